Context: an optimization exercise on an open-source flow, tuned for small area. The choices shown serve that exercise and are no tape-out recipe.
RTL that was checked went through simulation tests only; none was proved equivalent to the original.
Order is by start time. A run may have started before the one above it ended, and the first run may already hold edits.
Not every run is shown, and edits may drop behaviour that the tests do not exercise.
Only the layout flow was run in runs 1 to 3; the RTL was not checked for function there.
No activity file was given, so power comes from the tool's default toggle rates.

## flow/run.sh

```bash
#!/bin/bash
# synth_recipe.tcl (not shown) runs the flow's synth.tcl, then flattens the netlist and writes it again
# the make line also repeats each setting of config.mk as NAME=value (left out here)
make -C /OpenROAD-flow-scripts/flow DESIGN_CONFIG=/design/flow/config.mk WORK_HOME=/design/flow/orfs CLKGATE_MAP_FILE= SYNTH_SCRIPT=/design/flow/synth_recipe.tcl finish
```

## flow/config.mk

```make
export PLATFORM = sky130hd
export DESIGN_NAME = median_mc_stream
export DESIGN_NICKNAME = median_mc_stream
export VERILOG_FILES = /design/flow/design.v
export SDC_FILE = /design/flow/constraint.sdc
export NUM_CORES = 4
export LEC_CHECK = 0
export ABC_AREA = 1
export CAP_MARGIN = 20
export CORE_MARGIN = 2
export CORE_UTILIZATION = 40
export SLEW_MARGIN = 20
```

## flow/constraint.sdc

```tcl
create_clock -name core_clock -period 4.5 [get_ports {i_clk}]
set_input_delay 0.9000 -clock core_clock [delete_from_list [all_inputs] [get_ports {i_clk}]]
set_output_delay 0.9000 -clock core_clock [all_outputs]
set_load 0.01 [all_outputs]
```

## flow/design.v

```verilog
package median_pkg;
    localparam int WIN_PIX  = 9;
    localparam int WIN_ROWS = 3;
    localparam int ROW_LEN  = 3;
endpackage
import median_pkg::*;
module median3x3_core #(
    parameter int DW = 8
) (
    input  logic [median_pkg::WIN_PIX*DW-1:0] i_win,
    output logic [DW-1:0]                     o_med
);
    function automatic logic gt(input logic [DW-1:0] a, input logic [DW-1:0] b);
        logic [DW-1:0] g, p;
        int w;
        g = a & ~b;
        p = a | ~b;
        for (w = 1; w < DW; w = w * 2)
            for (int i = DW - 1; i >= 0; i--)
                if (i % (2 * w) == 2 * w - 1 && i - w >= 0) begin
                    g[i] = g[i] | (p[i] & g[i - w]);
                    p[i] = p[i] & p[i - w];
                end
        gt = g[DW-1];
    endfunction
    function automatic logic [DW-1:0] pick(input logic sa, input logic sb, input logic sc,
                                           input logic [DW-1:0] a, input logic [DW-1:0] b,
                                           input logic [DW-1:0] c);
        pick = ({DW{sa}} & a) | ({DW{sb}} & b) | ({DW{sc}} & c);
    endfunction
    function automatic logic [DW-1:0] min3(input logic [DW-1:0] a, input logic [DW-1:0] b,
                                           input logic [DW-1:0] c);
        logic ab, bc, ac, sa, sb;
        ab = gt(a, b);
        bc = gt(b, c);
        ac = gt(a, c);
        sa = !ab && !ac;
        sb = ab && !bc;
        min3 = pick(sa, sb, !sa && !sb, a, b, c);
    endfunction
    function automatic logic [DW-1:0] max3(input logic [DW-1:0] a, input logic [DW-1:0] b,
                                           input logic [DW-1:0] c);
        logic ab, bc, ac, sc, sb;
        ab = gt(a, b);
        bc = gt(b, c);
        ac = gt(a, c);
        sc = !ac && !bc;
        sb = bc && !ab;
        max3 = pick(!sc && !sb, sb, sc, a, b, c);
    endfunction
    function automatic logic [DW-1:0] med3(input logic [DW-1:0] a, input logic [DW-1:0] b,
                                           input logic [DW-1:0] c);
        logic ab, bc, ac, sb, sa;
        ab = gt(a, b);
        bc = gt(b, c);
        ac = gt(a, c);
        sb = (ab == bc);
        sa = !sb && (ab ^ ac);
        med3 = pick(sa, sb, !sa && !sb, a, b, c);
    endfunction
    logic [WIN_ROWS-1:0][DW-1:0] lo, mid, hi;
    always_comb begin
        for (int r = 0; r < WIN_ROWS; r++) begin
            lo[r]  = min3(i_win[(r*ROW_LEN+0)*DW +: DW], i_win[(r*ROW_LEN+1)*DW +: DW],
                          i_win[(r*ROW_LEN+2)*DW +: DW]);
            mid[r] = med3(i_win[(r*ROW_LEN+0)*DW +: DW], i_win[(r*ROW_LEN+1)*DW +: DW],
                          i_win[(r*ROW_LEN+2)*DW +: DW]);
            hi[r]  = max3(i_win[(r*ROW_LEN+0)*DW +: DW], i_win[(r*ROW_LEN+1)*DW +: DW],
                          i_win[(r*ROW_LEN+2)*DW +: DW]);
        end
        o_med = med3(max3(lo[0], lo[1], lo[2]), med3(mid[0], mid[1], mid[2]),
                     min3(hi[0], hi[1], hi[2]));
    end
endmodule
import median_pkg::*;
module median_mc_stream #(
    parameter int DW         = 8,
    parameter int NUM_CH     = 4,
    parameter int FIFO_DEPTH = 16,
    parameter int PROG_FULL  = 12
) (
    input  logic                          i_clk,
    input  logic                          i_rst,
    input  logic                          s_valid,
    output logic                          s_ready,
    input  logic [NUM_CH*median_pkg::WIN_PIX*DW-1:0]  s_data,
    output logic                          m_valid,
    input  logic                          m_ready,
    output logic [DW-1:0]                 m_data,
    output logic [((NUM_CH > 1) ? $clog2(NUM_CH) : 1)-1:0] m_chan,
    output logic                          m_last,
    output logic                          o_prog_full,
    output logic [$clog2(FIFO_DEPTH):0]   o_fifo_count
);
    localparam int IW = (NUM_CH > 1) ? $clog2(NUM_CH) : 1;
    localparam int AW = $clog2(FIFO_DEPTH);
    localparam int CW = AW + 1;
    localparam logic [CW-1:0] PF_C = CW'(PROG_FULL);
    logic                 r_v1, r_v2, r_v3;
    logic [NUM_CH*DW-1:0] w_meds, r_m1, r_m2, r_m3;
    logic                 w_adv, w_pop, w_full, w_push;
    logic [DW-1:0]        r_mem [FIFO_DEPTH];
    logic [AW-1:0]        r_wr_ptr, r_rd_ptr;
    logic [CW-1:0]        r_count;
    for (genvar ch = 0; ch < NUM_CH; ch++) begin : g_ch
        median3x3_core #(.DW(DW)) u_core (
            .i_win (s_data[ch*WIN_PIX*DW +: WIN_PIX*DW]),
            .o_med (w_meds[ch*DW +: DW])
        );
    end
    always_comb begin
        w_pop   = m_valid && m_ready;
        w_full  = r_count[AW] && !w_pop;
        w_push  = r_v3 && !w_full;
        w_adv   = !(r_v3 && !(w_push && (r_wr_ptr[IW-1:0] == IW'(NUM_CH - 1))));
        s_ready = w_adv && !i_rst;
    end
    assign m_valid      = (r_count != '0);
    assign m_data       = r_mem[r_rd_ptr];
    assign m_chan       = r_rd_ptr[IW-1:0];
    assign m_last       = (r_rd_ptr[IW-1:0] == IW'(NUM_CH - 1));
    assign o_prog_full  = (r_count >= PF_C);
    assign o_fifo_count = r_count;
    always_ff @(posedge i_clk) begin
        if (i_rst) begin
            r_v1     <= 1'b0;
            r_v2     <= 1'b0;
            r_v3     <= 1'b0;
            r_wr_ptr <= '0;
            r_rd_ptr <= '0;
            r_count  <= '0;
        end else begin
            if (w_adv) begin
                r_v1 <= s_valid;
                r_v2 <= r_v1;
                r_v3 <= r_v2;
            end
            if (w_push)
                r_wr_ptr <= r_wr_ptr + 1'b1;
            if (w_pop)
                r_rd_ptr <= r_rd_ptr + 1'b1;
            r_count <= r_count + CW'(w_push) - CW'(w_pop);
        end
    end
    always_ff @(posedge i_clk) begin
        if (w_adv) begin
            r_m1 <= w_meds;
            r_m2 <= r_m1;
            r_m3 <= r_m2;
        end
    end
    for (genvar a = 0; a < FIFO_DEPTH; a++) begin : g_mem
        always_ff @(posedge i_clk) begin
            if (w_push && (r_wr_ptr == AW'(a)))
                r_mem[a] <= r_m3[(a % NUM_CH)*DW +: DW];
        end
    end
endmodule
```

==> impl_metrics.py, run 1 <==
metrics = {
    "drt": {
        "drc": 0,
        "routed_via_density": 5.16,
        "wirelength_um": 140000,
        "drt-initial-drc-count": 3313,
        "wire_per_inst_um": 16.1,
        "via_count": 44900,
        "dr.pass1.iters": 16,
        "antenna_left": 0,
    },
    "logic_synthesis": {
        "synth_cells": 5744,
        "syn_area_um2": 32100,
        "seq_area_frac_synth": 0.220,
        "yosys_warnings": 3,
        "synthTopCellsByArea": "nand2_1, edfxtp_1, inv_1",
        "synth_cell_types": 61,
        "synth_flop_cell": "edfxtp_1",
        "ys_ff_latch": 240,
        "async_flop_share": 0,
        "synth_top_cell_by_area": "nand2_1",
        "synth_edf_count": 224,
        "syn_avg_cell_area_um2": 5.58,
        "synth_top_area_frac": 0.250,
        "synth_fp_nets": 6089,
    },
    "global_route": {
        "top_usage_layer": "met2",
        "gr-usage-all-layers": 0.312,
        "grt_pass1_vias": 41700,
        "antenna_found_initial": 0,
        "overflow": 0,
        "grt.met3_usage": 0.0190,
        "gr-usage-met2": 0.572,
        "gr-usage-met1": 0.387,
        "grt_pass1_wl_um": 211000,
        "grt_max_degree": 40,
    },
    "final_layout": {
        "diodes": 0,
        "final_cell_mix": "nand2_1, buf_4, inv_1, nor2_1, nand3_1",
        "fillers": 6886,
        "drive_above_1_share": 0.452,
        "area_growth_pct": 69.9,
        "nets": 7978,
        "postLayoutCoreUtil": 0.689,
        "final_common_cell": "nand2_1",
    },
    "run": {
        "cap_violations": 0,
    },
    "worst_setup_path": {
        "r2r_cells": 10,
        "cp_slowest_cell": "a21oi_4",
        "worst-setup-path-type": "primary input to flip-flop",
        "endpoint_kind": "flip-flop",
        "critPathMaxFanout": 5,
        "path_common_cell": "nand2_2",
        "worstPathRequired_ps": 4780,
        "startpoint_type": "primary input",
        "cp.arrival_ps": 4830,
        "slowest_delay_ps": 270,
    },
    "timing": {
        "min_period_ps": 4550,
        "setup_slack_ps": -52.5,
        "fin_worst_skew_ps": 20.2,
        "rsz0062_at_grt": "yes",
        "slew_headroom": 0.344,
        "finalSetupTns_ps": -234,
        "hold_viol": 0,
        "finalCritPeriodShare": 1.01,
        "slew_violations": 0,
        "fmax_mhz": 220,
        "setup_viol": 13,
        "tightestPinTransition_ps": 980,
    },
    "die": {
        "die_h_um": 287,
        "start_util": 0.405,
        "rows": 103,
        "fp.dieW_um": 287,
        "core_area_um2": 79100,
        "io_pins": 311,
        "die-area_um2": 82500,
    },
    "cts": {
        "cts-root-buf": "clkbuf_16",
        "clock_path_buffers": 3,
        "htree_levels": 1,
        "path_clk_slew_ps": 60,
        "hold_buffers": 0,
        "cts_sinks": 240,
        "cts_tree": "built",
        "clkLatencyLatePin_ps": 520,
        "cts_made_buffers": 24,
    },
    "power": {
        "sw_frac_of_total": 0.520,
        "powerDensity_nw_per_um2": 639,
        "ir_drop_mv": 0.688,
        "switchingPower_mw": 18.1,
        "internal_power_mw": 16.7,
        "p_leak_nw": 28.3,
        "clkPwrFrac": 0.059,
        "combPwrFrac": 0.830,
        "p_total_mw": 34.8,
        "sequentialPowerShare": 0.111,
    },
    "placed_design": {
        "dp_hpwl_um": 107000,
        "io_buffers": 310,
        "gp_congestion": 0.983,
    },
    "hold_path": {
        "hold_class": "flip-flop to flip-flop",
        "holdPathStages": 0,
    },
    "run_status": {
        "so.violations": "setup timing",
        "status": "complete, but fails checks",
    },
}
==> cell families (layout without fill, tap and decap cells) <==
group	count (synthesis)	count (layout)	share of synthesized area
AOI/OAI and AO/OA	736	737	0.146
and+or+nand+nor	3695	3713	0.490
adders and majority gates	55	55	0.0215
buffers and inverters	1018	2906	0.123
DFF	240	240	0.220
==> registers in the layout (all words and copies together), names as in the netlist <==
signal    flops
r_v3          1
r_v1          1
r_rd_ptr      4
r_m1         32
r_mem       128
r_v2          1
r_m2         32
r_count       5
r_wr_ptr      4
r_m3         32
==> cell type report <==
cell class              instances  area (µm²)  share of cell area
flip-flops and latches        240        7050               0.129
inverters                     966        3940              0.0722
clock buffers                  27         633              0.0116
well taps                    1050        1310              0.0241
repair buffers               1896       14500               0.266
multi-input cells            4505       26900               0.493
clock inverters                17         193             0.00354
==> path summary, 6_finish.rpt <==
path	endpoint	slack, ps	from
max reg2reg	r_mem[11][1]$_DFFE_PP_	1720	r_count[2]$_SDFF_PP0_
max	r_m1[21]$_DFFE_PN_	-50	s_data[153]
min reg2reg	r_m3[28]$_DFFE_PN_	420	r_m2[28]$_DFFE_PN_
min	r_m3[28]$_DFFE_PN_	420	r_m2[28]$_DFFE_PN_
==> metrics by stage <==
step	std cells	hold WS (ps)	area (µm²)	worst slack, ps
global route	8701	422	54500	-245
finish	8701	415	54500	-52.5
CTS	8555	415	50700	-29.9
global placement	8353	401	46600	-1260
detailed placement	8353	405	46600	-1310
floorplan	5744	400	32700	0.430
==> power by group through the flow <==
stage	Combinational (mW)	Sequential (mW)	Clock, mW
detailed placement	21.4	3.91	0
finish	28.9	3.86	2.06
CTS	24.4	3.86	2.09
floorplan	13.4	3.74	0
global placement	21.1	3.89	0
global route	31.3	3.91	2.18
==> worst max-delay path: cells and delay by family <==
family,cells,cell delay [ps]
buf+inv,8,990
simple gates,18,1430
fa+ha+maj,1,260
compound gates,8,1240
==> repair_timing <==
item | 4_1_cts | 5_1_grt
resized for setup | 1157 | 1612
setup buffers | 148 | 149
gates cloned | 14 | 5
setup endpoints to repair | 32 | 32
pin swaps | 296 | 542
==> cell usage after synthesis (10+ instances only) <==
cell type / number
nor3_1: 38
ha_1: 52
a21oi_2: 48
nand3_1: 584
inv_2: 106
o21bai_1: 10
clkinv_1: 36
inv_1: 823
nand2_1: 2139
o21ai_1: 86
o22ai_1: 83
nand3b_1: 29
dfxtp_1: 16
o221ai_1: 30
o211ai_1: 18
nand2_4: 33
nor2_2: 54
a31oi_1: 38
nand3_2: 11
buf_4: 11
o21ai_0: 209
a21oi_1: 141
buf_2: 20
a21oi_4: 25
nand4_1: 37
edfxtp_1: 224
nor2_1: 660
nand2_2: 76
==> metal layers <==
metal  up-vias  part of all wire
met5         -                 0
met4         0             0.042
met3       375             0.049
met2      1548              0.50
met1     20800              0.41
li1      22200                 -
==> run 2, diff against run 1 <==
--- a/flow/config.mk
+++ b/flow/config.mk
@@ -10,3 +10,4 @@
 export CORE_MARGIN = 2
 export CORE_UTILIZATION = 40
+export GPL_TIMING_DRIVEN = 0
 export SLEW_MARGIN = 20
==> impl_metrics.py, run 2 <==
metrics = {
    "run_status": {
        "status": "complete, but fails checks",
        "so.violations": "setup timing",
    },
    "cts": {
        "cts_tree": "built",
        "clkLatencyLatePin_ps": 520,
        "htree_levels": 1,
        "path_clk_slew_ps": 60,
        "hold_buffers": 0,
        "cts-root-buf": "clkbuf_16",
        "cts_made_buffers": 25,
        "cts_sinks": 240,
        "clock_path_buffers": 3,
    },
    "hold_path": {
        "hold_class": "flip-flop to flip-flop",
    },
    "die": {
        "fp.dieW_um": 287,
        "rows": 103,
        "die_h_um": 287,
        "io_pins": 311,
        "core_area_um2": 79100,
        "die-area_um2": 82500,
        "start_util": 0.405,
    },
    "drt": {
        "drt-initial-drc-count": 3071,
        "wirelength_um": 131000,
        "routed_via_density": 5.35,
        "antenna_left": 0,
        "dr.pass1.iters": 8,
        "wire_per_inst_um": 16.9,
        "via_count": 41300,
        "drc": 0,
    },
    "worst_setup_path": {
        "startpoint_type": "primary input",
        "rr_endpoint": "r_mem[3][3]$_DFFE_PP_",
        "rr_startpoint": "r_count[2]$_SDFF_PP0_",
        "cp.arrival_ps": 4980,
        "path_common_cell": "nand2_2",
        "worstPathRequired_ps": 4750,
        "worst-setup-path-type": "primary input to flip-flop",
        "cp_slowest_cell": "ha_4",
        "startpoint": "s_data[231]",
        "critPathMaxFanout": 8,
        "rrSetupSlack_ps": 1370,
        "r2r_cells": 9,
        "crit_end": "r_m1[31]$_DFFE_PN_",
        "endpoint_kind": "flip-flop",
        "slowest_delay_ps": 260,
    },
    "placed_design": {
        "dp_slack_ps": -1970,
        "postPlaceCellArea_um2": 37000,
        "gp_congestion": 0.982,
        "dp_hpwl_um": 94900,
        "io_buffers": 297,
        "dp_cells": 7092,
    },
    "power": {
        "sequentialPowerShare": 0.118,
        "p_leak_nw": 23.6,
        "p_total_mw": 32.5,
        "combPwrFrac": 0.818,
        "sw_frac_of_total": 0.549,
        "switchingPower_mw": 17.8,
        "ir_drop_mv": 0.677,
        "powerDensity_nw_per_um2": 686,
        "clkPwrFrac": 0.065,
        "internal_power_mw": 14.7,
    },
    "logic_synthesis": {
        "synth_common_cells": "nand2_1, inv_1, nor2_1",
        "seq_area_frac_synth": 0.220,
        "syn_avg_cell_area_um2": 5.58,
        "synth_edf_count": 224,
        "synth_top_cell_by_area": "nand2_1",
        "ys_ff_latch": 240,
        "yosys_warnings": 3,
        "synth_flop_cell": "edfxtp_1",
        "synthTopCellsByArea": "nand2_1, edfxtp_1, inv_1",
        "synth_cell_types": 61,
        "syn_area_um2": 32100,
        "synth_fp_nets": 6089,
        "synth_cells": 5744,
        "synth.most_common_cell": "nand2_1",
        "async_flop_share": 0,
        "synth_top_area_frac": 0.250,
    },
    "global_route": {
        "overflow": 0,
        "antenna_found_initial": 0,
        "grt_pass1_vias": 37300,
        "grt_pass1_wl_um": 196000,
        "gr-usage-all-layers": 0.291,
        "grt_max_degree": 64,
    },
    "timing": {
        "min_period_ps": 4730,
        "tightestPinTransition_ps": 1060,
        "hold_viol": 0,
        "slew_violations": 0,
        "fin_worst_skew_ps": 14.1,
        "finalCritPeriodShare": 1.05,
        "hold_slack_ps": 416,
        "slew_headroom": 0.293,
        "fmax_mhz": 212,
        "setup_slack_ps": -226,
        "setup_viol": 22,
        "finalSetupTns_ps": -3220,
        "rsz0062_at_grt": "yes",
    },
    "final_layout": {
        "final_cell_mix": "nand2_1, inv_1, buf_4, nor2_1, nand3_1",
        "fin_cells": 7711,
        "drive_above_1_share": 0.361,
        "fin_area_um2": 47400,
        "largest_reg_flops": 128,
        "final_common_cell": "nand2_1",
        "nets": 6989,
        "diodes": 0,
        "postLayoutCoreUtil": 0.599,
        "largest_register": "r_mem",
        "area_growth_pct": 47.8,
    },
    "run": {
        "cap_violations": 0,
    },
}
[run 2: cell counts after synthesis]
Identical to the previous run, type by type.
[run 2: kinds of logic (layout without fill, tap and decap cells)]
group / count (synthesis) / in the layout / synth area share
and+or+nand+nor: 3695 / 3710 / 0.490
buffers and inverters: 1018 / 1919 / 0.123
AOI/OAI and AO/OA: 736 / 737 / 0.146
DFF: 240 / 240 / 0.220
adders and majority gates: 55 / 55 / 0.0215
[run 2: timing repair]
item / 4_1_cts / 5_1_grt
pin swaps: 333 / 512
setup buffers: 389 / 192
gates cloned: 11 / 6
setup endpoints to repair: 32 / 32
gates resized for setup: 1752 / 1261
[run 2: cell type report]
type | count | area (µm²)
plain buffers | 32 | 282
clock buffers | 26 | 629
clock inverters | 18 | 211
fillers | 7432 | 31700
inverters | 966 | 4020
multi-input cells | 4502 | 26700
flip-flops and latches | 240 | 7050
well taps | 1050 | 1310
repair buffers | 877 | 7160
[run 2: power by group through the flow]
stage / logic [mW] / clock network [mW] / registers, mW
6_report: 26.6 / 2.10 / 3.83
4_1_cts: 21.9 / 2.14 / 3.84
3_3_place_gp: 17.7 / 0 / 3.87
2_1_floorplan: 13.4 / 0 / 3.74
5_1_grt: 28.9 / 2.23 / 3.89
3_5_place_dp: 17.8 / 0 / 3.88
[run 2: worst min path at each step]
| stage | from | end | slack (ps) | cells past startpoint |
|---|---|---|---|---|
| detailed placement | r_m1[27]$_DFFE_PN_ | r_m2[27]$_DFFE_PN_ | 400 | 0 |
| global route | r_m2[27]$_DFFE_PN_ | r_m3[27]$_DFFE_PN_ | 420 | 0 |
| floorplan | r_m1[0]$_DFFE_PN_ | r_m2[0]$_DFFE_PN_ | 400 | 0 |
| CTS | r_m2[29]$_DFFE_PN_ | r_m3[29]$_DFFE_PN_ | 420 | 0 |
| finish | r_m2[29]$_DFFE_PN_ | r_m3[29]$_DFFE_PN_ | 420 | 0 |
| global placement | r_m2[27]$_DFFE_PN_ | r_m3[27]$_DFFE_PN_ | 400 | 0 |
[run 2: worst max-delay path, delay by kind of cell]
family / cells / cell delay [ps]
AOI/OAI and AO/OA: 6 / 960
and+or+nand+nor: 18 / 1950
adders and majority gates: 1 / 260
buffers and inverters: 8 / 900
[run 2: routing by layer]
metal / share of wire / wire length, µm / GRT usage / vias to the layer above
li1: - / - / - / 20300
met1: 0.40 / 52600 / 0.367 / 18900
met2: 0.49 / 64000 / 0.516 / 1710
met3: 0.061 / 8000 / 0.0219 / 370
met4: 0.047 / 6100 / 0.108 / 0
met5: 0 / 0 / 0 / -
==> run 3, diff against run 2 <==
--- a/flow/design.v
+++ b/flow/design.v
@@ -12,63 +12,45 @@
 );
     function automatic logic gt(input logic [DW-1:0] a, input logic [DW-1:0] b);
-        logic [DW-1:0] g, p;
-        int w;
-        g = a & ~b;
-        p = a | ~b;
-        for (w = 1; w < DW; w = w * 2)
-            for (int i = DW - 1; i >= 0; i--)
-                if (i % (2 * w) == 2 * w - 1 && i - w >= 0) begin
-                    g[i] = g[i] | (p[i] & g[i - w]);
-                    p[i] = p[i] & p[i - w];
-                end
-        gt = g[DW-1];
+        logic g;
+        g = 1'b0;
+        for (int i = 0; i < DW; i++)
+            g = (a[i] & ~b[i]) | ((a[i] | ~b[i]) & g);
+        gt = g;
     endfunction
-    function automatic logic [DW-1:0] pick(input logic sa, input logic sb, input logic sc,
-                                           input logic [DW-1:0] a, input logic [DW-1:0] b,
-                                           input logic [DW-1:0] c);
-        pick = ({DW{sa}} & a) | ({DW{sb}} & b) | ({DW{sc}} & c);
+    function automatic logic ex4(input logic [7:0] v);
+        logic [7:0] s;
+        logic       t;
+        s = v;
+        for (int p = 1; p < 8; p = p * 2)
+            for (int k = p; k >= 1; k = k / 2)
+                for (int j = k % p; j + k < 8; j += 2 * k)
+                    for (int i = 0; i < k; i++)
+                        if (i + j + k < 8 && (i + j) / (2 * p) == (i + j + k) / (2 * p)) begin
+                            t            = s[i + j] & s[i + j + k];
+                            s[i + j + k] = s[i + j] | s[i + j + k];
+                            s[i + j]     = t;
+                        end
+        ex4 = s[4] & ~s[3];
     endfunction
-    function automatic logic [DW-1:0] min3(input logic [DW-1:0] a, input logic [DW-1:0] b,
-                                           input logic [DW-1:0] c);
-        logic ab, bc, ac, sa, sb;
-        ab = gt(a, b);
-        bc = gt(b, c);
-        ac = gt(a, c);
-        sa = !ab && !ac;
-        sb = ab && !bc;
-        min3 = pick(sa, sb, !sa && !sb, a, b, c);
-    endfunction
-    function automatic logic [DW-1:0] max3(input logic [DW-1:0] a, input logic [DW-1:0] b,
-                                           input logic [DW-1:0] c);
-        logic ab, bc, ac, sc, sb;
-        ab = gt(a, b);
-        bc = gt(b, c);
-        ac = gt(a, c);
-        sc = !ac && !bc;
-        sb = bc && !ab;
-        max3 = pick(!sc && !sb, sb, sc, a, b, c);
-    endfunction
-    function automatic logic [DW-1:0] med3(input logic [DW-1:0] a, input logic [DW-1:0] b,
-                                           input logic [DW-1:0] c);
-        logic ab, bc, ac, sb, sa;
-        ab = gt(a, b);
-        bc = gt(b, c);
-        ac = gt(a, c);
-        sb = (ab == bc);
-        sa = !sb && (ab ^ ac);
-        med3 = pick(sa, sb, !sa && !sb, a, b, c);
-    endfunction
-    logic [WIN_ROWS-1:0][DW-1:0] lo, mid, hi;
+    logic [WIN_PIX-1:0][DW-1:0]      x;
+    logic [WIN_PIX-1:0][WIN_PIX-1:0] below;    
+    logic [WIN_PIX-1:0][7:0]         others;   
+    logic [WIN_PIX-1:0]              sel;
     always_comb begin
-        for (int r = 0; r < WIN_ROWS; r++) begin
-            lo[r]  = min3(i_win[(r*ROW_LEN+0)*DW +: DW], i_win[(r*ROW_LEN+1)*DW +: DW],
-                          i_win[(r*ROW_LEN+2)*DW +: DW]);
-            mid[r] = med3(i_win[(r*ROW_LEN+0)*DW +: DW], i_win[(r*ROW_LEN+1)*DW +: DW],
-                          i_win[(r*ROW_LEN+2)*DW +: DW]);
-            hi[r]  = max3(i_win[(r*ROW_LEN+0)*DW +: DW], i_win[(r*ROW_LEN+1)*DW +: DW],
-                          i_win[(r*ROW_LEN+2)*DW +: DW]);
+        x     = i_win;
+        below = '0;
+        for (int i = 0; i < WIN_PIX; i++)
+            for (int j = i + 1; j < WIN_PIX; j++) begin
+                below[i][j] = gt(x[i], x[j]);
+                below[j][i] = !below[i][j];
+            end
+        for (int i = 0; i < WIN_PIX; i++) begin
+            for (int j = 0; j < WIN_PIX - 1; j++)
+                others[i][j] = below[i][(j < i) ? j : j + 1];
+            sel[i] = ex4(others[i]);
         end
-        o_med = med3(max3(lo[0], lo[1], lo[2]), med3(mid[0], mid[1], mid[2]),
-                     min3(hi[0], hi[1], hi[2]));
+        o_med = '0;
+        for (int i = 0; i < WIN_PIX; i++)
+            o_med = o_med | ({DW{sel[i]}} & x[i]);
     end
 endmodule
==> flow/flow/run.sh (new file) <==
#!/bin/bash
# Own layout flow: the standard ORFS flow, except that ABC maps the logic for area
# (map -a) instead of with ORFS's delay-biased area script. Everything else, including the
# registers and their names, is the standard synthesis and layout; ports are buffered with
# buf_2 rather than the delay buffer buffer_ports picks by default.
set -euo pipefail
W=$(pwd)
export FLOW_ABC_SCRIPT="$W/flow/abc.script"
{
  echo 'proc abc {args} {'
  echo '  set i [lsearch -exact $args -script]'
  echo '  if { $i >= 0 } { set args [lreplace $args [expr {$i + 1}] [expr {$i + 1}] $::env(FLOW_ABC_SCRIPT)] }'
  echo '  yosys abc {*}$args'
  echo '}'
  cat "$W/synth_recipe.tcl"
} > "$W/flow_synth.tcl"
bash "$W/standard.sh" SYNTH_SCRIPT="$W/flow_synth.tcl" BUFFER_PORTS_ARGS="-buffer_cell sky130_fd_sc_hd__buf_2" finish > "$W/flow_make.log" 2>&1
==> flow/flow/abc.script (new file) <==
strash
dch
map -a
topo
==> flow/standard.sh (new file) <==
#!/bin/bash
# synth_recipe.tcl (not shown) runs the flow's synth.tcl, then flattens the netlist and writes it again
# the make line also repeats each setting of config.mk as NAME=value (left out here)
make -C /OpenROAD-flow-scripts/flow DESIGN_CONFIG=/design/flow/config.mk WORK_HOME=/design/flow/orfs CLKGATE_MAP_FILE= SYNTH_SCRIPT=/design/flow/synth_recipe.tcl "${@:-finish}"
--- a/flow/config.mk
+++ b/flow/config.mk
@@ -6,8 +6,6 @@
 export NUM_CORES = 4
 export LEC_CHECK = 0
-export ABC_AREA = 1
 export CAP_MARGIN = 20
 export CORE_MARGIN = 2
 export CORE_UTILIZATION = 40
-export GPL_TIMING_DRIVEN = 0
 export SLEW_MARGIN = 20
removed: flow/run.sh
==> impl_metrics.py, run 3 <==
metrics = {
    "timing": {
        "finalCritPeriodShare": 0.943,
        "tightestPinTransition_ps": 987,
        "finalSetupTns_ps": 0,
        "hold_viol": 0,
        "min_period_ps": 4250,
        "slew_violations": 0,
        "slew_headroom": 0.337,
        "setup_slack_ps": 255,
        "fmax_mhz": 236,
        "fin_worst_skew_ps": 10.9,
        "setup_viol": 0,
    },
    "final_layout": {
        "nets": 4633,
        "largest_reg_flops": 128,
        "fillers": 6042,
        "final_common_cell": "buf_4",
        "final_cell_mix": "buf_4, o21ai_0, o22ai_1, clkinv_1, a21oi_1",
        "drive_above_1_share": 0.231,
        "area_growth_pct": 31.8,
        "largest_register": "r_mem",
    },
    "die": {
        "start_util": 0.405,
        "die_h_um": 252,
        "core_area_um2": 60500,
        "die-area_um2": 63300,
        "fp.dieW_um": 252,
        "io_pins": 311,
        "rows": 90,
    },
    "logic_synthesis": {
        "syn_area_um2": 24500,
        "ys_ff_latch": 240,
        "syn_avg_cell_area_um2": 7.18,
        "synth_top_area_frac": 0.274,
        "synth_fp_nets": 3724,
        "async_flop_share": 0,
        "synth_top_cell_by_area": "edfxtp_1",
        "synth_flop_cell": "edfxtp_1",
        "synthTopCellsByArea": "edfxtp_1, o22ai_1, o21ai_0",
        "yosys_warnings": 3,
        "synth_edf_count": 224,
        "synth.most_common_cell": "o21ai_0",
        "synth_cells": 3415,
        "seq_area_frac_synth": 0.288,
        "synth_common_cells": "o21ai_0, o22ai_1, clkinv_1",
        "synth_cell_types": 46,
    },
    "drt": {
        "wirelength_um": 112000,
        "drt-initial-drc-count": 4193,
        "met1_length_um": 47100,
        "dr.pass1.iters": 6,
        "via_count": 33100,
        "wl_met2_um": 51400,
        "maxUsedRoutingLayer": "met4",
        "drc": 0,
        "wire_per_inst_um": 21.9,
        "antenna_left": 0,
        "wl_met3_um": 9160,
        "routed_via_density": 6.46,
    },
    "worst_setup_path": {
        "rrSetupSlack_ps": 1650,
        "r2r_cells": 10,
        "critPathMaxFanout": 8,
        "slowest_delay_ps": 290,
        "crit_chain": "buf_2 > clkinv_1 > buf_4 > o22ai_1 > o221ai_1 > o221ai_1 > o21ai_0 > o21ai_0 > o221ai_1 > o21ai_0 > a21oi_1 > o22ai_1 > or2_2 > nand2_1 > o22ai_1 > o221ai_1 > xnor2_1 > buf_12 > o221ai_1 > a221oi_1 > o221a_2 > o221ai_1",
        "rr_endpoint": "r_m1[23]$_DFFE_PN_",
        "endpoint_kind": "flip-flop",
        "worstPathRequired_ps": 4730,
        "path_common_cell": "o221ai_1",
        "worst-setup-path-type": "primary input to flip-flop",
        "cp_slowest_cell": "o22ai_1",
        "cp.arrival_ps": 4470,
        "rr_startpoint": "r_count[2]$_SDFF_PP0_",
        "startpoint_type": "primary input",
    },
    "placed_design": {
        "io_buffers": 310,
        "dp_hpwl_um": 89800,
        "dp_slack_ps": -284,
        "gp_congestion": 1.04,
    },
    "cts": {
        "path_clk_slew_ps": 60,
        "clkLatencyLatePin_ps": 500,
        "hold_buffers": 0,
        "htree_levels": 1,
        "clock_path_buffers": 3,
        "cts_made_buffers": 23,
        "cts_sinks": 240,
        "cts-root-buf": "clkbuf_16",
        "cts_tree": "built",
    },
    "power": {
        "ir_drop_mv": 0.264,
        "p_total_mw": 10.2,
        "p_leak_nw": 11.7,
        "powerDensity_nw_per_um2": 317,
    },
    "global_route": {
        "grt_pass1_wl_um": 171000,
        "overflow": 0,
        "gr-usage-all-layers": 0.333,
        "antenna_found_initial": 2,
        "grt_max_degree": 58,
        "grt_pass1_vias": 30800,
    },
    "hold_path": {
        "holdPathStages": 0,
        "hp-start": "r_m2[7]$_DFFE_PN_",
        "hold_class": "flip-flop to flip-flop",
        "min_to": "r_m3[7]$_DFFE_PN_",
    },
    "run": {
        "cap_violations": 0,
    },
    "run_status": {
        "status": "complete, no violations",
    },
}
==> run 3: changes by cell type in the layout (fill, tap and decap cells not counted), sizes merged, moves of 204 or more <==
| cell | before | now |
|---|---|---|
| a21oi | 215 | 419 |
| inv | 921 | 2 |
| clkinv | 51 | 449 |
| o22ai | 83 | 472 |
| nand2 | 2255 | 295 |
| o21ai | 303 | 520 |
| nor2 | 722 | 288 |
| nand3 | 610 | 24 |
==> run 3: repair_timing <==
action | CTS | global route
gates resized for setup | 0 | 27
endpoints found under the hold margin | 0 | 0
setup endpoints to repair | 0 | 10
setup buffers | 0 | 5
==> run 3: how the worst max path moves through the flow <==
stage	startpoint	endpoint	slack, ps
4_1_cts	s_data[161]	r_m1[16]$_DFFE_PN_	220
6_report	s_data[144]	r_m1[18]$_DFFE_PN_	250
3_3_place_gp	s_data[161]	r_m1[16]$_DFFE_PN_	-340
2_1_floorplan	s_data[17]	r_m1[7]$_DFFE_PN_	440
5_1_grt	s_data[161]	r_m1[16]$_DFFE_PN_	-20
3_5_place_dp	s_data[161]	r_m1[16]$_DFFE_PN_	-280
==> run 3: worst max-delay path, delay by kind of cell <==
family | cells | cell delay, ps
xor gates and xnor gates | 1 | 280
AOI/OAI and AO/OA | 15 | 2280
and+or+nand+nor | 2 | 260
buffers and inverters | 4 | 740
==> run 3: layout make-up <==
| class | instances | area [µm²] | share of cell area |
|---|---|---|---|
| antenna | 2 | 5.00 | 0.000155 |
| multi-input combinational | 2726 | 15900 | 0.491 |
| inverter | 447 | 1700 | 0.0525 |
| timing repair buffer | 886 | 5980 | 0.185 |
| clock buffer | 29 | 618 | 0.0191 |
| sequential | 240 | 7050 | 0.218 |
| clock inverter | 10 | 101 | 0.00314 |
| tap | 782 | 978 | 0.0303 |
==> run 3: logic make-up (layout without fill, tap and decap cells) <==
family | after synthesis | count (layout) | share of synthesized area
and+or+nand+nor | 699 | 699 | 0.117
adders and majority gates | 21 | 21 | 0.0106
AOI/OAI and AO/OA | 1974 | 1974 | 0.504
DFF | 240 | 240 | 0.288
xor gates and xnor gates | 32 | 32 | 0.0114
other | 0 | 2 | 0
buffers and inverters | 449 | 1372 | 0.0691
==> run 3: through the flow <==
step                utilization  cells  cell area [µm²]  hold slack [ps]
CTS                       0.531   5115            32100              414
global placement          0.519   5076            31400              401
global route              0.534   5122            32300              424
floorplan                     -   3415            24500              400
finish                    0.534   5122            32300              417
detailed placement        0.519   5076            31400              405
==> run 3: metal layers <==
layer  vias to the layer above  GRT usage
met2                      2004      0.549
met3                       347     0.0317
met4                         0      0.117
met5                         -          0
li1                      15500          -
met1                     15200      0.454
==> run 3: where the power goes <==
group	internal [mW]	leakage, nW	switching, mW
clock network	1.08	0.358	0.786
registers	2.74	2.03	0.132
logic	2.18	9.33	3.31
total	6.00	11.7	4.23
==> run 4, diff against run 3 <==
--- a/flow/design.v
+++ b/flow/design.v
@@ -11,4 +11,5 @@
     output logic [DW-1:0]                     o_med
 );
+    localparam int N = median_pkg::WIN_PIX;
     function automatic logic gt(input logic [DW-1:0] a, input logic [DW-1:0] b);
         logic g;
@@ -33,25 +34,24 @@
         ex4 = s[4] & ~s[3];
     endfunction
-    logic [WIN_PIX-1:0][DW-1:0]      x;
-    logic [WIN_PIX-1:0][WIN_PIX-1:0] below;    
-    logic [WIN_PIX-1:0][7:0]         others;   
-    logic [WIN_PIX-1:0]              sel;
-    always_comb begin
-        x     = i_win;
-        below = '0;
-        for (int i = 0; i < WIN_PIX; i++)
-            for (int j = i + 1; j < WIN_PIX; j++) begin
-                below[i][j] = gt(x[i], x[j]);
-                below[j][i] = !below[i][j];
-            end
-        for (int i = 0; i < WIN_PIX; i++) begin
-            for (int j = 0; j < WIN_PIX - 1; j++)
-                others[i][j] = below[i][(j < i) ? j : j + 1];
-            sel[i] = ex4(others[i]);
+    logic [N*N-1:0]  below;    
+    logic [N-1:0]    sel;
+    logic [DW-1:0]   acc [N+1];
+    for (genvar i = 0; i < N; i++) begin : g_pair
+        assign below[i*N+i] = 1'b0;
+        for (genvar j = i + 1; j < N; j++) begin : g_cmp
+            assign below[i*N+j] = gt(i_win[i*DW +: DW], i_win[j*DW +: DW]);
+            assign below[j*N+i] = ~below[i*N+j];
         end
-        o_med = '0;
-        for (int i = 0; i < WIN_PIX; i++)
-            o_med = o_med | ({DW{sel[i]}} & x[i]);
     end
+    assign acc[0] = '0;
+    for (genvar i = 0; i < N; i++) begin : g_sel
+        logic [N-2:0] others;    
+        for (genvar j = 0; j < N - 1; j++) begin : g_o
+            assign others[j] = below[i*N + ((j < i) ? j : j + 1)];
+        end
+        assign sel[i]   = ex4(others);
+        assign acc[i+1] = acc[i] | ({DW{sel[i]}} & i_win[i*DW +: DW]);
+    end
+    assign o_med = acc[N];
 endmodule
 import median_pkg::*;
--- a/flow/flow/run.sh
+++ b/flow/flow/run.sh
@@ -1,5 +1,5 @@
 #!/bin/bash
-# Own layout flow: the standard ORFS flow, except that ABC maps the logic for area
-# (map -a) instead of with ORFS's delay-biased area script. Everything else, including the
+# Own layout flow: the standard ORFS flow, except that ABC maps the logic with
+# flow/abc.script (area recovery under a 2.3 ns delay target) instead of ORFS's script. Everything else, including the
 # registers and their names, is the standard synthesis and layout; ports are buffered with
 # buf_2 rather than the delay buffer buffer_ports picks by default.
==> flow/flow/abc.script (replaced) <==
strash
dch
map -D 2300
topo
--- a/flow/config.mk
+++ b/flow/config.mk
@@ -9,3 +9,5 @@
 export CORE_MARGIN = 2
 export CORE_UTILIZATION = 40
+export GPL_TIMING_DRIVEN = 0
+export SETUP_SLACK_MARGIN = 0.1
 export SLEW_MARGIN = 20
==> impl_metrics.py, run 4 <==
metrics = {
    "run_status": {
        "status": "complete, no violations",
    },
    "timing": {
        "finalSetupTns_ps": 0,
        "fin_worst_skew_ps": 13.7,
        "tightestPinTransition_ps": 1060,
        "finalCritPeriodShare": 0.951,
        "fmax_mhz": 234,
        "min_period_ps": 4280,
        "slew_headroom": 0.294,
        "rsz0062_at_grt": "yes",
        "slew_violations": 0,
        "hold_viol": 0,
        "setup_viol": 0,
        "hold_slack_ps": 414,
    },
    "cts": {
        "hold_buffers": 0,
        "cts-root-buf": "clkbuf_16",
        "path_clk_slew_ps": 60,
        "cts_sinks": 240,
        "cts_tree": "built",
        "clock_path_buffers": 3,
        "clkLatencyLatePin_ps": 510,
        "cts_made_buffers": 23,
        "htree_levels": 1,
    },
    "logic_synthesis": {
        "synth_fp_nets": 3734,
        "seq_area_frac_synth": 0.285,
        "syn_avg_cell_area_um2": 7.21,
        "ys_ff_latch": 240,
        "yosys_warnings": 4,
        "async_flop_share": 0,
        "synth_flop_cell": "edfxtp_1",
        "synthTopCellsByArea": "edfxtp_1, o22ai_1, o21ai_0",
        "syn_area_um2": 24700,
        "synth.most_common_cell": "o21ai_0",
        "synth_top_area_frac": 0.272,
        "synth_top_cell_by_area": "edfxtp_1",
        "synth_cell_types": 51,
        "synth_common_cells": "o21ai_0, o22ai_1, clkinv_1",
        "synth_edf_count": 224,
        "synth_cells": 3425,
    },
    "drt": {
        "antenna_left": 0,
        "wirelength_um": 105000,
        "wire_per_inst_um": 22.8,
        "dr.pass1.iters": 7,
        "via_count": 31600,
        "drt-initial-drc-count": 4581,
        "drc": 0,
        "routed_via_density": 6.84,
    },
    "power": {
        "ir_drop_mv": 0.269,
        "powerDensity_nw_per_um2": 339,
        "p_leak_nw": 9.40,
    },
    "die": {
        "rows": 91,
        "start_util": 0.402,
        "io_pins": 311,
        "fp.dieW_um": 252,
        "core_area_um2": 61400,
        "die-area_um2": 63800,
        "die_h_um": 252,
    },
    "worst_setup_path": {
        "cp.arrival_ps": 4490,
        "path_common_cell": "a21oi_1",
        "crit_chain": "buf_2 > clkinvlp_4 > o22ai_1 > o21ai_0 > o21ai_0 > a21oi_1 > a21oi_1 > a21oi_1 > a221oi_1 > o22ai_2 > or4_2 > o311ai_0 > xor2_1 > buf_4 > o22ai_1 > nor2_1 > nand4_1",
        "critical-path-top-delay-family": "compound AO/OA/AOI/OAI gates",
        "cp_slowest_cell": "or4_2",
        "worst-setup-path-type": "primary input to flip-flop",
        "path_buf_inv": 3,
        "slowest_delay_ps": 650,
        "startpoint_type": "primary input",
        "critPathMaxFanout": 9,
        "endpoint_kind": "flip-flop",
        "worstPathRequired_ps": 4710,
    },
    "global_route": {
        "gr-usage-all-layers": 0.309,
        "grt_pass1_vias": 28200,
        "antenna_found_initial": 7,
        "grt_pass1_wl_um": 160000,
        "overflow": 0,
        "grt_max_degree": 69,
    },
    "final_layout": {
        "fillers": 6328,
        "largest_register": "r_mem",
        "drive_above_1_share": 0.159,
        "largest_reg_flops": 128,
        "final_cell_mix": "o21ai_0, o22ai_1, clkinv_1, a21oi_1, nand2_1",
        "area_growth_pct": 17.9,
        "nets": 4116,
        "final_common_cell": "o21ai_0",
    },
    "run": {
        "cap_violations": 0,
    },
    "placed_design": {
        "dp_hpwl_um": 80100,
        "io_buffers": 310,
        "gp_congestion": 1.04,
    },
    "hold_path": {
        "hold_class": "flip-flop to flip-flop",
    },
}
-- run 4: cell types whose count changed in the layout (fill, tap and decap cells not counted), moves of 21 or more --
cell,previous run,this run
clkinv_1,443,377
o221ai_1,182,145
clkinvlp_4,4,27
a221oi_1,111,87
a22oi_1,122,144
buf_4,568,42
a21oi_1,416,367
nor2_1,288,267
-- run 4: report_power, final --
part           total [mW]  internal, mW  switching (mW)
Sequential           2.85          2.73           0.121
Combinational        5.17          1.87            3.29
Clock                1.85          1.06           0.792
-- run 4: per-stage QoR --
step	total power, mW	setup slack [ps]	area [µm²]	util	instances
after floorplan	5.71	641	24700	-	3425
after global placement	7.32	-871	27200	0.444	4525
after detailed placement	7.34	-778	27300	0.444	4526
after CTS	9.32	101	28200	0.459	4571
after global routing	10.4	-22.4	29100	0.475	4619
final	9.86	220	29100	0.475	4619
-- run 4: cell families (layout without fill, tap and decap cells) --
logic type      after synthesis  in the layout  synth area share
compound gates             1989           1989             0.506
xor+xnor                     28             28           0.00993
fa+ha+maj                    24             24            0.0118
buf+inv                     404            802            0.0617
flops                       240            240             0.285
other cells                   0              6                 0
simple gates                740            740             0.126
-- run 4: path summary, 6_finish.rpt --
check	start	to	slack, ps	cells past startpoint
setup / recovery	s_data[122]	r_m1[9]$_DFFE_PN_	220	17
hold / removal	r_m2[7]$_DFFE_PN_	r_m3[7]$_DFFE_PN_	410	0
setup reg to reg	r_count[2]$_SDFF_PP0_	r_m2[0]$_DFFE_PN_	1520	10
hold reg to reg	r_m2[7]$_DFFE_PN_	r_m3[7]$_DFFE_PN_	410	0
-- run 4: area by class of cell --
cell class | count | area, µm² | share of cell area
multi-input combinational | 2781 | 16700 | 0.574
sequential | 240 | 7050 | 0.242
timing repair buffer | 357 | 2010 | 0.0689
inverter | 402 | 1610 | 0.0553
tap | 790 | 988 | 0.0339
clock buffer | 25 | 583 | 0.0200
clock inverter | 16 | 139 | 0.00477
buffer | 2 | 15.0 | 0.000515
antenna | 6 | 15.0 | 0.000515
-- run 4: routing by layer --
layer	vias to the layer above	share of wire	track usage	routed length, µm
li1	14600	-	-	-
met1	14700	0.43	0.452	45200
met2	1975	0.44	0.488	46800
met3	276	0.095	0.0320	9990
met4	2	0.030	0.0727	3140
met5	-	0.000095	0	10
-- run 4: timing repair --
action	in CTS	in global routing
pin swaps	4	19
gates resized for setup	20	131
setup buffers	4	42
endpoints found under the setup margin	27	36
hold endpoints to repair	0	0
gates cloned	0	0
==> run 5, diff against run 4 <==
--- a/flow/flow/run.sh
+++ b/flow/flow/run.sh
@@ -3,5 +3,5 @@
 # flow/abc.script (area recovery under a 2.3 ns delay target) instead of ORFS's script. Everything else, including the
 # registers and their names, is the standard synthesis and layout; ports are buffered with
-# buf_2 rather than the delay buffer buffer_ports picks by default.
+# buf_1 rather than the delay buffer buffer_ports picks by default.
 set -euo pipefail
 W=$(pwd)
@@ -15,3 +15,3 @@
   cat "$W/synth_recipe.tcl"
 } > "$W/flow_synth.tcl"
-bash "$W/standard.sh" SYNTH_SCRIPT="$W/flow_synth.tcl" BUFFER_PORTS_ARGS="-buffer_cell sky130_fd_sc_hd__buf_2" finish > "$W/flow_make.log" 2>&1
+bash "$W/standard.sh" SYNTH_SCRIPT="$W/flow_synth.tcl" BUFFER_PORTS_ARGS="-buffer_cell sky130_fd_sc_hd__buf_1" finish > "$W/flow_make.log" 2>&1
--- a/flow/config.mk
+++ b/flow/config.mk
@@ -9,4 +9,5 @@
 export CORE_MARGIN = 2
 export CORE_UTILIZATION = 40
+export CTS_BUF_LIST = sky130_fd_sc_hd__clkbuf_2 sky130_fd_sc_hd__clkbuf_4 sky130_fd_sc_hd__clkbuf_8
 export GPL_TIMING_DRIVEN = 0
 export SETUP_SLACK_MARGIN = 0.1
==> impl_metrics.py, run 5 <==
metrics = {
    "die": {
        "die-area_um2": 63800,
        "fp.dieW_um": 252,
        "rows": 91,
        "start_util": 0.402,
        "die_h_um": 252,
        "io_pins": 311,
        "core_area_um2": 61400,
    },
    "drt": {
        "via_count": 31800,
        "drc": 0,
        "routed_via_density": 6.82,
        "wire_per_inst_um": 22.5,
        "wirelength_um": 105000,
        "dr.pass1.iters": 9,
        "drt-initial-drc-count": 4316,
        "antenna_left": 0,
    },
    "logic_synthesis": {
        "synth_edf_count": 224,
        "synth_common_cells": "o21ai_0, o22ai_1, clkinv_1",
        "synth_cells": 3425,
        "ys_ff_latch": 240,
        "synth_cell_types": 51,
        "syn_avg_cell_area_um2": 7.21,
        "async_flop_share": 0,
        "synth_fp_nets": 3734,
        "synth_top_cell_by_area": "edfxtp_1",
        "seq_area_frac_synth": 0.285,
        "syn_area_um2": 24700,
        "yosys_warnings": 4,
        "synth_top_area_frac": 0.272,
        "synth.most_common_cell": "o21ai_0",
        "synthTopCellsByArea": "edfxtp_1, o22ai_1, o21ai_0",
        "synth_flop_cell": "edfxtp_1",
    },
    "final_layout": {
        "nets": 4160,
        "final_common_cell": "o21ai_0",
        "fillers": 6429,
        "largest_register": "r_mem",
        "area_growth_pct": 17.2,
        "seq_area_um2": 7050,
        "drive_above_1_share": 0.119,
        "largest_reg_flops": 128,
        "final_cell_mix": "o21ai_0, o22ai_1, a21oi_1, clkinv_1, nand2_1",
        "fin_cells": 4667,
        "multiInputGateArea_um2": 16700,
    },
    "global_route": {
        "antenna_found_initial": 3,
        "grt_max_degree": 69,
        "grt_pass1_vias": 28600,
        "grt_pass1_wl_um": 161000,
        "gr-usage-all-layers": 0.312,
        "overflow": 0,
    },
    "worst_setup_path": {
        "rr_startpoint": "r_count[2]$_SDFF_PP0_",
        "rrSetupSlack_ps": 1490,
        "startpoint": "s_data[184]",
        "endpoint_kind": "flip-flop",
        "rr_endpoint": "r_m1[15]$_DFFE_PN_",
        "crit_end": "r_m1[22]$_DFFE_PN_",
        "worst-setup-path-type": "primary input to flip-flop",
        "worstPathRequired_ps": 4730,
        "r2r_cells": 10,
        "critPathMaxFanout": 8,
        "startpoint_type": "primary input",
        "cp.arrival_ps": 4520,
    },
    "hold_path": {
        "hold_class": "flip-flop to flip-flop",
        "holdPathStages": 0,
    },
    "cts": {
        "htree_levels": 2,
        "hold_buffers": 0,
        "cts-root-buf": "clkbuf_8",
        "cts_tree": "built",
        "cts_made_buffers": 37,
        "clock_path_buffers": 3,
        "path_clk_slew_ps": 60,
        "clkLatencyLatePin_ps": 530,
        "cts_sinks": 240,
    },
    "timing": {
        "rsz0062_at_grt": "yes",
        "setup_slack_ps": 214,
        "fin_worst_skew_ps": 15.6,
        "slew_headroom": 0.240,
        "fmax_mhz": 233,
        "min_period_ps": 4290,
        "tightestPinTransition_ps": 1130,
        "hold_viol": 0,
        "finalCritPeriodShare": 0.952,
        "setup_viol": 0,
        "slew_violations": 0,
    },
    "power": {
        "p_leak_nw": 8.98,
        "powerDensity_nw_per_um2": 333,
        "ir_drop_mv": 0.165,
    },
    "run_status": {
        "status": "complete, no violations",
    },
    "placed_design": {
        "dp_cells": 4526,
        "dp_slack_ps": -1120,
        "gp_congestion": 1.02,
        "io_buffers": 310,
        "dp_hpwl_um": 79900,
    },
    "run": {
        "cap_violations": 0,
    },
}
## run 5: worst min path at each step
stage	start	endpoint	slack, ps
finish	r_m2[7]$_DFFE_PN_	r_m3[7]$_DFFE_PN_	410
global route	r_m2[25]$_DFFE_PN_	r_m3[25]$_DFFE_PN_	420
CTS	r_m2[7]$_DFFE_PN_	r_m3[7]$_DFFE_PN_	410
detailed placement	r_m1[20]$_DFFE_PN_	r_m2[20]$_DFFE_PN_	400
global placement	r_m2[16]$_DFFE_PN_	r_m3[16]$_DFFE_PN_	400
floorplan	r_m1[0]$_DFFE_PN_	r_m2[0]$_DFFE_PN_	400
## run 5: area by class of cell
type / count / share of cell area
Multi-Input combinational cell: 2781 / 0.576
Sequential cell: 240 / 0.243
Timing Repair Buffer: 386 / 0.0660
Inverter: 402 / 0.0565
Tap cell: 790 / 0.0341
Clock buffer: 51 / 0.0212
Clock inverter: 11 / 0.00195
Buffer: 2 / 0.000519
Antenna cell: 3 / 0.000259
Timing Repair inverter: 1 / 0.000173
## run 5: layer usage
layer  share of wire  vias to the layer above  track usage
li1                -                    14600            -
met1            0.43                    14700        0.449
met2            0.44                     2139        0.490
met3           0.094                      313       0.0334
met4           0.035                        0       0.0945
met5               0                        -            0
## run 5: through the flow
| stage | total power [mW] | hold WS, ps | setup TNS, ps | instance area, µm² | utilization |
|---|---|---|---|---|---|
| final | 9.63 | 408 | 0 | 28900 | 0.472 |
| after global routing | 10.2 | 420 | 0 | 28900 | 0.472 |
| after CTS | 9.30 | 411 | 0 | 28100 | 0.457 |
| after detailed placement | 7.29 | 405 | -29680 | 26900 | 0.438 |
| after global placement | 7.27 | 402 | -29660 | 26900 | 0.438 |
| after floorplan | 5.71 | 400 | 0 | 24700 | - |
## run 5: worst max-delay path, cell delays in order
cell       delay [ps]
buf_1             310
clkinv_1          190
a211oi_1          270
o22ai_1           140
a21oi_1           150
o22ai_1           120
o21ai_0           110
o21ai_0           130
o21ai_0           120
o221ai_1          140
o21ai_0           250
clkinv_1          270
o21a_1            260
o22ai_1           150
o221ai_1          190
xnor2_2           170
buf_4             190
nand2_1            60
o221a_2           210
o2111ai_1         170
## run 5: cells by family (layout without fill, tap and decap cells)
kind of cell | count (synthesis) | after routing | share of synthesized area
adders and majority gates | 24 | 24 | 0.0118
DFF | 240 | 240 | 0.285
xor gates and xnor gates | 28 | 28 | 0.00993
buffers and inverters | 404 | 853 | 0.0617
and+or+nand+nor | 740 | 740 | 0.126
AOI/OAI and AO/OA | 1989 | 1989 | 0.506
other | 0 | 3 | 0
## run 5: power breakdown
group | internal [mW] | leakage, nW | switching [mW] | total (mW)
clock | 0.883 | 0.355 | 0.779 | 1.66
combinational | 1.82 | 6.59 | 3.30 | 5.12
sequential | 2.73 | 2.03 | 0.118 | 2.85
total | 5.43 | 8.98 | 4.20 | 9.63
## run 5: repair_timing
| item | 4_1_cts | 5_1_grt |
|---|---|---|
| setup buffers | 17 | 58 |
| cloned | 0 | 1 |
| resized for setup | 65 | 185 |
| endpoints found under the hold margin | 0 | 0 |
| endpoints found under the setup margin | 32 | 36 |
| pin swaps | 14 | 19 |
==> run 6, diff against run 5 <==
==> flow/flow/run.sh (replaced) <==
#!/bin/bash
# Own layout flow: the standard ORFS flow, except that ABC maps the logic with
# flow/abc.script (area recovery under a 2.1 ns delay target) instead of ORFS's script. Everything else, including the
# registers and their names, is the standard synthesis and layout; ports are buffered with
# buf_2 rather than the delay buffer buffer_ports picks by default.
set -euo pipefail
W=$(pwd)
export FLOW_ABC_SCRIPT="$W/flow/abc.script"
{
  echo 'proc abc {args} {'
  echo '  set i [lsearch -exact $args -script]'
  echo '  if { $i >= 0 } { set args [lreplace $args [expr {$i + 1}] [expr {$i + 1}] $::env(FLOW_ABC_SCRIPT)] }'
  echo '  yosys abc {*}$args'
  echo '}'
  cat "$W/synth_recipe.tcl"
} > "$W/flow_synth.tcl"
bash "$W/standard.sh" SYNTH_SCRIPT="$W/flow_synth.tcl" BUFFER_PORTS_ARGS="-buffer_cell sky130_fd_sc_hd__buf_2" finish > "$W/flow_make.log" 2>&1
==> flow/flow/abc.script (replaced) <==
strash
dch
map -D 2100
topo
--- a/flow/config.mk
+++ b/flow/config.mk
@@ -9,5 +9,4 @@
 export CORE_MARGIN = 2
 export CORE_UTILIZATION = 40
-export CTS_BUF_LIST = sky130_fd_sc_hd__clkbuf_2 sky130_fd_sc_hd__clkbuf_4 sky130_fd_sc_hd__clkbuf_8
 export GPL_TIMING_DRIVEN = 0
 export SETUP_SLACK_MARGIN = 0.1
==> impl_metrics.py, run 6 <==
metrics = {
    "run_status": {
        "status": "complete, no violations",
    },
    "logic_synthesis": {
        "seq_area_frac_synth": 0.277,
        "synth_edf_count": 224,
        "syn_area_um2": 25400,
        "synth_cells": 3551,
        "synth_common_cells": "o21ai_0, o22ai_1, clkinv_1",
        "async_flop_share": 0,
        "synth.most_common_cell": "o21ai_0",
        "ys_ff_latch": 240,
        "synth_top_cell_by_area": "edfxtp_1",
        "syn_avg_cell_area_um2": 7.17,
        "synthTopCellsByArea": "edfxtp_1, o21ai_0, o22ai_1",
        "synth_cell_types": 56,
        "synth_flop_cell": "edfxtp_1",
        "synth_top_area_frac": 0.264,
        "yosys_warnings": 4,
        "synth_fp_nets": 3860,
    },
    "die": {
        "fp.dieW_um": 256,
        "io_pins": 311,
        "start_util": 0.404,
        "die-area_um2": 65600,
        "die_h_um": 256,
        "rows": 92,
        "core_area_um2": 63000,
    },
    "worst_setup_path": {
        "crit_chain": "buf_2 > clkinv_1 > o22ai_1 > o21ai_0 > o21ai_0 > a21oi_1 > a21oi_1 > a21oi_1 > a221oi_1 > o22ai_1 > or2_2 > nand2_1 > nor2_1 > o21ba_2 > or2b_2 > nand3_1 > and3_2 > nand4_1",
        "crit_end": "r_m1[15]$_DFFE_PN_",
        "worstPathRequired_ps": 4720,
        "worst-setup-path-type": "primary input to flip-flop",
        "rr_startpoint": "r_count[2]$_SDFF_PP0_",
        "cp.depth": 18,
        "critical-path-top-delay-family": "compound AO/OA/AOI/OAI gates",
        "cp_slowest_cell": "or2b_2",
        "r2r_cells": 10,
        "cp.arrival_ps": 4470,
        "startpoint": "s_data[114]",
        "startpoint_type": "primary input",
        "endpoint_kind": "flip-flop",
        "slowest_delay_ps": 400,
        "critPathMaxFanout": 9,
        "rrSetupSlack_ps": 1470,
        "rr_endpoint": "r_m2[10]$_DFFE_PN_",
        "path_buf_inv": 2,
        "path_common_cell": "a21oi_1",
    },
    "timing": {
        "hold_viol": 0,
        "finalCritPeriodShare": 0.946,
        "tightestPinTransition_ps": 1060,
        "fmax_mhz": 235,
        "setup_viol": 0,
        "rsz0062_at_grt": "yes",
        "fin_worst_skew_ps": 15.3,
        "slew_violations": 0,
        "slew_headroom": 0.291,
        "min_period_ps": 4260,
        "hold_slack_ps": 418,
    },
    "cts": {
        "clkLatencyLatePin_ps": 510,
        "clock_path_buffers": 3,
        "path_clk_slew_ps": 60,
        "htree_levels": 1,
        "cts_sinks": 240,
        "cts_tree": "built",
        "cts_made_buffers": 22,
        "cts-root-buf": "clkbuf_16",
    },
    "drt": {
        "drc": 0,
        "routed_via_density": 6.84,
        "drt-initial-drc-count": 4966,
        "dr.pass1.iters": 9,
        "antenna_left": 0,
        "wire_per_inst_um": 23.3,
        "via_count": 32500,
        "wirelength_um": 111000,
    },
    "hold_path": {
        "hold_class": "flip-flop to flip-flop",
    },
    "global_route": {
        "grt_pass1_wl_um": 172000,
        "gr-usage-all-layers": 0.320,
        "grt_pass1_vias": 29600,
        "overflow": 0,
        "antenna_found_initial": 1,
        "grt_max_degree": 51,
    },
    "placed_design": {
        "gp_congestion": 0.986,
        "io_buffers": 310,
        "dp_hpwl_um": 85000,
        "dp_cells": 4708,
    },
    "run": {
        "cap_violations": 0,
    },
    "power": {
        "ir_drop_mv": 0.168,
        "p_total_mw": 9.30,
        "p_leak_nw": 9.48,
        "powerDensity_nw_per_um2": 319,
    },
    "final_layout": {
        "drive_above_1_share": 0.135,
        "largest_register": "r_mem",
        "nets": 4198,
        "final_cell_mix": "o21ai_0, o22ai_1, clkinv_1, nand2_1, buf_2",
        "postLayoutCoreUtil": 0.463,
        "largest_reg_flops": 128,
        "area_growth_pct": 14.6,
        "final_common_cell": "o21ai_0",
        "fillers": 6682,
        "diodes": 0,
        "fin_cells": 4751,
    },
}
[run 6: changes by cell type after synthesis, sizes merged, moves of 20 or more]
cell    change
nand3     +119
a21oi      -72
nor2       -41
o21ai      +38
nand2      +36
o21a       +29
a221oi     -28
o22ai      -28
a32oi      +25
a22oi      +20
[run 6: routing by layer]
metal / track usage / wire length (µm)
met1: 0.452 / 47500
met2: 0.509 / 49400
met3: 0.0343 / 9780
met4: 0.103 / 4140
met5: 0 / 8
[run 6: kinds of logic after synthesis]
logic type / synth area share
simple gates: 0.151
xor+xnor: 0.00172
flops: 0.277
fa+ha+maj: 0.00944
buf+inv: 0.0609
compound gates: 0.500
[run 6: worst min path at each step]
stage	slack, ps	cells after the start	end	start
6_report	420	0	r_m3[9]$_DFFE_PN_	r_m2[9]$_DFFE_PN_
5_1_grt	420	0	r_m2[9]$_DFFE_PN_	r_m1[9]$_DFFE_PN_
4_1_cts	420	0	r_m3[6]$_DFFE_PN_	r_m2[6]$_DFFE_PN_
3_5_place_dp	400	0	r_m2[22]$_DFFE_PN_	r_m1[22]$_DFFE_PN_
3_3_place_gp	400	0	r_m3[3]$_DFFE_PN_	r_m2[3]$_DFFE_PN_
2_1_floorplan	400	0	r_m2[0]$_DFFE_PN_	r_m1[0]$_DFFE_PN_
[run 6: repair_timing]
item | in CTS | in global routing
endpoints found under the setup margin | 19 | 37
setup buffers | 0 | 3
gates resized for setup | 7 | 86
pin swaps | 0 | 3
hold buffers | 0 | 0
[run 6: final cells by class]
cell class,instances,area (µm²),share of cell area
Sequential cell,240,7050,0.242
Clock buffer,27,569,0.0195
Tap cell,846,1060,0.0363
Buffer,2,15.0,0.000515
Clock inverter,13,105,0.00360
Multi-Input combinational cell,2900,17200,0.589
Inverter,409,1590,0.0544
Timing Repair Buffer,314,1610,0.0554
[run 6: report_power, final]
group | internal (mW) | switching [mW] | leakage, nW
Sequential | 2.67 | 0.107 | 2.02
Clock | 0.966 | 0.786 | 0.324
Combinational | 1.59 | 3.19 | 7.13
[run 6: through the flow]
stage	worst slack, ps	TNS, ps	instance area, µm²
5_1_grt	100	0	29200
6_report	244	0	29200
4_1_cts	110	0	28800
3_3_place_gp	-639	-16520	28100
3_5_place_dp	-597	-13380	28100
2_1_floorplan	832	0	25400
==> run 7, diff against run 6 <==
--- a/flow/design.v
+++ b/flow/design.v
@@ -16,5 +16,5 @@
         g = 1'b0;
         for (int i = 0; i < DW; i++)
-            g = (a[i] & ~b[i]) | ((a[i] | ~b[i]) & g);
+            g = (a[i] & ~b[i]) | (~(a[i] ^ b[i]) & g);
         gt = g;
     endfunction
--- a/flow/flow/run.sh
+++ b/flow/flow/run.sh
@@ -1,6 +1,7 @@
 #!/bin/bash
 # Own layout flow: the standard ORFS flow, except that ABC maps the logic with
-# flow/abc.script (area recovery under a 2.1 ns delay target) instead of ORFS's script. Everything else, including the
-# registers and their names, is the standard synthesis and layout; ports are buffered with
+# flow/abc.script (area recovery under a 2.3 ns delay target) instead of ORFS's script. Everything else, including the
+# registers and their names, is the standard synthesis and layout, except that Yosys's
+# extract_fa is skipped so ABC maps the comparators' XORs freely; ports are buffered with
 # buf_2 rather than the delay buffer buffer_ports picks by default.
 set -euo pipefail
@@ -8,4 +9,5 @@
 export FLOW_ABC_SCRIPT="$W/flow/abc.script"
 {
+  echo 'proc extract_fa {args} {}'
   echo 'proc abc {args} {'
   echo '  set i [lsearch -exact $args -script]'
==> flow/flow/abc.script (replaced) <==
strash
dch
map -D 2300
topo
==> impl_metrics.py, run 7 <==
metrics = {
    "run_status": {
        "status": "complete, no violations",
    },
    "logic_synthesis": {
        "synth_flop_cell": "edfxtp_1",
        "yosys_warnings": 4,
        "synthTopCellsByArea": "edfxtp_1, o22ai_1, a22oi_1",
        "ys_ff_latch": 240,
        "synth_fp_nets": 3531,
        "synth_cells": 3239,
        "syn_avg_cell_area_um2": 7.48,
        "synth_edf_count": 224,
        "async_flop_share": 0,
        "synth_top_area_frac": 0.278,
        "syn_area_um2": 24200,
        "seq_area_frac_synth": 0.291,
        "synth_cell_types": 29,
        "synth_common_cells": "o22ai_1, a22oi_1, clkinv_1",
        "synth.most_common_cell": "o22ai_1",
        "synth_top_cell_by_area": "edfxtp_1",
    },
    "worst_setup_path": {
        "rr_endpoint": "r_mem[7][0]$_DFFE_PP_",
        "worstPathRequired_ps": 3600,
        "endpoint_kind": "output port",
        "critPathMaxFanout": 9,
        "startpoint_type": "flip-flop",
        "critical-path-top-delay-family": "simple AND/OR/NAND/NOR gates",
        "cp_slowest_cell": "nor2_1",
        "worst-setup-path-type": "flip-flop to output port",
        "r2r_cells": 8,
        "rrSetupSlack_ps": 1750,
        "crit_chain": "clkinv_1 > nor2_1 > clkinv_1 > nor2_1 > a32oi_1 > nand3_1 > a311oi_1 > nand3_1 > buf_2",
        "path_buf_inv": 3,
        "slowest_delay_ps": 660,
        "cp.arrival_ps": 3380,
        "rr_startpoint": "r_v3$_SDFFE_PP0N_",
    },
    "placed_design": {
        "dp_cells": 4333,
        "dp_hpwl_um": 78200,
        "gp_congestion": 1.03,
        "io_buffers": 310,
    },
    "global_route": {
        "grt_pass1_wl_um": 156000,
        "gr-usage-all-layers": 0.308,
        "grt_max_degree": 51,
        "grt_pass1_vias": 26500,
        "antenna_found_initial": 1,
        "overflow": 0,
    },
    "cts": {
        "cts_made_buffers": 21,
        "cts_sinks": 240,
        "clock_path_buffers": 3,
        "cts-root-buf": "clkbuf_16",
        "cts_tree": "built",
        "clkLatencyLatePin_ps": 500,
        "htree_levels": 1,
        "path_clk_slew_ps": 60,
    },
    "drt": {
        "wl_met3_um": 11400,
        "wl_met2_um": 45000,
        "met1_length_um": 43200,
        "via_count": 30500,
        "drc": 0,
        "dr.pass1.iters": 7,
        "wirelength_um": 103000,
        "wire_per_inst_um": 23.5,
        "drt-initial-drc-count": 4383,
        "routed_via_density": 6.96,
        "antenna_left": 0,
        "maxUsedRoutingLayer": "met5",
    },
    "power": {
        "ir_drop_mv": 0.222,
        "powerDensity_nw_per_um2": 334,
        "p_leak_nw": 9.11,
    },
    "run": {
        "cap_violations": 0,
    },
    "die": {
        "die_h_um": 250,
        "fp.dieW_um": 250,
        "die-area_um2": 62600,
        "start_util": 0.403,
        "io_pins": 311,
        "rows": 90,
        "core_area_um2": 60100,
    },
    "timing": {
        "hold_viol": 0,
        "fmax_mhz": 234,
        "min_period_ps": 4280,
        "setup_viol": 0,
        "slew_headroom": 0.364,
        "finalCritPeriodShare": 0.950,
        "hold_slack_ps": 416,
        "slew_violations": 0,
        "fin_worst_skew_ps": 10.9,
        "tightestPinTransition_ps": 944,
        "rsz0062_at_grt": "yes",
    },
    "final_layout": {
        "fin_cells": 4379,
        "nets": 3874,
        "area_growth_pct": 15.0,
        "final_common_cell": "o22ai_1",
        "largest_register": "r_mem",
        "largest_reg_flops": 128,
        "final_cell_mix": "o22ai_1, a22oi_1, clkinv_1, o21ai_0, buf_2",
        "drive_above_1_share": 0.138,
    },
    "hold_path": {
        "hp-start": "r_m1[3]$_DFFE_PN_",
        "hold_class": "flip-flop to flip-flop",
        "min_to": "r_m2[3]$_DFFE_PN_",
        "holdPathStages": 0,
    },
}
==> run 7: repair_timing <==
action,4_1_cts,5_1_grt
setup buffers,0,8
pin swaps,0,9
hold buffers,0,0
gates resized for setup,1,40
endpoints found under the setup margin,2,40
==> run 7: routing by layer <==
metal | track usage | vias to the layer above
li1 | - | 14000
met1 | 0.449 | 14200
met2 | 0.474 | 2058
met3 | 0.0481 | 263
met4 | 0.0746 | 2
met5 | 0 | -
==> run 7: area by class of cell <==
| class | count | area (µm²) |
|---|---|---|
| Fill cell | 6222 | 32300 |
| Multi-Input combinational cell | 2633 | 16100 |
| Sequential cell | 240 | 7050 |
| Timing Repair Buffer | 320 | 1680 |
| Inverter | 364 | 1380 |
| Tap cell | 782 | 978 |
| Clock buffer | 23 | 533 |
| Clock inverter | 14 | 118 |
| Buffer | 2 | 15.0 |
| Antenna cell | 1 | 2.50 |
==> run 7: logic make-up after synthesis <==
| kind of cell | synth area share |
|---|---|
| AOI/OAI and AO/OA | 0.514 |
| DFF | 0.291 |
| buffers and inverters | 0.0570 |
| xor gates and xnor gates | 0.0134 |
| and+or+nand+nor | 0.125 |
==> run 7: worst max path at each step <==
| stage | from | slack (ps) | to | cells after the start |
|---|---|---|---|---|
| final | r_rd_ptr[3]$_SDFFE_PP0P_ | 220 | m_data[6] | 9 |
| after global routing | s_data[241] | 50 | r_m1[24]$_DFFE_PN_ | 17 |
| after CTS | s_data[105] | 110 | r_m1[12]$_DFFE_PN_ | 17 |
| after detailed placement | s_data[138] | -460 | r_m1[11]$_DFFE_PN_ | 16 |
| after global placement | m_ready | -1230 | r_m1[9]$_DFFE_PN_ | 9 |
| after floorplan | m_ready | 190 | r_m1[0]$_DFFE_PN_ | 8 |
==> run 7: per-stage QoR <==
stage | power, mW | TNS (ps) | util | area (µm²) | setup slack (ps)
global route | 9.81 | 0 | 0.463 | 27900 | 50.7
detailed placement | 7.18 | -8980 | 0.446 | 26800 | -457
CTS | 8.92 | 0 | 0.457 | 27500 | 109
finish | 9.30 | 0 | 0.463 | 27900 | 225
global placement | 7.17 | -128350 | 0.445 | 26800 | -1230
floorplan | 5.59 | 0 | - | 24200 | 188
==> run 7: where the power goes <==
group          switching (mW)  total [mW]  leakage, nW  internal (mW)
combinational            3.14        4.70         6.76           1.55
sequential              0.130        2.88         2.03           2.75
clock                   0.751        1.72        0.317          0.970
==> run 8, diff against run 7 <==
--- a/flow/flow/run.sh
+++ b/flow/flow/run.sh
@@ -4,5 +4,5 @@
 # registers and their names, is the standard synthesis and layout, except that Yosys's
 # extract_fa is skipped so ABC maps the comparators' XORs freely; ports are buffered with
-# buf_2 rather than the delay buffer buffer_ports picks by default.
+# buf_1 rather than the delay buffer buffer_ports picks by default.
 set -euo pipefail
 W=$(pwd)
@@ -17,3 +17,3 @@
   cat "$W/synth_recipe.tcl"
 } > "$W/flow_synth.tcl"
-bash "$W/standard.sh" SYNTH_SCRIPT="$W/flow_synth.tcl" BUFFER_PORTS_ARGS="-buffer_cell sky130_fd_sc_hd__buf_2" finish > "$W/flow_make.log" 2>&1
+bash "$W/standard.sh" SYNTH_SCRIPT="$W/flow_synth.tcl" BUFFER_PORTS_ARGS="-buffer_cell sky130_fd_sc_hd__buf_1" finish > "$W/flow_make.log" 2>&1
--- a/flow/config.mk
+++ b/flow/config.mk
@@ -9,4 +9,5 @@
 export CORE_MARGIN = 2
 export CORE_UTILIZATION = 40
+export CTS_BUF_LIST = sky130_fd_sc_hd__clkbuf_2 sky130_fd_sc_hd__clkbuf_4 sky130_fd_sc_hd__clkbuf_8
 export GPL_TIMING_DRIVEN = 0
 export SETUP_SLACK_MARGIN = 0.1
==> impl_metrics.py, run 8 <==
metrics = {
    "run_status": {
        "status": "complete, no violations",
    },
    "timing": {
        "slew_headroom": 0.356,
        "slew_violations": 0,
        "hold_viol": 0,
        "setup_viol": 0,
        "tightestPinTransition_ps": 963,
        "fmax_mhz": 231,
        "min_period_ps": 4330,
        "rsz0062_at_grt": "yes",
        "fin_worst_skew_ps": 13.0,
        "finalCritPeriodShare": 0.963,
    },
    "logic_synthesis": {
        "synthSimpleGateAreaFrac": 0.125,
        "synth_top_area_frac": 0.278,
        "ys_ff_latch": 240,
        "synth_flop_cell": "edfxtp_1",
        "synth_top_cell_by_area": "edfxtp_1",
        "syn_avg_cell_area_um2": 7.48,
        "synth_common_cells": "o22ai_1, a22oi_1, clkinv_1",
        "async_flop_share": 0,
        "seq_area_frac_synth": 0.291,
        "synth_adder_area_share": 0,
        "yosys_warnings": 4,
        "synth_cells": 3239,
        "synth_comb_area_leader": "compound AO/OA/AOI/OAI gates",
        "synth_xor_area_frac": 0.0134,
        "synth_mux_area_frac": 0,
        "synth_compound_area_frac": 0.514,
        "synth_fp_nets": 3531,
        "synthTopCellsByArea": "edfxtp_1, o22ai_1, a22oi_1",
        "synth_cell_types": 29,
        "synth_edf_count": 224,
        "syn_area_um2": 24200,
        "synth.most_common_cell": "o22ai_1",
    },
    "global_route": {
        "overflow": 0,
        "gr-usage-all-layers": 0.307,
        "grt_max_degree": 52,
        "grt_pass1_vias": 26800,
        "antenna_found_initial": 1,
        "grt_pass1_wl_um": 156000,
    },
    "worst_setup_path": {
        "crit_chain": "buf_1 > clkinv_1 > a22oi_1 > a21oi_1 > o21ai_0 > o21ai_0 > or2_2 > o21a_1 > o22ai_1 > o221ai_1 > xnor2_2 > o22ai_1 > nor2_1 > o211ai_1",
        "startpoint_type": "primary input",
        "worstPathRequired_ps": 4680,
        "endpoint_kind": "flip-flop",
        "cp.arrival_ps": 4510,
        "worst-setup-path-type": "primary input to flip-flop",
        "critPathMaxFanout": 10,
        "critical-path-top-delay-family": "compound AO/OA/AOI/OAI gates",
        "cp_slowest_cell": "xnor2_2",
        "slowest_delay_ps": 530,
        "path_buf_inv": 2,
    },
    "drt": {
        "via_count": 30800,
        "wire_per_inst_um": 23.1,
        "drt-initial-drc-count": 4773,
        "drc": 0,
        "routed_via_density": 6.94,
        "antenna_left": 0,
        "dr.pass1.iters": 9,
        "wirelength_um": 103000,
    },
    "final_layout": {
        "area_growth_pct": 16.0,
        "final_cell_mix": "o22ai_1, a22oi_1, o21ai_0, clkinv_1, buf_1",
        "postLayoutCoreUtil": 0.467,
        "nets": 3926,
        "final_common_cell": "o22ai_1",
        "largest_reg_flops": 128,
        "largest_register": "r_mem",
        "drive_above_1_share": 0.0901,
        "diodes": 0,
        "fin_area_um2": 28100,
    },
    "power": {
        "combPwrFrac": 0.516,
        "internal_power_mw": 5.26,
        "clkPwrFrac": 0.178,
        "ir_drop_mv": 0.170,
        "sw_frac_of_total": 0.440,
        "sequentialPowerShare": 0.307,
        "p_leak_nw": 8.59,
        "switchingPower_mw": 4.14,
        "powerDensity_nw_per_um2": 334,
    },
    "die": {
        "core_area_um2": 60100,
        "die_h_um": 250,
        "fp.dieW_um": 250,
        "io_pins": 311,
        "rows": 90,
        "start_util": 0.403,
        "die-area_um2": 62600,
    },
    "cts": {
        "clock_path_buffers": 3,
        "cts-root-buf": "clkbuf_8",
        "htree_levels": 2,
        "clkLatencyLatePin_ps": 520,
        "cts_sinks": 240,
        "hold_buffers": 0,
        "path_clk_slew_ps": 70,
        "cts_tree": "built",
        "cts_made_buffers": 38,
    },
    "placed_design": {
        "dp_hpwl_um": 77200,
        "postPlaceCellArea_um2": 26400,
        "io_buffers": 310,
        "gp_congestion": 0.989,
    },
    "run": {
        "cap_violations": 0,
    },
    "hold_path": {
        "hold_class": "flip-flop to flip-flop",
    },
}
-- run 8: worst reg2reg max path, cell delays in order, from the launching register on --
cell and delay [ps]:
dfxtp_1 320, clkinv_1 70, a21oi_1 280, clkinv_1 200
nor2_1 270, clkinv_1 110, nor2_1 320, nor2_1 190
clkinv_4 360, buf_16 290
-- run 8: cells by family after synthesis --
logic type | count (synthesis)
AO/OA/AOI/OAI | 1894
XOR/XNOR | 37
buffers and inverters | 366
flip-flops | 240
AND/OR/NAND/NOR | 702
-- run 8: repair_timing --
action                                  CTS  global route
pin swaps                                 2            13
resized for setup                        21           114
endpoints found under the setup margin   28            40
gates cloned                              0             0
setup buffers                             1            42
-- run 8: final timing paths --
check | startpoint | endpoint | slack, ps | cells after the start
max reg2reg | r_v3$_SDFFE_PP0N_ | r_m2[15]$_DFFE_PN_ | 1690 | 9
min | r_m1[29]$_DFFE_PN_ | r_m2[29]$_DFFE_PN_ | 410 | 0
max | s_data[99] | r_m1[12]$_DFFE_PN_ | 170 | 14
min reg2reg | r_m1[29]$_DFFE_PN_ | r_m2[29]$_DFFE_PN_ | 410 | 0
-- run 8: layer usage --
metal / up-vias / global-route usage / share of wire
li1: 14100 / - / -
met1: 14300 / 0.442 / 0.42
met5: - / 0 / 0.00011
met2: 2106 / 0.471 / 0.43
met3: 354 / 0.0441 / 0.11
met4: 2 / 0.100 / 0.042
-- run 8: metrics by stage --
stage	std cells	setup WS (ps)	hold slack, ps	setup TNS, ps	power (mW)
floorplan	3239	188	400	0	5.59
global placement	4331	-1250	403	-138670	7.10
detailed placement	4333	-807	405	-17060	7.11
CTS	4401	79.7	410	0	8.90
global route	4443	56.5	417	0	9.92
finish	4443	166	410	0	9.40
-- run 8: power by group through the flow --
stage	clock network (mW)	registers (mW)	logic [mW]
after floorplan	0	2.88	2.71
after global placement	0	2.94	4.17
after detailed placement	0	2.93	4.18
after CTS	1.72	2.89	4.29
after global routing	1.82	2.91	5.19
final	1.67	2.88	4.85
-- run 8: final cells by class --
| class | count | area (µm²) |
|---|---|---|
| Fill cell | 6225 | 32000 |
| Multi-Input combinational cell | 2633 | 16300 |
| Sequential cell | 240 | 7050 |
| Timing Repair Buffer | 355 | 1630 |
| Inverter | 364 | 1490 |
| Tap cell | 782 | 978 |
| Clock buffer | 45 | 582 |
| Clock inverter | 22 | 97.6 |
| Buffer | 2 | 15.0 |
==> run 9, diff against run 8 <==
==> flow/flow/run.sh (replaced) <==
#!/bin/bash
# Own layout flow: the standard ORFS flow, except that ABC maps the logic with
# flow/abc.script (area-only mapping, twice, from choice networks) instead of ORFS's script. Everything else, including the
# registers and their names, is the standard synthesis and layout, except that Yosys's
# extract_fa is skipped so ABC maps the comparators' XORs freely; ports are buffered with
# buf_2 rather than the delay buffer buffer_ports picks by default.
set -euo pipefail
W=$(pwd)
export FLOW_ABC_SCRIPT="$W/flow/abc.script"
{
  echo 'proc extract_fa {args} {}'
  echo 'proc abc {args} {'
  echo '  set i [lsearch -exact $args -script]'
  echo '  if { $i >= 0 } { set args [lreplace $args [expr {$i + 1}] [expr {$i + 1}] $::env(FLOW_ABC_SCRIPT)] }'
  echo '  yosys abc {*}$args'
  echo '}'
  cat "$W/synth_recipe.tcl"
} > "$W/flow_synth.tcl"
bash "$W/standard.sh" SYNTH_SCRIPT="$W/flow_synth.tcl" BUFFER_PORTS_ARGS="-buffer_cell sky130_fd_sc_hd__buf_2" finish > "$W/flow_make.log" 2>&1
==> flow/flow/abc.script (replaced) <==
strash
dc2
dch -f
map -a
strash
dch -f
map -a
topo
--- a/flow/config.mk
+++ b/flow/config.mk
@@ -9,5 +9,4 @@
 export CORE_MARGIN = 2
 export CORE_UTILIZATION = 40
-export CTS_BUF_LIST = sky130_fd_sc_hd__clkbuf_2 sky130_fd_sc_hd__clkbuf_4 sky130_fd_sc_hd__clkbuf_8
 export GPL_TIMING_DRIVEN = 0
 export SETUP_SLACK_MARGIN = 0.1
==> impl_metrics.py, run 9 <==
metrics = {
    "placed_design": {
        "postPlaceCellArea_um2": 26400,
        "dp_hpwl_um": 82800,
        "dp_cells": 4157,
        "dp_slack_ps": -897,
        "io_buffers": 310,
        "gp_congestion": 0.992,
    },
    "run": {
        "cap_violations": 0,
    },
    "worst_setup_path": {
        "rrSetupSlack_ps": 2010,
        "critPathMaxFanout": 12,
        "worstPathRequired_ps": 4710,
        "cp.arrival_ps": 4570,
        "endpoint_kind": "flip-flop",
        "worst-setup-path-type": "primary input to flip-flop",
        "startpoint_type": "primary input",
    },
    "final_layout": {
        "seq_area_um2": 7050,
        "postLayoutCoreUtil": 0.476,
        "fillers": 5875,
        "fin_cells": 4232,
        "final_cell_mix": "o22ai_1, clkinv_1, buf_2, a22oi_1, nand2_1",
        "area_growth_pct": 17.8,
        "drive_above_1_share": 0.175,
        "nets": 3727,
        "largest_register": "r_mem",
        "largest_reg_flops": 128,
        "multiInputGateArea_um2": 15900,
        "final_common_cell": "o22ai_1",
        "fin_area_um2": 28100,
    },
    "logic_synthesis": {
        "ys_ff_latch": 240,
        "synth_top_area_frac": 0.282,
        "syn_avg_cell_area_um2": 7.76,
        "synth_cell_types": 39,
        "seq_area_frac_synth": 0.296,
        "synth.most_common_cell": "o22ai_1",
        "synth_fp_nets": 3365,
        "synth_edf_count": 224,
        "async_flop_share": 0,
        "yosys_warnings": 4,
        "synth_common_cells": "o22ai_1, clkinv_1, a22oi_1, nand2_1, o221ai_1",
        "synth_top_cell_by_area": "edfxtp_1",
        "syn_area_um2": 23800,
        "synth_flop_cell": "edfxtp_1",
        "synthTopCellsByArea": "edfxtp_1, o22ai_1, o221ai_1",
        "synth_cells": 3073,
    },
    "cts": {
        "cts_sinks": 240,
        "cts-root-buf": "clkbuf_16",
        "hold_buffers": 0,
        "htree_levels": 1,
        "cts_made_buffers": 22,
        "cts_tree": "built",
        "path_clk_slew_ps": 60,
        "clock_path_buffers": 3,
        "clkLatencyLatePin_ps": 500,
    },
    "timing": {
        "tightestPinTransition_ps": 1110,
        "setup_viol": 0,
        "finalSetupTns_ps": 0,
        "rsz0062_at_grt": "no",
        "slew_headroom": 0.259,
        "finalCritPeriodShare": 0.969,
        "min_period_ps": 4360,
        "fin_worst_skew_ps": 12.5,
        "hold_slack_ps": 419,
        "hold_viol": 0,
        "fmax_mhz": 229,
        "slew_violations": 0,
        "setup_slack_ps": 141,
    },
    "drt": {
        "antenna_left": 0,
        "wire_per_inst_um": 25.9,
        "dr.pass1.iters": 7,
        "drc": 0,
        "via_count": 30900,
        "drt-initial-drc-count": 4346,
        "routed_via_density": 7.29,
        "wirelength_um": 110000,
    },
    "global_route": {
        "gr-usage-all-layers": 0.333,
        "grt_max_degree": 68,
        "grt_pass1_vias": 27600,
        "antenna_found_initial": 7,
        "overflow": 0,
        "grt_pass1_wl_um": 162000,
    },
    "die": {
        "die_h_um": 248,
        "rows": 89,
        "die-area_um2": 61600,
        "io_pins": 311,
        "core_area_um2": 59000,
        "fp.dieW_um": 248,
        "start_util": 0.404,
    },
    "run_status": {
        "status": "complete, no violations",
    },
    "hold_path": {
        "hold_class": "flip-flop to flip-flop",
    },
    "power": {
        "ir_drop_mv": 0.269,
        "powerDensity_nw_per_um2": 341,
        "p_leak_nw": 8.96,
        "p_total_mw": 9.58,
    },
}
[run 9: changes by cell type after synthesis, sizes merged, moves of 37 or more]
cell	change
a221oi	+93
a22oi	-160
nand2	+37
nor2	-69
o21ai	-205
o221ai	+124
[run 9: path summary, 6_finish.rpt]
kind,startpoint,end,cells after the start
worst min-delay path,r_m1[1]$_DFFE_PN_,r_m2[1]$_DFFE_PN_,0
worst max register to register,r_v3$_SDFFE_PP0N_,r_m3[14]$_DFFE_PN_,9
worst min register to register,r_m1[1]$_DFFE_PN_,r_m2[1]$_DFFE_PN_,0
worst max-delay path,s_data[101],r_m1[15]$_DFFE_PN_,14
[run 9: cells by family after synthesis]
family	synth area share
simple gates	0.114
flops	0.296
compound gates	0.518
xor+xnor	0.0114
buf+inv	0.0608
[run 9: report_power, final]
part / switching, mW / internal [mW]
Clock: 0.770 / 1.06
Combinational: 3.21 / 1.68
Sequential: 0.116 / 2.73
Total: 4.10 / 5.48
[run 9: final cells by class]
type,count,share of cell area
multi-input combinational,2449,0.568
sequential,240,0.251
timing repair buffer,338,0.0652
inverter,382,0.0549
tap,773,0.0344
clock buffer,27,0.0214
clock inverter,13,0.00406
antenna,8,0.000713
buffer,2,0.000535
[run 9: critical path: stages]
cell      delay [ps]
buf_2            230
clkinv_1         410
o22ai_1          290
a21oi_1           80
a221oi_1         320
o22ai_1          260
or2_2            350
o21a_1           120
o21ai_0          190
o221a_2          220
xnor2_1          210
a22oi_1          200
o221ai_1         150
or4_2            630
[run 9: routing by layer]
| metal | global-route usage | share of wire | wire, µm | vias up |
|---|---|---|---|---|
| li1 | - | - | - | 13700 |
| met1 | 0.474 | 0.41 | 45400 | 14600 |
| met2 | 0.526 | 0.45 | 49100 | 2208 |
| met3 | 0.0408 | 0.10 | 11500 | 325 |
| met4 | 0.0986 | 0.034 | 3750 | 0 |
| met5 | 0 | 0 | 0 | - |
[run 9: repair_timing]
action	in CTS	in global routing
resized for setup	17	111
setup buffers	1	26
endpoints found under the setup margin	26	32
pin swaps	1	16
==> run 10, diff against run 9 <==
--- a/flow/flow/run.sh
+++ b/flow/flow/run.sh
@@ -1,5 +1,5 @@
 #!/bin/bash
 # Own layout flow: the standard ORFS flow, except that ABC maps the logic with
-# flow/abc.script (area-only mapping, twice, from choice networks) instead of ORFS's script. Everything else, including the
+# flow/abc.script (area recovery under a 2.3 ns delay target) instead of ORFS's script. Everything else, including the
 # registers and their names, is the standard synthesis and layout, except that Yosys's
 # extract_fa is skipped so ABC maps the comparators' XORs freely; ports are buffered with
==> flow/flow/abc.script (replaced) <==
strash
dch
map -D 2300
topo
--- a/flow/config.mk
+++ b/flow/config.mk
@@ -9,4 +9,5 @@
 export CORE_MARGIN = 2
 export CORE_UTILIZATION = 40
+export CTS_BUF_LIST = sky130_fd_sc_hd__clkbuf_2 sky130_fd_sc_hd__clkbuf_4 sky130_fd_sc_hd__clkbuf_8
 export GPL_TIMING_DRIVEN = 0
 export SETUP_SLACK_MARGIN = 0.1
==> impl_metrics.py, run 10 <==
metrics = {
    "run_status": {
        "status": "complete, no violations",
    },
    "logic_synthesis": {
        "seq_area_frac_synth": 0.291,
        "synth.most_common_cell": "o22ai_1",
        "synth_common_cells": "o22ai_1, a22oi_1, clkinv_1",
        "synth_cell_types": 29,
        "syn_area_um2": 24200,
        "synth_edf_count": 224,
        "syn_avg_cell_area_um2": 7.48,
        "synth_cells": 3239,
        "synthTopCellsByArea": "edfxtp_1, o22ai_1, a22oi_1",
        "synth_flop_cell": "edfxtp_1",
        "synth_top_cell_by_area": "edfxtp_1",
        "async_flop_share": 0,
        "synth_top_area_frac": 0.278,
        "ys_ff_latch": 240,
        "yosys_warnings": 4,
        "synth_fp_nets": 3531,
    },
    "power": {
        "p_leak_nw": 9.13,
        "sequentialPowerShare": 0.313,
        "ir_drop_mv": 0.161,
        "internal_power_mw": 5.16,
        "sw_frac_of_total": 0.439,
        "switchingPower_mw": 4.05,
        "clkPwrFrac": 0.182,
        "combPwrFrac": 0.505,
        "powerDensity_nw_per_um2": 331,
    },
    "final_layout": {
        "fin_area_um2": 27800,
        "largest_register": "r_mem",
        "nets": 3887,
        "drive_above_1_share": 0.143,
        "final_cell_mix": "o22ai_1, a22oi_1, clkinv_1, o21ai_0, buf_2",
        "area_growth_pct": 14.8,
        "final_common_cell": "o22ai_1",
        "diodes": 0,
        "largest_reg_flops": 128,
        "postLayoutCoreUtil": 0.463,
    },
    "worst_setup_path": {
        "rr_endpoint": "r_mem[7][6]$_DFFE_PP_",
        "r2r_cells": 8,
        "worst-setup-path-type": "primary input to flip-flop",
        "critPathMaxFanout": 10,
        "rrSetupSlack_ps": 1750,
        "startpoint_type": "primary input",
        "endpoint_kind": "flip-flop",
        "cp.arrival_ps": 4560,
        "worstPathRequired_ps": 4750,
        "startpoint": "s_data[177]",
        "crit_end": "r_m1[17]$_DFFE_PN_",
        "rr_startpoint": "r_v3$_SDFFE_PP0N_",
    },
    "die": {
        "die-area_um2": 62600,
        "die_h_um": 250,
        "fp.dieW_um": 250,
        "rows": 90,
        "start_util": 0.403,
        "core_area_um2": 60100,
        "io_pins": 311,
    },
    "run": {
        "cap_violations": 0,
    },
    "global_route": {
        "grt_pass1_vias": 26700,
        "overflow": 0,
        "gr-usage-met2": 0.474,
        "grt_max_degree": 51,
        "gr-usage-met1": 0.446,
        "grt.met3_usage": 0.0513,
        "antenna_found_initial": 1,
        "gr-usage-all-layers": 0.309,
        "grt_pass1_wl_um": 156000,
        "top_usage_layer": "met2",
    },
    "drt": {
        "wirelength_um": 103000,
        "wire_per_inst_um": 23.5,
        "drc": 0,
        "dr.pass1.iters": 9,
        "antenna_left": 0,
        "drt-initial-drc-count": 4396,
        "routed_via_density": 6.96,
        "via_count": 30600,
    },
    "timing": {
        "fmax_mhz": 232,
        "slew_headroom": 0.327,
        "tightestPinTransition_ps": 1010,
        "setup_viol": 0,
        "finalSetupTns_ps": 0,
        "finalCritPeriodShare": 0.958,
        "rsz0062_at_grt": "yes",
        "slew_violations": 0,
        "hold_slack_ps": 413,
        "hold_viol": 0,
        "min_period_ps": 4310,
        "fin_worst_skew_ps": 21.2,
    },
    "cts": {
        "path_clk_slew_ps": 60,
        "cts_made_buffers": 37,
        "cts-root-buf": "clkbuf_8",
        "cts_tree": "built",
        "clkLatencyLatePin_ps": 520,
        "cts_sinks": 240,
        "htree_levels": 2,
        "clock_path_buffers": 3,
    },
    "placed_design": {
        "dp_hpwl_um": 78200,
        "gp_congestion": 1.03,
        "io_buffers": 310,
        "postPlaceCellArea_um2": 26800,
    },
    "hold_path": {
        "hold_class": "flip-flop to flip-flop",
    },
}
-- run 10: layer usage --
metal | wire (µm) | vias up
li1 | - | 14000
met1 | 43500 | 14300
met2 | 44900 | 2086
met3 | 11500 | 268
met4 | 3370 | 0
met5 | 0 | -
-- run 10: layout make-up --
type                    count  area, µm²
clock buffers              51        621
flip-flops and latches    240       7050
well taps                 782        978
repair buffers            317       1640
fillers                  6248      32300
plain buffers               2       15.0
inverters                 364       1380
clock inverters            14       63.8
multi-input cells        2633      16100
-- run 10: kinds of logic after synthesis --
| group | Yosys count | share of synthesized area |
|---|---|---|
| flops | 240 | 0.291 |
| compound gates | 1894 | 0.514 |
| buf+inv | 366 | 0.0570 |
| simple gates | 702 | 0.125 |
| xor+xnor | 37 | 0.0134 |
-- run 10: power groups by stage --
stage          Sequential [mW]  Clock [mW]  Combinational [mW]
6_report                  2.88        1.68                4.65
4_1_cts                   2.89        1.72                4.27
2_1_floorplan             2.88           0                2.71
3_3_place_gp              2.93           0                4.24
3_5_place_dp              2.93           0                4.25
5_1_grt                   2.91        1.82                4.99
-- run 10: stage by stage --
| step | power (mW) | std cells | worst slack [ps] |
|---|---|---|---|
| after floorplan | 5.59 | 3239 | 188 |
| after global placement | 7.17 | 4331 | -1230 |
| after detailed placement | 7.18 | 4333 | -457 |
| after CTS | 8.88 | 4398 | 143 |
| after global routing | 9.73 | 4403 | 72.6 |
| final | 9.21 | 4403 | 188 |
-- run 10: repair_timing --
| action | in CTS | in global routing |
|---|---|---|
| setup buffers | 0 | 5 |
| gates resized for setup | 1 | 36 |
| pin swaps | 0 | 7 |
| setup endpoints to repair | 1 | 40 |
| gates cloned | 0 | 0 |
| hold buffers | 0 | 0 |
-- run 10: how the worst min path moves through the flow --
stage | to | startpoint | slack [ps] | cells after the start
6_report | r_m2[27]$_DFFE_PN_ | r_m1[27]$_DFFE_PN_ | 410 | 0
3_5_place_dp | r_m2[16]$_DFFE_PN_ | r_m1[16]$_DFFE_PN_ | 400 | 0
5_1_grt | r_m3[22]$_DFFE_PN_ | r_m2[22]$_DFFE_PN_ | 420 | 0
4_1_cts | r_m2[27]$_DFFE_PN_ | r_m1[27]$_DFFE_PN_ | 420 | 0
2_1_floorplan | r_m2[0]$_DFFE_PN_ | r_m1[0]$_DFFE_PN_ | 400 | 0
3_3_place_gp | r_m2[30]$_DFFE_PN_ | r_m1[30]$_DFFE_PN_ | 400 | 0
-- run 10: worst max-delay path, cell delays in order --
cell	delay (ps)
buf_2	220
clkinv_1	270
o22ai_1	230
o221ai_1	160
o221ai_1	140
a21oi_1	110
o21ai_0	260
o21ai_0	270
or2_2	370
nand2_1	80
nor2_1	40
a21oi_1	120
nor2_1	70
xor2_1	790
o22ai_1	180
nor3_1	240
o211ai_1	120

## what the ideal ports hide
Ports are ideal in the flow. The routed layouts listed here were re-timed in OpenROAD. Step 1 sets driving cells, clkbuf_16 on the clock port and buf_2 on the other inputs (assumed; they add their load-dependent delay and slew). Step 2 also shifts input and output timing later by t, the mid clock arrival at the registers, as if the neighbouring blocks saw the same clock. Three values: no drivers, after step 1, after step 2; two values: the first two.
run | t (ns) | setup slack, ns | worst hold slack (ns) | worst data-port slew with drivers (ns) | cell pins on the clock port's net
run 1 | 0.551 | -0.053 / -0.037 / -0.588 | 0.415 / 0.415 / 0.415 | 0.14 | 1
run 2 | 0.555 | -0.226 / -0.213 / -0.768 | 0.416 / 0.416 / 0.416 | 0.12 | 1
run 3 | 0.544 | 0.255 / 0.275 / -0.270 | 0.417 / 0.417 / 0.417 | 0.08 | 1
run 4 | 0.550 | 0.220 / 0.212 / -0.310 | 0.414 / 0.414 / 0.414 | 0.09 | 1
run 5 | 0.564 | 0.214 / 0.186 / -0.329 | 0.408 / 0.408 / 0.408 | 0.10 | 1
run 6 | 0.550 | 0.244 / 0.211 / -0.287 | 0.418 / 0.418 / 0.418 | 0.05 | 1
run 7 | 0.540 | 0.225 / 0.175 / -0.281 | 0.416 / 0.416 / 0.416 | 0.07 | 1
run 8 | 0.552 | 0.166 / 0.185 / -0.367 | 0.410 / 0.410 / 0.410 | 0.07 | 1
run 9 | 0.546 | 0.141 / 0.168 / -0.378 | 0.419 / 0.419 / 0.419 | 0.09 | 1
run 10 | 0.559 | 0.188 / 0.210 / -0.349 | 0.413 / 0.413 / 0.413 | 0.08 | 1
Met with ideal ports but missed after step 2: setup timing in 8 of these runs. The setup slack of run 5, which loses most, moves by -0.028 ns with the drivers and by -0.543 ns with both steps.
